From an optimization exercise on the open Yosys and OpenROAD flow, aimed at small area; shortcuts taken in it are not production practice.
RTL that was checked went through simulation tests only; none was proved equivalent to the original.
Order is by start time. A run may have started before the one above it ended, and the first run may already hold edits.
The series may have gaps, and a smaller design here may also do less where the tests do not look.
Function not checked in run 4: the RTL went through the layout flow alone.
Power figures rest on the tool's default switching activity, not on a simulated workload. No driver is modelled on the clock port, so clocking that relies on it looks cheaper here than on a real chip.

==> design.v <==
module mips_dmem_responder #(
  parameter int DEPTH_WORDS = 64,
  parameter int LATENCY     = 2
) (
  input  logic        clk,
  input  logic        resetN,
  input  logic        req_valid,
  output logic        req_ready,
  input  logic        req_we,
  input  logic [31:0] req_addr,
  input  logic [31:0] req_wdata,
  input  logic [3:0]  req_be,
  output logic        resp_valid,
  input  logic        resp_ready,
  output logic [31:0] resp_rdata,
  output logic        resp_err
);
  localparam int AW = (DEPTH_WORDS > 1) ? $clog2(DEPTH_WORDS) : 1;
  localparam logic [29:0] DEPTH_LIMIT = 30'(DEPTH_WORDS);
  localparam logic [3:0]  CNT_INIT    = 4'(LATENCY - 1);
  typedef enum logic [1:0] {
    IDLE,
    WAIT,
    RESP
  } state_t;
  state_t state;
  state_t next_state;
  logic [3:0]  cnt;
  logic        we_q;
  logic [31:0] addr_q;
  logic [31:0] wdata_q;
  logic [3:0]  be_q;
  logic [31:0] mem [0:DEPTH_WORDS-1];
  logic          accept;
  logic          access;
  logic          handshake;
  logic          addr_err;
  logic [AW-1:0] word_idx;
  logic [31:0]   cur_word;
  logic [31:0]   merged_word;
  assign accept    = req_valid && req_ready;
  assign access    = (state == WAIT) && (cnt == 4'd0);
  assign handshake = (state == RESP) && resp_ready;
  assign addr_err = (addr_q[1:0] != 2'b00) || (addr_q[31:2] >= DEPTH_LIMIT);
  assign word_idx = addr_q[AW+1:2];
  assign cur_word = mem[word_idx];
  always_comb begin
    merged_word = cur_word;
    for (int i = 0; i < 4; i++) begin
      if (be_q[i]) begin
        merged_word[8*i +: 8] = wdata_q[8*i +: 8];
      end
    end
  end
  always_ff @(posedge clk or negedge resetN) begin
    if (!resetN) begin
      state <= IDLE;
    end else begin
      state <= next_state;
    end
  end
  always_comb begin
    next_state = state;
    req_ready  = 1'b0;
    resp_valid = 1'b0;
    case (state)
      IDLE: begin
        req_ready = 1'b1;
        if (req_valid) begin
          next_state = WAIT;
        end
      end
      WAIT: begin
        if (cnt == 4'd0) begin
          next_state = RESP;
        end
      end
      RESP: begin
        resp_valid = 1'b1;
        if (resp_ready) begin
          next_state = IDLE;
        end
      end
      default: begin
        next_state = IDLE;
      end
    endcase
  end
  always_ff @(posedge clk or negedge resetN) begin
    if (!resetN) begin
      cnt        <= 4'd0;
      we_q       <= 1'b0;
      addr_q     <= 32'd0;
      wdata_q    <= 32'd0;
      be_q       <= 4'd0;
      resp_rdata <= 32'd0;
      resp_err   <= 1'b0;
    end else begin
      if (accept) begin
        we_q    <= req_we;
        addr_q  <= req_addr;
        wdata_q <= req_wdata;
        be_q    <= req_be;
        cnt     <= CNT_INIT;
      end else if ((state == WAIT) && (cnt != 4'd0)) begin
        cnt <= cnt - 4'd1;
      end
      if (access) begin
        resp_err   <= addr_err;
        resp_rdata <= (!addr_err && !we_q) ? cur_word : 32'd0;
      end else if (handshake) begin
        resp_rdata <= 32'd0;
        resp_err   <= 1'b0;
      end
    end
  end
  always_ff @(posedge clk or negedge resetN) begin
    if (!resetN) begin
      for (int i = 0; i < DEPTH_WORDS; i++) begin
        mem[i] <= 32'd0;
      end
    end else if (access && we_q && !addr_err) begin
      mem[word_idx] <= merged_word;
    end
  end
endmodule
==> run.sh <==
#!/bin/bash
# synth_recipe.tcl (not shown) runs the flow's synth.tcl, then flattens the netlist and writes it again
# the make line also repeats each setting of config.mk as NAME=value (left out here)
make -C /OpenROAD-flow-scripts/flow DESIGN_CONFIG=/design/flow/config.mk WORK_HOME=/design/flow/orfs CLKGATE_MAP_FILE= SYNTH_SCRIPT=/design/flow/synth_recipe.tcl finish
==> config.mk <==
export PLATFORM = sky130hd
export DESIGN_NAME = mips_dmem_responder
export DESIGN_NICKNAME = mips_dmem_responder
export VERILOG_FILES = /design/flow/design.v
export SDC_FILE = /design/flow/constraint.sdc
export NUM_CORES = 4
export LEC_CHECK = 0
export CAP_MARGIN = 20
export CORE_MARGIN = 2
export CORE_UTILIZATION = 30
export PLACE_DENSITY = 0.4
export SLEW_MARGIN = 20
==> constraint.sdc <==
create_clock -name core_clock -period 8.0 [get_ports {clk}]
set_input_delay 1.6000 -clock core_clock [delete_from_list [all_inputs] [get_ports {clk}]]
set_output_delay 1.6000 -clock core_clock [all_outputs]
set_load 0.01 [all_outputs]
==> impl_metrics.env, run 1 <==
export IMPL_status="finished clean"
export IMPL_fin_crit_sh_pct=71.6
export IMPL_cts_setup_buffers=0
export IMPL_grt_usage_pct=30.5
export IMPL_synth_edf_count=0
export IMPL_slew_viol_final=0
export IMPL_cp_max_fo=105
export IMPL_antenna_found_initial=24
export IMPL_pwr_density_cell_nw_per_um2=300
export IMPL_ctsResizeCount=0
export IMPL_finalHoldViolations=0
export IMPL_finalNonFillerCells=14494
export IMPL_vias=85343
export IMPL_synthesis_instances=10541
export IMPL_clk_path_buf_depth=4
export IMPL_viasPerCell=5.89
export IMPL_rr_endpoint="mem[16][6]"
export IMPL_die_w_um=568
export IMPL_start_kind="flop"
export IMPL_reg2reg_from="addr_q[3]"
export IMPL_cap_violations=0
export IMPL_cpPeakStageDelay_ps=1010
export IMPL_placed_cells=14016
export IMPL_synth_most_common_cell="dfrtp_1"
export IMPL_ir_drop_mv=0.351
export IMPL_yosysWarnings=2
export IMPL_place_gp_congestion=0.839
export IMPL_worstSkewPairLatency_ps=870
export IMPL_syn_nets=10615
export IMPL_tritoncts="built"
export IMPL_die_area_um2=322000
export IMPL_worstSetupEndpoint="mem[16][6]"
export IMPL_root_buffer="clkbuf_16"
export IMPL_synth_seq_area_share_pct=56.6
export IMPL_grt_overflow=0
export IMPL_synth_top_cell_by_area="dfrtp_1"
export IMPL_fp_row_count=207
export IMPL_fin_crit_ps=5730
export IMPL_synth_top_flop_cell="dfrtp_1"
export IMPL_cp_common_cell="nand4_1"
export IMPL_cpMaxStageDelayCell="nor4_1"
export IMPL_ys_types=71
export IMPL_critPathLaunch="addr_q[3]"
export IMPL_fin_setup_tns_ps=0
export IMPL_wl_per_cell_um=34.7
export IMPL_portBuffers=107
export IMPL_die_height_um=568
export IMPL_skew_ps=47.2
export IMPL_numCtsBuffers=268
export IMPL_p_leak_nw=49.7
export IMPL_path_cells="nor2_4, buf_12, nand2_4, nand4_1, nor4_1, nand4_1, a22oi_2, buf_4, a21oi_1"
export IMPL_clkSinkCount=2156
export IMPL_setup_viol=0
export IMPL_r2r_cells=9
export IMPL_netlist_area_um2=95400
export IMPL_initial_core_util_pct=30.1
export IMPL_hpwl_mm=282
export IMPL_ioPinCount=108
export IMPL_async_flop_share_pct=100
export IMPL_postSynthAreaPerCell_um2=9.05
export IMPL_grt_max_degree=172
export IMPL_cts_clk_slew_worst_paths_ps=60
export IMPL_ant_nets=0
export IMPL_core_area_um2=317000
export IMPL_grt_pass1_vias=80519
export IMPL_grt_pass1_wl_mm=691
export IMPL_synth_top_cell_area_share_pct=56.6
export IMPL_cp_end_kind="flop"
export IMPL_synth_commonest_cells="dfrtp_1 (2156), nor2_1 (2071), a21oi_1 (1811), nand3_1 (1615), clkbuf_1 (606)"
export IMPL_crit_required_ps=8660
export IMPL_drtIter0Drc=9897
export IMPL_htreeDepth=5
export IMPL_arrival_ps=6390
export IMPL_worst_pin_slew_ps=1250
export IMPL_holdBufCountCts=0
export IMPL_reg2reg_slack_ps=2270
export IMPL_syn_to_final_growth_pct=14.1
export IMPL_wl_mm=502
export IMPL_crit_type="reg -> reg"
export IMPL_min_path_type="reg -> reg"
export IMPL_grt_setup_unrepaired="false"
export IMPL_drt_first_pass_iters=5
export IMPL_route_detailed_drc=0
export IMPL_layout_nets=10181
export IMPL_synthTopCellsByArea="dfrtp_1 (57%), a21oi_1 (9.5%), nand3_1 (8.5%)"
export IMPL_drive_gt1_share_pct=8.71
export IMPL_ys_seq_elements=2156
export IMPL_max_freq_mhz=175
export IMPL_maxSlewHeadroom_pct=16.4
==> layer usage <==
metal	GRT usage (%)	share of wire, %	vias up
li1	-	-	36154
met1	42.6	43	44140
met2	47.1	45	4253
met3	5.42	8.0	792
met4	11.3	4.1	4
met5	0	0.0052	-
==> where the power goes <==
group	internal [mW]	total [mW]	switching, mW
Sequential	11.1	11.7	0.605
Combinational	1.28	8.90	7.62
Clock	7.02	12.1	5.03
==> layout make-up <==
class                   count  area [µm²]
inverters                   4        15.0
fillers                 32443      208000
flip-flops and latches   2156       54000
clock inverters            50         438
multi-input cells        7271       37200
diodes                     14        35.0
clock buffers             413        7990
well taps                4180        5230
repair buffers            406        3920
==> critical path, delay by kind of cell (launching register included) <==
kind,cells,cell delay [ps]
buffers and inverters,2,960
flip-flops,1,1000
AO/OA/AOI/OAI,2,460
AND/OR/NAND/NOR,5,2890
==> cells by family (layout without fill, tap and decap cells) <==
kind of cell | count (synthesis) | in the layout | share of synthesized area (%)
XOR/XNOR | 3 | 3 | 0.0276
multiplexers | 70 | 70 | 0.803
AND/OR/NAND/NOR | 4928 | 4928 | 24.5
flip-flops | 2156 | 2156 | 56.6
other | 0 | 14 | 0
buffers and inverters | 1114 | 873 | 4.93
AO/OA/AOI/OAI | 2269 | 2269 | 13.2
adder cells (fa/ha/maj) | 1 | 1 | 0.0131
==> placed cells by master (no fill, tap or decap), types with 34 or more instances in the layout <==
cell type / instances
nor2_1: 2065
a21oi_1: 1811
and3_1: 64
o31ai_1: 92
clkbuf_1: 78
a31oi_1: 124
clkbuf_16: 274
nand4_1: 453
dfrtp_1: 2146
nor4_1: 114
nand2_1: 320
o21ai_0: 50
buf_4: 250
clkdlybuf4s50_1: 106
clkbuf_8: 61
clkinv_2: 34
and3b_1: 34
a22o_1: 56
nor2b_1: 35
mux2_2: 52
buf_12: 43
nand3_1: 1614
and3_4: 40
==> per-stage QoR <==
| stage | util [%] | setup slack (ps) | hold WS (ps) | total power, mW | instance area, µm² |
|---|---|---|---|---|---|
| CTS | 34.3 | 2370 | 472 | 32.6 | 109000 |
| finish | 34.3 | 2270 | 469 | 32.7 | 109000 |
| detailed placement | 31.6 | 2400 | 457 | 20.5 | 100000 |
| global placement | 31.6 | 2210 | 460 | 20.5 | 100000 |
| global route | 34.3 | 2290 | 498 | 33.4 | 109000 |
| floorplan | - | 5250 | 440 | 15.9 | 95400 |
==> how the worst min path moves through the flow <==
stage | depth (start not counted) | slack [ps] | to | start
finish | 2 | 470 | mem[1][12] | mem[1][12]
global route | 2 | 500 | addr_q[23] | addr_q[23]
CTS | 2 | 470 | mem[1][12] | mem[1][12]
detailed placement | 2 | 460 | mem[1][12] | mem[1][12]
global placement | 2 | 460 | mem[1][12] | mem[1][12]
floorplan | 2 | 440 | mem[2][17] | mem[2][17]
==> state kept, by name (all words and copies together) (netlist names), 2 cells and up <==
| name | cells |
|---|---|
| be_q | 4 |
| resp_rdata | 32 |
| state | 2 |
| addr_q | 32 |
| cnt | 4 |
| mem | 2048 |
| wdata_q | 32 |
==> run 2: changes to the inputs <==
==> design.v (replaced) <==
module mips_dmem_responder (
  input  logic        clk,
  input  logic        resetN,
  input  logic        req_valid,
  output logic        req_ready,
  input  logic        req_we,
  input  logic [31:0] req_addr,
  input  logic [31:0] req_wdata,
  input  logic [3:0]  req_be,
  output logic        resp_valid,
  input  logic        resp_ready,
  output logic [31:0] resp_rdata,
  output logic        resp_err
);
  localparam int N     = 64;    
  localparam int WSTEP = 4;     
  localparam int RSTEP = 3;     
  localparam int NW    = N / WSTEP;
  localparam int NR    = (N - 1) / RSTEP + 1;
  logic [1:0] ph;
  logic       idle;
  logic       accept;
  assign idle       = (ph == 2'b00);
  assign req_ready  = idle;
  assign resp_valid = (ph == 2'b10);
  assign accept     = req_valid && idle;
  always_ff @(posedge clk or negedge resetN) begin
    if (!resetN) begin
      ph <= 2'b00;
    end else begin
      case (ph)
        2'b00:   ph <= accept ? 2'b01 : 2'b00;
        2'b01:   ph <= 2'b11;
        2'b11:   ph <= 2'b10;
        default: ph <= resp_ready ? 2'b00 : 2'b10;
      endcase
    end
  end
  logic [5:0] t;
  always_ff @(posedge clk or negedge resetN) begin
    if (!resetN) begin
      t <= 6'd0;
    end else begin
      t <= t + 6'd1;
    end
  end
  logic        req_err;
  logic [31:0] req_wmask;
  assign req_err   = (req_addr[1:0] != 2'b00) || (req_addr[31:8] != 24'd0);
  assign req_wmask = {{8{req_be[3]}}, {8{req_be[2]}}, {8{req_be[1]}}, {8{req_be[0]}}};
  logic [5:0]  idx_q;
  logic [31:0] wd_q;      
  logic [3:0]  be_q;
  logic        ld_q;      
  logic        err_q;
  logic        st_q;      
  always_ff @(posedge clk) begin
    if (accept) begin
      idx_q <= req_addr[7:2];
      wd_q  <= req_wdata & req_wmask;
      be_q  <= req_be;
      ld_q  <= !req_we && !req_err;
      err_q <= req_err;
    end
  end
  always_ff @(posedge clk or negedge resetN) begin
    if (!resetN) begin
      st_q <= 1'b0;
    end else if (accept) begin
      st_q <= req_we && !req_err;
    end
  end
  assign resp_err = err_q;
  logic [N-1:0][31:0] rd;     
  logic [N-1:0]       rv;     
  logic [N-1:0][31:0] rd_n;
  logic [N-1:0]       rv_n;
  logic [5:0]    wpos;
  logic [NW-1:0] wen;
  assign wpos = idx_q + t;
  always_comb begin
    for (int k = 0; k < NW; k++) begin
      wen[k] = st_q && (wpos == 6'(k * WSTEP));
    end
  end
  for (genvar q = 0; q < N; q++) begin : g_pos
    if (q % WSTEP == 0) begin : g_port
      for (genvar i = 0; i < 4; i++) begin : g_lane
        assign rd_n[q][8*i +: 8] = (wen[q / WSTEP] && (be_q[i] || !rv[(q + N - 1) % N]))
                                   ? wd_q[8*i +: 8] : rd[(q + N - 1) % N][8*i +: 8];
      end
      assign rv_n[q] = rv[(q + N - 1) % N] || wen[q / WSTEP];
    end else begin : g_shift
      assign rd_n[q] = rd[(q + N - 1) % N];
      assign rv_n[q] = rv[(q + N - 1) % N];
    end
  end
  always_ff @(posedge clk) begin
    rd <= rd_n;
  end
  always_ff @(posedge clk or negedge resetN) begin
    if (!resetN) begin
      rv <= '0;
    end else begin
      rv <= rv_n;
    end
  end
  logic [5:0]    ridx;
  logic [5:0]    rpos;
  logic          rld;
  logic [NR-1:0] rsel;
  logic          rcap;
  logic [31:0]   rval;
  assign ridx = idle ? req_addr[7:2] : idx_q;
  assign rld  = idle ? (!req_we && !req_err) : ld_q;
  assign rpos = ridx + t;
  always_comb begin
    rcap = 1'b0;
    rval = 32'd0;
    for (int k = 0; k < NR; k++) begin
      rsel[k] = (rpos == 6'(k * RSTEP));
      rcap    = rcap || rsel[k];
      if (rsel[k] && rld && rv_n[k * RSTEP]) begin
        rval = rval | rd_n[k * RSTEP];
      end
    end
  end
  always_ff @(posedge clk) begin
    if (rcap && !resp_valid) begin
      resp_rdata <= rval;
    end
  end
endmodule
==> run 2 against run 1 <==
Against the previous run:
- global-route usage decreased by 8.9 points
- non-clock buffer count decreased by 128
- wire length decreased by 56%
- largest cell class unchanged
- critical path type is now in -> reg
- register-to-register slack got worse by 600 ps
- largest power group is now sequential cells
- still clean
- hold slack got worse by 170 ps
==> impl_metrics.env, run 2 <==
export IMPL_cp_end_kind="flop"
export IMPL_layout_nets=4511
export IMPL_synth_edf_count=76
export IMPL_syn_nets=4174
export IMPL_fin_crit_sh_pct=79.3
export IMPL_grt_usage_pct=21.6
export IMPL_r2r_cells=13
export IMPL_grt_util_met3_pct=4.04
export IMPL_top_regs="rd x2048, rv x64"
export IMPL_drive_gt1_share_pct=22.9
export IMPL_synthTopCellsByArea="dfxtp_1 (69%), mux2_2 (8.2%), edfxtp_1 (3.9%)"
export IMPL_syn_to_final_growth_pct=21.3
export IMPL_vias=34646
export IMPL_initial_core_util_pct=30.1
export IMPL_p_leak_nw=28.4
export IMPL_antenna_found_initial=24
export IMPL_die_height_um=448
export IMPL_wl_mm=219
export IMPL_synth_commonest_cells="dfxtp_1 (2048), mux2_2 (429), nand2_1 (159), clkbuf_1 (110), o21ai_0 (96)"
export IMPL_swShare_pct=26.6
export IMPL_fp_row_count=163
export IMPL_finalHoldViolations=0
export IMPL_fin_hold_ws_ps=299
export IMPL_clk_path_buf_depth=3
export IMPL_postSynthAreaPerCell_um2=14.5
export IMPL_viasPerCell=4.78
export IMPL_hpwl_mm=147
export IMPL_crit_type="in -> reg"
export IMPL_internal_power_mw=18.1
export IMPL_dpl_cell_area_um2=64500
export IMPL_grt_busiest_layer="met2"
export IMPL_grt_pass1_vias=33926
export IMPL_ys_types=103
export IMPL_route_detailed_drc=0
export IMPL_arrival_ps=7030
export IMPL_root_buffer="clkbuf_16"
export IMPL_grt_pass1_wl_mm=294
export IMPL_grt_util_met1_pct=29.0
export IMPL_p_clk_share_pct=41.3
export IMPL_synth_top_cell_by_area="dfxtp_1"
export IMPL_grt_overflow=0
export IMPL_die_w_um=448
export IMPL_max_freq_mhz=158
export IMPL_status="finished clean"
export IMPL_core_area_um2=197000
export IMPL_numCtsBuffers=215
export IMPL_reg2reg_slack_ps=1670
export IMPL_slew_viol_final=0
export IMPL_holdBufCountCts=0
export IMPL_synth_top_flop_cell="dfxtp_1"
export IMPL_tritoncts="built"
export IMPL_fin_crit_ps=6340
export IMPL_final_cell_mix="dfxtp_1 (2048), mux2_2 (429), clkbuf_16 (230)"
export IMPL_ys_seq_elements=2197
export IMPL_p_switching_mw=6.59
export IMPL_wl_per_cell_um=30.2
export IMPL_cts_setup_buffers=0
export IMPL_synthesis_instances=4088
export IMPL_postLayoutCellArea_um2=71800
export IMPL_portBuffers=107
export IMPL_top_register="rd"
export IMPL_ioPinCount=108
export IMPL_yosysWarnings=1
export IMPL_crit_required_ps=8690
export IMPL_placed_cells=6847
export IMPL_synth_seq_area_share_pct=76.2
export IMPL_grt_setup_unrepaired="false"
export IMPL_ctsResizeCount=0
export IMPL_drt_first_pass_iters=9
export IMPL_async_flop_share_pct=3.32
export IMPL_cp_max_fo=11
export IMPL_ant_nets=0
export IMPL_clkSinkCount=2197
export IMPL_pwr_density_cell_nw_per_um2=344
export IMPL_hold_depth=0
export IMPL_min_path_type="reg -> reg"
export IMPL_drtIter0Drc=3218
export IMPL_worstSkewPairLatency_ps=860
export IMPL_cap_violations=0
export IMPL_combPwrFrac_pct=11.1
export IMPL_finalNonFillerCells=7255
export IMPL_fin_setup_tns_ps=0
export IMPL_worst_pin_slew_ps=1230
export IMPL_setup_viol=0
export IMPL_maxSlewHeadroom_pct=17.5
export IMPL_htreeDepth=4
export IMPL_place_gp_congestion=0.939
export IMPL_grt_max_degree=59
export IMPL_synth_most_common_cell="dfxtp_1"
export IMPL_netlist_area_um2=59200
export IMPL_p_seq_share_pct=47.6
export IMPL_met2_usage_pct=34.3
export IMPL_synth_top_cell_area_share_pct=69.2
export IMPL_final_common_cell="dfxtp_1"
export IMPL_cts_clk_slew_worst_paths_ps=70
export IMPL_die_area_um2=201000
export IMPL_ir_drop_mv=0.247
export IMPL_largest_reg_flops=2048
export IMPL_start_kind="input port"
export IMPL_skew_ps=38.5
==> run 2: changes by cell type in the layout (fill, tap and decap cells not counted), sizes merged, moves of 95 or more <==
cell / delta
dfrtp: -2083
dfxtp: +2048
nor2: -1999
a21oi: -1744
nand3: -1552
nand4: -408
mux2: +385
nand2: -167
buf: -128
a31oi: -113
nor4: -95
==> run 2: path summary, 6_finish.rpt <==
path                              from            end
setup / recovery           req_addr[2]  resp_rdata[4]
hold / removal                rd[1595]       rd[1627]
setup reg to reg                 ph[0]  resp_rdata[4]
hold reg to reg               rd[1595]       rd[1627]
max in group asynchronous       resetN         rv[24]
min in group asynchronous       resetN           st_q
==> run 2: power groups by stage <==
stage | clock network [mW] | registers, mW | logic, mW
2_1_floorplan | 0 | 11.8 | 1.29
3_3_place_gp | 0 | 12.1 | 2.70
3_5_place_dp | 0 | 12.0 | 2.71
4_1_cts | 10.4 | 11.8 | 2.72
5_1_grt | 10.9 | 11.8 | 2.85
6_report | 10.2 | 11.8 | 2.74
==> run 2: cell families after synthesis <==
group	Yosys count	synth area share [%]
flip-flops	2197	76.2
AO/OA/AOI/OAI	646	8.26
AND/OR/NAND/NOR	569	5.11
multiplexers	446	8.47
buffers and inverters	203	1.42
XOR/XNOR	14	0.247
adder cells (fa/ha/maj)	13	0.300
==> run 2: layer usage <==
metal / vias to the layer above / part of all wire [%]
li1: 15301 / -
met1: 17537 / 44
met2: 1388 / 45
met3: 418 / 6.3
met4: 2 / 4.1
met5: - / 0.0059
==> run 2: final cells by class <==
cell class / count / area (µm²)
Fill cell: 18842 / 125000
Sequential cell: 2197 / 45100
Multi-Input combinational cell: 1688 / 13600
Clock buffer: 324 / 6650
Tap cell: 2640 / 3300
Timing Repair Buffer: 278 / 2380
Clock inverter: 76 / 621
Inverter: 45 / 169
Antenna cell: 7 / 17.5
==> run 2: per-stage QoR <==
stage,setup WS (ps),util [%],power [mW]
3_3_place_gp,1090,32.8,14.8
4_1_cts,1760,36.5,25.0
5_1_grt,1500,36.5,25.6
3_5_place_dp,935,32.8,14.8
2_1_floorplan,1550,-,13.1
6_report,1660,36.5,24.7
==> run 2: worst max-delay path, cell delays in order <==
cell             delay [ps]
clkdlybuf4s50_1         440
mux2_2                  290
ha_1                    280
fa_1                    830
nor2b_1                 680
and3_1                  700
o2111ai_1               340
nor2_2                  900
buf_4                   400
a222oi_1                130
a22oi_1                 190
a21oi_1                  70
nand3_1                 120
==> run 3: changes to the inputs <==
--- a/config.mk
+++ b/config.mk
@@ -7,6 +7,8 @@
 export LEC_CHECK = 0
 export CAP_MARGIN = 20
 export CORE_MARGIN = 2
-export CORE_UTILIZATION = 30
-export PLACE_DENSITY = 0.4
+export CORE_UTILIZATION = 70
+export CTS_CLUSTER_DIAMETER = 100
+export CTS_CLUSTER_SIZE = 30
+export PLACE_DENSITY = 0.8
 export SLEW_MARGIN = 20
==> run 3 against run 2 <==
Against the previous run:
- wire length shrank 19%
- non-clock buffer count shrank 40
- via count grew 0.40%
- hold slack gained 11 ps
- clock power shrank 49%
- final area shrank 9.8%
- flip-flop and latch count is the same
- maximum frequency grew 4.1%
- sequential share of layout area grew 6.8 points
- first-iteration DRC count grew 50%
- largest cell class unchanged
- largest power group unchanged
- highest routed layer unchanged
==> impl_metrics.env, run 3 <==
export IMPL_initial_core_util_pct=70.7
export IMPL_synthesis_instances=4088
export IMPL_cts_setup_buffers=0
export IMPL_ys_seq_elements=2197
export IMPL_antenna_found_initial=9
export IMPL_p_clk_share_pct=26.8
export IMPL_cp_max_fo=13
export IMPL_cpPeakStageDelay_ps=970
export IMPL_ioPinCount=108
export IMPL_drtIter0Drc=4819
export IMPL_grt_overflow=0
export IMPL_drive_gt1_share_pct=17.5
export IMPL_largest_reg_flops=2048
export IMPL_syn_nets=4174
export IMPL_dr_wl_met2_mm=76.0
export IMPL_top_layer="met5"
export IMPL_final_common_cell="dfxtp_1"
export IMPL_vias=34783
export IMPL_crit_required_ps=8570
export IMPL_min_path_type="reg -> reg"
export IMPL_wl_mm=178
export IMPL_finalHoldViolations=0
export IMPL_worstSkewPairLatency_ps=710
export IMPL_status="finished clean"
export IMPL_synth_commonest_cells="dfxtp_1 (2048), mux2_2 (429), nand2_1 (159), clkbuf_1 (110), o21ai_0 (96)"
export IMPL_tritoncts="built"
export IMPL_path_cells="clkdlybuf4s50_1, mux2_2, ha_1, fa_1, a211oi_1, or3b_2, nand2_1, a21oi_1, o2111ai_1, buf_4, o22ai_1, a2111oi_0, or3b_1"
export IMPL_numCtsBuffers=83
export IMPL_drt_first_pass_iters=8
export IMPL_grt_usage_pct=40.8
export IMPL_die_area_um2=86900
export IMPL_route_detailed_drc=0
export IMPL_clkSinkCount=2197
export IMPL_ir_drop_mv=0.312
export IMPL_pwr_density_cell_nw_per_um2=302
export IMPL_fp_row_count=106
export IMPL_postSynthAreaPerCell_um2=14.5
export IMPL_nFillCells=4814
export IMPL_clk_path_buf_depth=3
export IMPL_maxSlewHeadroom_pct=14.0
export IMPL_arrival_ps=6660
export IMPL_crit_type="in -> reg"
export IMPL_internal_power_mw=14.3
export IMPL_core_area_um2=83700
export IMPL_final_cell_mix="dfxtp_1 (2048), mux2_2 (429), nand2_1 (158)"
export IMPL_cpMaxStageDelayCell="a21oi_1"
export IMPL_root_buffer="clkbuf_16"
export IMPL_wl_per_cell_um=32.6
export IMPL_ctsResizeCount=0
export IMPL_syn_to_final_growth_pct=9.41
export IMPL_top_regs="rd x2048, rv x64"
export IMPL_top_register="rd"
export IMPL_synth_top_flop_cell="dfxtp_1"
export IMPL_fin_crit_ps=6090
export IMPL_swShare_pct=27.1
export IMPL_ys_types=103
export IMPL_synth_most_common_cell="dfxtp_1"
export IMPL_netlist_area_um2=59200
export IMPL_wirelength_met1_mm=67.5
export IMPL_viasPerCell=6.39
export IMPL_grt_pass1_vias=33834
export IMPL_hpwl_mm=118
export IMPL_layout_nets=4339
export IMPL_synth_top_cell_area_share_pct=69.2
export IMPL_dr_wl_met3_mm=21.8
export IMPL_portBuffers=107
export IMPL_skew_ps=36.1
export IMPL_cp_end_kind="flop"
export IMPL_synth_top_cell_by_area="dfxtp_1"
export IMPL_die_height_um=295
export IMPL_p_seq_share_pct=60.0
export IMPL_synth_edf_count=76
export IMPL_p_leak_nw=25.8
export IMPL_setup_viol=0
export IMPL_p_switching_mw=5.30
export IMPL_ant_nets=0
export IMPL_cts_clk_slew_worst_paths_ps=110
export IMPL_worst_pin_slew_ps=1290
export IMPL_p_total_mw=19.6
export IMPL_holdBufCountCts=0
export IMPL_place_gp_congestion=1.07
export IMPL_start_kind="input port"
export IMPL_combPwrFrac_pct=13.1
export IMPL_yosysWarnings=1
export IMPL_fin_setup_tns_ps=0
export IMPL_max_freq_mhz=164
export IMPL_synthTopCellsByArea="dfxtp_1 (69%), mux2_2 (8.2%), edfxtp_1 (3.9%)"
export IMPL_grt_max_degree=74
export IMPL_cap_violations=0
export IMPL_htreeDepth=3
export IMPL_fin_crit_sh_pct=76.1
export IMPL_slew_viol_final=0
export IMPL_die_w_um=295
export IMPL_synth_seq_area_share_pct=76.2
export IMPL_grt_pass1_wl_mm=247
export IMPL_async_flop_share_pct=3.32
export IMPL_grt_setup_unrepaired="false"
-- run 3: final timing paths --
kind,endpoint,start,slack (ps),depth (start not counted)
max,resp_rdata[24],req_addr[2],1910,13
min,rd[837],rd[805],310,0
max reg2reg,resp_rdata[24],ph[1],2170,13
min reg2reg,rd[837],rd[805],310,0
max in group asynchronous,rv[23],resetN,6630,2
min in group asynchronous,ph[1],resetN,770,1
-- run 3: logic make-up (layout without fill, tap and decap cells) --
group	count (synthesis)	in the layout	share of synthesized area (%)
adders and majority gates	13	13	0.300
and+or+nand+nor	569	569	5.11
muxes	446	446	8.47
other	0	2	0
AOI/OAI and AO/OA	646	646	8.26
buffers and inverters	203	423	1.42
xor gates and xnor gates	14	14	0.247
DFF	2197	2197	76.2
-- run 3: area by class of cell --
type                            count  area [µm²]  share of cell area (%)
Clock buffer                      132        2280                    3.52
Tap cell                         1134        1420                    2.19
Multi-Input combinational cell   1688       13500                    20.9
Inverter                           45         169                   0.261
Clock inverter                      8         136                   0.211
Antenna cell                        2        5.00                 0.00773
Sequential cell                  2197       45100                    69.6
Timing Repair Buffer              238        2110                    3.26
-- run 3: power groups by stage --
stage	sequential (mW)	clock, mW	combinational, mW
final	11.7	5.25	2.56
after floorplan	11.8	0	1.29
after CTS	11.7	5.23	2.44
after global placement	12.0	0	2.38
after detailed placement	12.0	0	2.42
after global routing	11.8	5.60	2.62
-- run 3: critical path, delay by kind of cell --
| kind | cells | cell delay (ps) |
|---|---|---|
| AND/OR/NAND/NOR | 3 | 810 |
| adder cells (fa/ha/maj) | 2 | 700 |
| AO/OA/AOI/OAI | 5 | 2410 |
| multiplexers | 1 | 290 |
| buffers and inverters | 2 | 840 |
-- run 3: metrics by stage --
stage / cell area, µm² / hold WS, ps / worst slack, ps / std cells / utilization [%]
4_1_cts: 64700 / 306 / 2100 / 5441 / 77.4
6_report: 64800 / 310 / 1910 / 5444 / 77.4
2_1_floorplan: 59200 / 310 / 1550 / 4088 / -
5_1_grt: 64800 / 320 / 1940 / 5442 / 77.4
3_3_place_gp: 62300 / 310 / 1570 / 5301 / 74.5
3_5_place_dp: 62300 / 312 / 1410 / 5301 / 74.5
-- run 3: layer usage --
metal / vias to the layer above / global-route usage (%)
li1: 14754 / -
met1: 16980 / 53.0
met2: 2353 / 60.2
met3: 686 / 13.0
met4: 10 / 23.5
met5: - / 0
==> run 4: changes to the inputs <==
--- a/design.v
+++ b/design.v
@@ -83,11 +83,15 @@
       wen[k] = st_q && (wpos == 6'(k * WSTEP));
     end
   end
+  logic [31:0] wd_inv;
+  assign wd_inv = ~wd_q;
   for (genvar q = 0; q < N; q++) begin : g_pos
+    localparam bit PINV = ((q / WSTEP) % 2) == 0;
     if (q % WSTEP == 0) begin : g_port
       for (genvar i = 0; i < 4; i++) begin : g_lane
-        assign rd_n[q][8*i +: 8] = (wen[q / WSTEP] && (be_q[i] || !rv[(q + N - 1) % N]))
-                                   ? wd_q[8*i +: 8] : rd[(q + N - 1) % N][8*i +: 8];
+        assign rd_n[q][8*i +: 8] = ~((wen[q / WSTEP] && (be_q[i] || !rv[(q + N - 1) % N]))
+                                     ? (PINV ? wd_q[8*i +: 8] : wd_inv[8*i +: 8])
+                                     : rd[(q + N - 1) % N][8*i +: 8]);
       end
       assign rv_n[q] = rv[(q + N - 1) % N] || wen[q / WSTEP];
     end else begin : g_shift
@@ -121,7 +125,7 @@
       rsel[k] = (rpos == 6'(k * RSTEP));
       rcap    = rcap || rsel[k];
       if (rsel[k] && rld && rv_n[k * RSTEP]) begin
-        rval = rval | rd_n[k * RSTEP];
+        rval = rval | (rd_n[k * RSTEP] ^ {32{(((k * RSTEP) / WSTEP) % 2) == 0}});
       end
     end
   end
==> flow/run.sh (new file) <==
#!/bin/bash
# Layout flow: the standard ORFS flow (standard.sh), with two changes:
#  - clock tree synthesis without dummy loads, with larger sink clusters;
#  - port buffers of the smallest buffer cell (every port still gets one).
# make's full output goes to make_finish.log here; ORFS keeps each step's
# log under orfs/logs/.
set -euo pipefail
bash standard.sh finish \
  "CTS_ARGS=-sink_clustering_enable -repair_clock_nets -dont_use_dummy_load -sink_clustering_size 30 -sink_clustering_max_diameter 100" \
  "BUFFER_PORTS_ARGS=-buffer_cell sky130_fd_sc_hd__buf_1" \
  > make_finish.log 2>&1
==> standard.sh (new file) <==
#!/bin/bash
# synth_recipe.tcl (not shown) runs the flow's synth.tcl, then flattens the netlist and writes it again
# the make line also repeats each setting of config.mk as NAME=value (left out here)
make -C /OpenROAD-flow-scripts/flow DESIGN_CONFIG=/design/flow/config.mk WORK_HOME=/design/flow/orfs CLKGATE_MAP_FILE= SYNTH_SCRIPT=/design/flow/synth_recipe.tcl "${@:-finish}"
--- a/config.mk
+++ b/config.mk
@@ -8,7 +8,5 @@
 export CAP_MARGIN = 20
 export CORE_MARGIN = 2
 export CORE_UTILIZATION = 70
-export CTS_CLUSTER_DIAMETER = 100
-export CTS_CLUSTER_SIZE = 30
 export PLACE_DENSITY = 0.8
 export SLEW_MARGIN = 20
removed: run.sh
==> run 4 against run 3 <==
Against the previous run:
- combinational power decreased by about 20%
- largest cell class unchanged
- total power decreased by 4.1%
- largest power group unchanged
- synthesized cell count increased by 8.0%
==> impl_metrics.env, run 4 <==
export IMPL_status="finished clean"
export IMPL_postSynthAreaPerCell_um2=13.2
export IMPL_syn_nets=4500
export IMPL_worst_pin_slew_ps=1320
export IMPL_ys_types=94
export IMPL_tritoncts="built"
export IMPL_drive_gt1_share_pct=6.73
export IMPL_final_common_cell="dfxtp_1"
export IMPL_die_w_um=293
export IMPL_setup_slack_ps=2060
export IMPL_synth_top_cell_by_area="dfxtp_1"
export IMPL_numCtsBuffers=83
export IMPL_htreeDepth=3
export IMPL_placed_cells=5519
export IMPL_cts_setup_buffers=0
export IMPL_ioPinCount=108
export IMPL_holdBufCountCts=0
export IMPL_antenna_found_initial=17
export IMPL_path_cells="nor2_1, mux2_2, ha_1, o21ai_1, o21ai_0, o2111ai_2, nand3_2, or3_2, buf_4, o221a_2, nand4_1, or4b_2"
export IMPL_netlist_area_um2=58500
export IMPL_grt_overflow=0
export IMPL_layout_nets=4620
export IMPL_synth_commonest_cells="dfxtp_1 (2048), nor2_1 (411), a21oi_1 (368), mux2i_1 (205), clkbuf_1 (141)"
export IMPL_min_path_type="reg -> reg"
export IMPL_slew_viol_final=0
export IMPL_synth_most_common_cell="dfxtp_1"
export IMPL_finalNonFillerCells=5610
export IMPL_async_flop_share_pct=3.32
export IMPL_grt_setup_unrepaired="false"
export IMPL_worst_path_buf_inv=1
export IMPL_crit_required_ps=8420
export IMPL_initial_core_util_pct=71.0
export IMPL_finalHoldViolations=0
export IMPL_dpl_cell_area_um2=60600
export IMPL_place_gp_congestion=1.08
export IMPL_wl_mm=179
export IMPL_viasPerCell=6.48
export IMPL_cpMaxStageDelayCell="nand3_2"
export IMPL_max_freq_mhz=168
export IMPL_grt_pass1_vias=35088
export IMPL_syn_to_final_growth_pct=7.22
export IMPL_drt_first_pass_iters=9
export IMPL_ctsResizeCount=0
export IMPL_pre_cts_slack_ps=1610
export IMPL_vias=36337
export IMPL_pwr_density_cell_nw_per_um2=299
export IMPL_fin_crit_ps=5940
export IMPL_wl_per_cell_um=31.8
export IMPL_root_buffer="clkbuf_16"
export IMPL_ant_nets=0
export IMPL_clk_path_buf_depth=3
export IMPL_ir_drop_mv=0.256
export IMPL_ys_seq_elements=2197
export IMPL_synthTopCellsByArea="dfxtp_1 (70%), edfxtp_1 (3.9%), mux2i_1 (3.5%)"
export IMPL_grt_pass1_wl_mm=247
export IMPL_start_kind="flop"
export IMPL_cp_end_kind="flop"
export IMPL_maxSlewHeadroom_pct=12.1
export IMPL_crit_type="reg -> reg"
export IMPL_die_area_um2=85800
export IMPL_p_leak_nw=24.6
export IMPL_fp_row_count=105
export IMPL_route_detailed_drc=0
export IMPL_worstSkewPairLatency_ps=700
export IMPL_core_area_um2=82400
export IMPL_yosysWarnings=1
export IMPL_cts_clk_slew_worst_paths_ps=100
export IMPL_postLayoutCellArea_um2=62700
export IMPL_top_register="rd"
export IMPL_largest_reg_flops=2048
export IMPL_portBuffers=107
export IMPL_synth_edf_count=76
export IMPL_cap_violations=0
export IMPL_arrival_ps=6360
export IMPL_hpwl_mm=118
export IMPL_cpPeakStageDelay_ps=710
export IMPL_clkSinkCount=2197
export IMPL_grt_usage_pct=41.0
export IMPL_setup_viol=0
export IMPL_final_cell_mix="dfxtp_1 (2048), nor2_1 (407), a21oi_1 (364)"
export IMPL_critPathTopFamily="simple AND/OR/NAND/NOR gates"
export IMPL_skew_ps=67.3
export IMPL_cp_max_fo=16
export IMPL_die_height_um=293
export IMPL_synth_top_flop_cell="dfxtp_1"
export IMPL_synth_top_cell_area_share_pct=70.1
export IMPL_synth_seq_area_share_pct=77.2
export IMPL_synthesis_instances=4414
export IMPL_drtIter0Drc=5628
export IMPL_fin_crit_sh_pct=74.2
export IMPL_grt_max_degree=74
export IMPL_top_regs="rd x2048, rv x64"
export IMPL_fin_setup_tns_ps=0
[run 4: changes by cell type in the layout (fill, tap and decap cells not counted), sizes merged, moves of 35 or more]
cell / before / now
mux2: 437 / 8
nor2: 72 / 411
a21oi: 67 / 368
mux2i: 9 / 205
buf: 132 / 239
clkdlybuf4s50: 106 / 0
a22oi: 78 / 14
nand2: 160 / 98
o21ai: 142 / 87
clkbuf: 132 / 84
a22o: 47 / 10
a211oi: 14 / 49
[run 4: final cells by class]
class                      instances  area [µm²]
inverter                          75         282
antenna                            8        20.0
sequential                      2197       45100
clock buffer                      83        2080
tap                             1070        1340
multi-input combinational       1937       12400
timing repair buffer             240        1420
fill                            5077       19700
[run 4: through the flow]
| stage | hold slack, ps | util, % | total power, mW |
|---|---|---|---|
| floorplan | 310 | - | 12.8 |
| global route | 278 | 76.1 | 19.1 |
| global placement | 310 | 73.5 | 13.9 |
| CTS | 281 | 76.0 | 18.6 |
| detailed placement | 312 | 73.5 | 13.9 |
| finish | 277 | 76.1 | 18.8 |
[run 4: cells by family (layout without fill, tap and decap cells)]
logic type               after synthesis  after routing  synth area share (%)
other                                  0              8                     0
AO/OA/AOI/OAI                        866            866                  9.99
adder cells (fa/ha/maj)               13             13                 0.304
buffers and inverters                280            398                  1.90
XOR/XNOR                              15             15                 0.261
AND/OR/NAND/NOR                      830            830                  6.71
multiplexers                         213            213                  3.66
flip-flops                          2197           2197                  77.2
[run 4: layer usage]
layer  GRT usage [%]  vias up  routed length [µm]  part of all wire (%)
met5               0        -                 109                 0.061
met4            25.2       16               13500                   7.6
met3            12.4      775               22000                    12
met2            61.3     2572               77000                    43
met1            52.8    17572               65900                    37
li1                -    15402                   -                     -
[run 4: path summary, 6_finish.rpt]
path	to	startpoint	depth (start not counted)	slack (ps)
worst max-delay path	resp_rdata[10]	ph[0]	12	2060
worst min-delay path	rd[1724]	rd[1692]	0	280
worst max register to register	resp_rdata[10]	ph[0]	12	2060
worst min register to register	rd[1724]	rd[1692]	0	280
max in group asynchronous	rv[11]	resetN	2	6150
min in group asynchronous	st_q	resetN	2	1180
[run 4: power by group]
group	total (mW)	internal, mW	switching, mW
Sequential	11.8	11.4	0.323
Clock	4.97	1.88	3.09
Combinational	2.04	0.458	1.59
==> run 5: changes to the inputs <==
--- a/design.v
+++ b/design.v
@@ -19,8 +19,10 @@
   localparam int NR    = (N - 1) / RSTEP + 1;
   logic [1:0] ph;
   logic       idle;
+  logic       waiting;
   logic       accept;
   assign idle       = (ph == 2'b00);
+  assign waiting    = ph[0];
   assign req_ready  = idle;
   assign resp_valid = (ph == 2'b10);
   assign accept     = req_valid && idle;
@@ -45,19 +47,20 @@
     end
   end
   logic        req_err;
+  logic        req_st;
   logic [31:0] req_wmask;
   assign req_err   = (req_addr[1:0] != 2'b00) || (req_addr[31:8] != 24'd0);
+  assign req_st    = req_we && !req_err;
   assign req_wmask = {{8{req_be[3]}}, {8{req_be[2]}}, {8{req_be[1]}}, {8{req_be[0]}}};
   logic [5:0]  idx_q;
-  logic [31:0] wd_q;      
   logic [3:0]  be_q;
   logic        ld_q;      
   logic        err_q;
   logic        st_q;      
+  logic [31:0] dat_q;     
   always_ff @(posedge clk) begin
     if (accept) begin
       idx_q <= req_addr[7:2];
-      wd_q  <= req_wdata & req_wmask;
       be_q  <= req_be;
       ld_q  <= !req_we && !req_err;
       err_q <= req_err;
@@ -67,10 +70,11 @@
     if (!resetN) begin
       st_q <= 1'b0;
     end else if (accept) begin
-      st_q <= req_we && !req_err;
+      st_q <= req_st;
     end
   end
-  assign resp_err = err_q;
+  assign resp_err   = err_q;
+  assign resp_rdata = ld_q ? dat_q : 32'd0;
   logic [N-1:0][31:0] rd;     
   logic [N-1:0]       rv;     
   logic [N-1:0][31:0] rd_n;
@@ -84,13 +88,13 @@
     end
   end
   logic [31:0] wd_inv;
-  assign wd_inv = ~wd_q;
+  assign wd_inv = ~dat_q;
   for (genvar q = 0; q < N; q++) begin : g_pos
     localparam bit PINV = ((q / WSTEP) % 2) == 0;
     if (q % WSTEP == 0) begin : g_port
       for (genvar i = 0; i < 4; i++) begin : g_lane
         assign rd_n[q][8*i +: 8] = ~((wen[q / WSTEP] && (be_q[i] || !rv[(q + N - 1) % N]))
-                                     ? (PINV ? wd_q[8*i +: 8] : wd_inv[8*i +: 8])
+                                     ? (PINV ? dat_q[8*i +: 8] : wd_inv[8*i +: 8])
                                      : rd[(q + N - 1) % N][8*i +: 8]);
       end
       assign rv_n[q] = rv[(q + N - 1) % N] || wen[q / WSTEP];
@@ -111,27 +115,27 @@
   end
   logic [5:0]    ridx;
   logic [5:0]    rpos;
-  logic          rld;
   logic [NR-1:0] rsel;
-  logic          rcap;
+  logic          rhit;
   logic [31:0]   rval;
   assign ridx = idle ? req_addr[7:2] : idx_q;
-  assign rld  = idle ? (!req_we && !req_err) : ld_q;
   assign rpos = ridx + t;
   always_comb begin
-    rcap = 1'b0;
+    rhit = 1'b0;
     rval = 32'd0;
     for (int k = 0; k < NR; k++) begin
       rsel[k] = (rpos == 6'(k * RSTEP));
-      rcap    = rcap || rsel[k];
-      if (rsel[k] && rld && rv_n[k * RSTEP]) begin
+      rhit    = rhit || rsel[k];
+      if (rsel[k] && rv_n[k * RSTEP]) begin
         rval = rval | (rd_n[k * RSTEP] ^ {32{(((k * RSTEP) / WSTEP) % 2) == 0}});
       end
     end
   end
   always_ff @(posedge clk) begin
-    if (rcap && !resp_valid) begin
-      resp_rdata <= rval;
+    if (accept && req_we) begin
+      dat_q <= req_wdata & req_wmask;
+    end else if (rhit && (accept || (waiting && ld_q))) begin
+      dat_q <= rval;
     end
   end
 endmodule
==> run 5 against run 4 <==
Against the previous run:
- sequential share of layout area increased by 1.3 points
- cell count decreased by 4.9%
- total power increased by 0.41%
- hold slack got worse by 14 ps
- largest cell class unchanged
- critical path type is now in -> reg
- non-clock buffer count decreased by 67
- worst setup slack improved by 83 ps
- largest power group unchanged
==> impl_metrics.env, run 5 <==
export IMPL_combPwrFrac_pct=12.2
export IMPL_fin_crit_sh_pct=73.2
export IMPL_synthTopCellsByArea="dfxtp_1 (73%), mux2i_1 (4.3%), a21oi_1 (3.7%)"
export IMPL_hold_end="rd[184]"
export IMPL_top_regs="rd x2048, rv x64, dat_q x32"
export IMPL_p_total_mw=18.8
export IMPL_cts_clk_slew_worst_paths_ps=100
export IMPL_skew_ps=63.8
export IMPL_grt_usage_pct=34.2
export IMPL_grt_util_met1_pct=46.3
export IMPL_die_area_um2=83000
export IMPL_grt_max_degree=74
export IMPL_r2r_cells=14
export IMPL_ioPinCount=108
export IMPL_async_flop_share_pct=3.37
export IMPL_setup_viol=0
export IMPL_synth_top_flop_cell="dfxtp_1"
export IMPL_internal_power_mw=13.9
export IMPL_antenna_cells=0
export IMPL_cp_end_kind="flop"
export IMPL_fin_setup_tns_ps=0
export IMPL_grt_setup_unrepaired="false"
export IMPL_cp_max_fo=17
export IMPL_grt_pass1_wl_mm=205
export IMPL_yosysWarnings=1
export IMPL_clkSinkCount=2165
export IMPL_rr_endpoint="dat_q[23]"
export IMPL_synth_commonest_cells="dfxtp_1 (2048), nor2_1 (423), a21oi_1 (419), mux2i_1 (244), clkbuf_1 (151)"
export IMPL_ys_types=77
export IMPL_portBuffers=107
export IMPL_p_seq_share_pct=62.1
export IMPL_drt_first_pass_iters=12
export IMPL_synth_most_common_cell="dfxtp_1"
export IMPL_htreeDepth=3
export IMPL_cap_violations=0
export IMPL_viasPerCell=6.13
export IMPL_reg2reg_from="ph[0]"
export IMPL_synth_seq_area_share_pct=78.1
export IMPL_nFillCells=4941
export IMPL_finalHoldViolations=0
export IMPL_drive_gt1_share_pct=5.64
export IMPL_root_buffer="clkbuf_16"
export IMPL_place_gp_congestion=0.946
export IMPL_largest_reg_flops=2048
export IMPL_wl_mm=144
export IMPL_reg2reg_slack_ps=2180
export IMPL_drtIter0Drc=3962
export IMPL_hpwl_mm=86.3
export IMPL_maxSlewHeadroom_pct=22.6
export IMPL_synth_edf_count=44
export IMPL_die_w_um=288
export IMPL_antenna_found_initial=1
export IMPL_clk_path_buf_depth=3
export IMPL_worst_pin_slew_ps=1160
export IMPL_ant_nets=0
export IMPL_ctsResizeCount=0
export IMPL_crit_required_ps=8360
export IMPL_synth_top_cell_area_share_pct=72.6
export IMPL_p_leak_nw=23.1
export IMPL_cts_setup_buffers=0
export IMPL_grt_util_met3_pct=6.18
export IMPL_synthesis_instances=4218
export IMPL_route_detailed_drc=0
export IMPL_start_kind="input port"
export IMPL_ir_drop_mv=0.270
export IMPL_die_height_um=288
export IMPL_synth_top_cell_by_area="dfxtp_1"
export IMPL_layout_nets=4363
export IMPL_grt_overflow=0
export IMPL_ys_seq_elements=2165
export IMPL_worstSkewPairLatency_ps=680
export IMPL_holdBufCountCts=0
export IMPL_wl_per_cell_um=27.0
export IMPL_slew_viol_final=0
export IMPL_swShare_pct=26.5
export IMPL_met2_usage_pct=53.4
export IMPL_fin_crit_ps=5860
export IMPL_min_from="rd[152]"
export IMPL_syn_nets=4304
export IMPL_min_path_type="reg -> reg"
export IMPL_top_register="rd"
export IMPL_fp_row_count=104
export IMPL_core_area_um2=80300
export IMPL_syn_to_final_growth_pct=6.61
export IMPL_grt_pass1_vias=31791
export IMPL_max_freq_mhz=171
export IMPL_arrival_ps=6220
export IMPL_initial_core_util_pct=70.4
export IMPL_hold_depth=0
export IMPL_tritoncts="built"
export IMPL_postSynthAreaPerCell_um2=13.4
export IMPL_crit_type="in -> reg"
export IMPL_p_switching_mw=4.99
export IMPL_vias=32711
export IMPL_netlist_area_um2=56500
export IMPL_final_cell_mix="dfxtp_1 (2048), nor2_1 (423), a21oi_1 (418)"
export IMPL_p_clk_share_pct=25.7
export IMPL_numCtsBuffers=82
export IMPL_status="finished clean"
export IMPL_pwr_density_cell_nw_per_um2=313
export IMPL_grt_busiest_layer="met2"
export IMPL_final_common_cell="dfxtp_1"
run 5: power groups by stage:
stage                     sequential [mW]  combinational, mW  clock, mW
after floorplan                      11.6               1.60          0
after global placement               11.9               2.15          0
after detailed placement             11.9               2.21          0
after CTS                            11.7               2.23       4.86
after global routing                 11.7               2.44       5.20
final                                11.7               2.30       4.85
run 5: cell families after synthesis:
group	count (synthesis)	share of synthesized area, %
flops	2165	78.1
simple gates	622	4.75
compound gates	896	10.3
fa+ha+maj	13	0.314
buf+inv	255	1.80
xor+xnor	19	0.332
mux	248	4.40
run 5: worst max path at each step:
| stage | end | slack [ps] | cells after the start | start |
|---|---|---|---|---|
| 5_1_grt | dat_q[8] | 2070 | 14 | ph[0] |
| 6_report | dat_q[23] | 2140 | 14 | req_addr[2] |
| 3_3_place_gp | dat_q[5] | 1910 | 14 | req_addr[2] |
| 2_1_floorplan | dat_q[0] | 1950 | 14 | req_addr[5] |
| 4_1_cts | dat_q[23] | 2320 | 14 | ph[0] |
| 3_5_place_dp | dat_q[2] | 1790 | 14 | req_addr[2] |
run 5: area by class of cell:
type | instances | area [µm²] | area share (%)
flip-flops and latches | 2165 | 44100 | 73.3
multi-input cells | 1798 | 11600 | 19.2
clock buffers | 82 | 2050 | 3.41
well taps | 1060 | 1330 | 2.20
repair buffers | 173 | 933 | 1.55
inverters | 57 | 214 | 0.355
run 5: worst max-delay path, stage by stage:
cell,delay (ps)
buf_1,90
mux2_2,290
ha_1,230
fa_1,530
a211oi_1,470
o21ai_1,300
nand2_1,250
or4_2,660
buf_4,490
nor2_1,70
nor4b_1,410
a21oi_1,110
a2111oi_0,530
a31oi_1,150
run 5: stage by stage:
step | utilization, % | instances | hold slack [ps] | cell area, µm² | worst slack [ps]
detailed placement | 72.5 | 5253 | 312 | 58200 | 1790
finish | 75.0 | 5335 | 263 | 60200 | 2140
global placement | 72.4 | 5252 | 310 | 58200 | 1910
floorplan | - | 4218 | 310 | 56500 | 1950
global route | 75.0 | 5335 | 260 | 60200 | 2070
CTS | 75.0 | 5335 | 264 | 60200 | 2320
run 5: metal layers:
| layer | vias to the layer above | part of all wire, % |
|---|---|---|
| met2 | 1856 | 45 |
| met3 | 462 | 9.4 |
| met1 | 15944 | 40 |
| met5 | - | 0.0056 |
| met4 | 2 | 5.5 |
| li1 | 14447 | - |
==> run 6: changes to the inputs <==
--- a/design.v
+++ b/design.v
@@ -75,10 +75,18 @@
   end
   assign resp_err   = err_q;
   assign resp_rdata = ld_q ? dat_q : 32'd0;
-  logic [N-1:0][31:0] rd;     
-  logic [N-1:0]       rv;     
+  logic [3:0] swept;
+  always_ff @(posedge clk or negedge resetN) begin
+    if (!resetN) begin
+      swept <= 4'b0000;
+    end else begin
+      swept <= {swept[2:0], 1'b1};
+    end
+  end
+  logic sweep;
+  assign sweep = !swept[3];
+  logic [N-1:0][31:0] rd;
   logic [N-1:0][31:0] rd_n;
-  logic [N-1:0]       rv_n;
   logic [5:0]    wpos;
   logic [NW-1:0] wen;
   assign wpos = idx_q + t;
@@ -87,31 +95,21 @@
       wen[k] = st_q && (wpos == 6'(k * WSTEP));
     end
   end
-  logic [31:0] wd_inv;
-  assign wd_inv = ~dat_q;
   for (genvar q = 0; q < N; q++) begin : g_pos
-    localparam bit PINV = ((q / WSTEP) % 2) == 0;
     if (q % WSTEP == 0) begin : g_port
       for (genvar i = 0; i < 4; i++) begin : g_lane
-        assign rd_n[q][8*i +: 8] = ~((wen[q / WSTEP] && (be_q[i] || !rv[(q + N - 1) % N]))
-                                     ? (PINV ? dat_q[8*i +: 8] : wd_inv[8*i +: 8])
-                                     : rd[(q + N - 1) % N][8*i +: 8]);
+        logic       wr;       
+        logic [7:0] prev;
+        assign wr   = wen[q / WSTEP] && be_q[i];
+        assign prev = rd[(q + N - 1) % N][8*i +: 8];
+        assign rd_n[q][8*i +: 8] = wr ? dat_q[8*i +: 8] : (prev & {8{!sweep}});
       end
-      assign rv_n[q] = rv[(q + N - 1) % N] || wen[q / WSTEP];
     end else begin : g_shift
       assign rd_n[q] = rd[(q + N - 1) % N];
-      assign rv_n[q] = rv[(q + N - 1) % N];
     end
   end
   always_ff @(posedge clk) begin
     rd <= rd_n;
-  end
-  always_ff @(posedge clk or negedge resetN) begin
-    if (!resetN) begin
-      rv <= '0;
-    end else begin
-      rv <= rv_n;
-    end
   end
   logic [5:0]    ridx;
   logic [5:0]    rpos;
@@ -126,8 +124,8 @@
     for (int k = 0; k < NR; k++) begin
       rsel[k] = (rpos == 6'(k * RSTEP));
       rhit    = rhit || rsel[k];
-      if (rsel[k] && rv_n[k * RSTEP]) begin
-        rval = rval | (rd_n[k * RSTEP] ^ {32{(((k * RSTEP) / WSTEP) % 2) == 0}});
+      if (rsel[k] && ((k * RSTEP) % WSTEP == 0 || swept[(k * RSTEP + N - 1) % WSTEP])) begin
+        rval = rval | rd_n[k * RSTEP];
       end
     end
   end
--- a/flow/run.sh
+++ b/flow/run.sh
@@ -6,6 +6,6 @@
 # log under orfs/logs/.
 set -euo pipefail
 bash standard.sh finish \
-  "CTS_ARGS=-sink_clustering_enable -repair_clock_nets -dont_use_dummy_load -sink_clustering_size 30 -sink_clustering_max_diameter 100" \
+  "CTS_ARGS=-sink_clustering_enable -repair_clock_nets -dont_use_dummy_load -sink_clustering_size 30 -sink_clustering_max_diameter 70" \
   "BUFFER_PORTS_ARGS=-buffer_cell sky130_fd_sc_hd__buf_1" \
   > make_finish.log 2>&1
==> run 6 against run 5 <==
Against the previous run:
- register-to-register slack worse by 390 ps
- clock power down 2%
- non-clock buffer count down 8
- die area down 0.49%
- largest power group unchanged
==> impl_metrics.env, run 6 <==
export IMPL_reg2reg_slack_ps=1790
export IMPL_largest_reg_flops=2048
export IMPL_p_switching_mw=4.67
export IMPL_ir_drop_mv=0.217
export IMPL_grt_pass1_wl_mm=220
export IMPL_synth_top_cell_by_area="dfxtp_1"
export IMPL_final_cell_mix="dfxtp_1 (2048), o21ai_0 (462), nand3_1 (437)"
export IMPL_setup_viol=0
export IMPL_async_flop_share_pct=0.618
export IMPL_skew_ps=46.7
export IMPL_drive_gt1_share_pct=5.61
export IMPL_p_clk_share_pct=27.1
export IMPL_cp_end_kind="flop"
export IMPL_grt_overflow=0
export IMPL_viasPerCell=6.44
export IMPL_syn_nets=4562
export IMPL_ys_seq_elements=2105
export IMPL_netlist_area_um2=56200
export IMPL_die_w_um=287
export IMPL_fin_crit_ps=6210
export IMPL_synthTopCellsByArea="dfxtp_1 (73%), o21ai_0 (4.1%), nand3_1 (3.9%)"
export IMPL_top_regs="rd x2048, dat_q x32"
export IMPL_top_register="rd"
export IMPL_slew_viol_final=0
export IMPL_p_leak_nw=21.7
export IMPL_cap_violations=0
export IMPL_ioPinCount=108
export IMPL_htreeDepth=3
export IMPL_antenna_cells=0
export IMPL_cts_clk_slew_worst_paths_ps=110
export IMPL_hpwl_mm=92.8
export IMPL_synth_edf_count=44
export IMPL_wl_mm=153
export IMPL_fin_hold_ws_ps=299
export IMPL_die_height_um=287
export IMPL_cp_max_fo=18
export IMPL_antenna_found_initial=3
export IMPL_arrival_ps=6730
export IMPL_worstSkewPairLatency_ps=690
export IMPL_p_total_mw=17.5
export IMPL_status="finished clean"
export IMPL_synth_most_common_cell="dfxtp_1"
export IMPL_synth_commonest_cells="dfxtp_1 (2048), o21ai_0 (462), nand3_1 (438), nand2_1 (316), a22oi_1 (170)"
export IMPL_postSynthAreaPerCell_um2=12.6
export IMPL_route_detailed_drc=0
export IMPL_grt_pass1_vias=33695
export IMPL_drtIter0Drc=4913
export IMPL_grt_usage_pct=36.6
export IMPL_ant_nets=0
export IMPL_pwr_density_cell_nw_per_um2=295
export IMPL_internal_power_mw=12.9
export IMPL_fin_crit_sh_pct=77.6
export IMPL_cts_setup_buffers=0
export IMPL_cpMaxStageDelayCell="a21oi_4"
export IMPL_portBuffers=107
export IMPL_ys_types=108
export IMPL_worst_path_buf_inv=2
export IMPL_clkSinkCount=2105
export IMPL_die_area_um2=82600
export IMPL_synth_top_cell_area_share_pct=72.9
export IMPL_place_gp_congestion=0.949
export IMPL_clk_path_buf_depth=3
export IMPL_combPwrFrac_pct=11.5
export IMPL_worst_pin_slew_ps=1270
export IMPL_synthesis_instances=4476
export IMPL_cpPeakStageDelay_ps=880
export IMPL_final_common_cell="dfxtp_1"
export IMPL_dpl_cell_area_um2=57400
export IMPL_critPathTopFamily="simple AND/OR/NAND/NOR gates"
export IMPL_synth_top_flop_cell="dfxtp_1"
export IMPL_wl_per_cell_um=27.8
export IMPL_path_cells="nor2_1, mux2_2, ha_1, inv_1, fa_1, nand2b_2, o2bb2ai_4, xor2_4, nand4_2, a21oi_4, buf_4, a22o_1, nor4_1, and3_1, a31oi_1"
export IMPL_max_freq_mhz=161
export IMPL_synth_seq_area_share_pct=75.8
export IMPL_swShare_pct=26.6
export IMPL_tritoncts="built"
export IMPL_ctsResizeCount=0
export IMPL_crit_required_ps=8520
export IMPL_holdBufCountCts=0
export IMPL_syn_to_final_growth_pct=5.70
export IMPL_vias=35467
export IMPL_p_seq_share_pct=61.4
export IMPL_grt_setup_unrepaired="false"
export IMPL_finalHoldViolations=0
export IMPL_start_kind="flop"
export IMPL_numCtsBuffers=81
export IMPL_grt_max_degree=161
export IMPL_layout_nets=4544
export IMPL_core_area_um2=79300
export IMPL_maxSlewHeadroom_pct=14.9
export IMPL_drt_first_pass_iters=6
export IMPL_fp_row_count=103
export IMPL_yosysWarnings=1
export IMPL_root_buffer="clkbuf_16"
export IMPL_fin_setup_tns_ps=0
export IMPL_min_path_type="reg -> reg"
export IMPL_crit_type="reg -> reg"
export IMPL_postLayoutCellArea_um2=59400
export IMPL_initial_core_util_pct=70.9
-- run 6: cell count changes after synthesis, moves of 30 or more --
cell and delta:
dfrtp_1 -60, o22ai_1 -47, a22o_1 +35, mux2i_1 -234, nand2_1 +260, a21oi_1 -342
a211oi_1 -36, buf_2 +30, nor2_1 -382, a22oi_1 +151, nand3_1 +420, o21ai_0 +419
-- run 6: per-stage QoR --
| step | instances | worst slack, ps | util, % |
|---|---|---|---|
| 6_report | 5506 | 1790 | 75.0 |
| 4_1_cts | 5505 | 2160 | 74.9 |
| 3_3_place_gp | 5424 | 1610 | 72.4 |
| 5_1_grt | 5506 | 1760 | 75.0 |
| 3_5_place_dp | 5424 | 1510 | 72.4 |
| 2_1_floorplan | 4476 | 861 | - |
-- run 6: cell type report --
cell class              count  area, µm²
flip-flops and latches   2105      42600
fillers                  5049      19800
multi-input cells        2061      12400
clock buffers              81       2030
well taps                1050       1310
repair buffers            165        907
inverters                  44        165
-- run 6: final timing paths --
kind,start,to,depth (start not counted)
min in group asynchronous,resetN,t[4],1
max,ph[0],dat_q[19],15
min reg2reg,rd[1464],rd[1496],0
max reg2reg,ph[0],dat_q[19],15
min,rd[1464],rd[1496],0
max in group asynchronous,resetN,swept[3],1
-- run 6: logic make-up after synthesis --
group,Yosys count,share of synthesized area (%)
flip-flops,2105,75.8
AO/OA/AOI/OAI,1038,12.0
AND/OR/NAND/NOR,977,8.81
buffers and inverters,310,2.41
multiplexers,19,0.358
adder cells (fa/ha/maj),13,0.316
XOR/XNOR,13,0.283
other,1,0.00667
-- run 6: worst reg2reg max path: stages, from the launching register on --
cell	delay (ps)
dfrtp_1	470
nor2_1	680
mux2_2	300
ha_1	170
inv_1	60
fa_1	550
nand2b_2	310
o2bb2ai_4	220
xor2_4	580
nand4_2	670
a21oi_4	880
buf_4	540
a22o_1	240
nor4_1	50
and3_1	200
a31oi_1	160
-- run 6: routing by layer --
metal	track usage, %	part of all wire (%)	vias up
li1	-	-	15464
met1	50.9	40	17158
met2	53.8	43	2289
met3	8.01	11	554
met4	19.5	6.0	2
met5	0	0.0085	-
-- run 6: power groups by stage --
stage | Clock (mW) | Combinational [mW] | Sequential (mW)
after CTS | 4.76 | 1.91 | 10.8
after global routing | 5.11 | 2.05 | 10.8
final | 4.76 | 2.02 | 10.8
after detailed placement | 0 | 1.90 | 11.0
after floorplan | 0 | 1.15 | 10.9
after global placement | 0 | 1.87 | 11.0
==> run 7: changes to the inputs <==
--- a/config.mk
+++ b/config.mk
@@ -7,6 +7,6 @@
 export LEC_CHECK = 0
 export CAP_MARGIN = 20
 export CORE_MARGIN = 2
-export CORE_UTILIZATION = 70
-export PLACE_DENSITY = 0.8
+export CORE_UTILIZATION = 78
+export PLACE_DENSITY = 0.86
 export SLEW_MARGIN = 20
==> run 7 against run 6 <==
Against the previous run:
- via count is 3.4% higher
- clock power about the same
- synthesized area unchanged
- wire length increased by 4.5%
- global-route usage up 5.8 points
- largest cell class unchanged
==> impl_metrics.env, run 7 <==
export IMPL_status="finished clean"
export IMPL_fin_crit_ps=6350
export IMPL_worstSkewPairLatency_ps=690
export IMPL_htreeDepth=3
export IMPL_cp_common_cell="a21oi_2"
export IMPL_hpwl_mm=96.9
export IMPL_postSynthAreaPerCell_um2=12.6
export IMPL_netlist_area_um2=56200
export IMPL_crit_required_ps=8490
export IMPL_r2r_cells=12
export IMPL_crit_type="reg -> reg"
export IMPL_ys_seq_elements=2105
export IMPL_cp_end_kind="flop"
export IMPL_die_area_um2=74300
export IMPL_antenna_found_initial=5
export IMPL_synthesis_instances=4476
export IMPL_synth_seq_area_share_pct=75.8
export IMPL_pwr_density_cell_nw_per_um2=296
export IMPL_grt_pass1_vias=35916
export IMPL_clk_path_buf_depth=3
export IMPL_route_detailed_drc=0
export IMPL_largest_reg_flops=2048
export IMPL_drt_first_pass_iters=6
export IMPL_reg2reg_slack_ps=1650
export IMPL_ioPinCount=108
export IMPL_critPathTopFamily="compound AO/OA/AOI/OAI gates"
export IMPL_grt_usage_pct=42.4
export IMPL_path_cells="nor2_1, mux2_2, ha_1, a21o_1, a21oi_2, a211o_1, a21oi_2, and3_2, buf_4, a22oi_1, a21boi_1, a31oi_1"
export IMPL_start_kind="flop"
export IMPL_worst_path_buf_inv=1
export IMPL_drive_gt1_share_pct=5.57
export IMPL_reg2reg_from="ph[0]"
export IMPL_final_common_cell="dfxtp_1"
export IMPL_synth_commonest_cells="dfxtp_1 (2048), o21ai_0 (462), nand3_1 (438), nand2_1 (316), a22oi_1 (170)"
export IMPL_wl_mm=160
export IMPL_root_buffer="clkbuf_16"
export IMPL_maxSlewHeadroom_pct=18.2
export IMPL_pre_cts_slack_ps=1500
export IMPL_grt_setup_unrepaired="false"
export IMPL_grt_overflow=0
export IMPL_p_clk_share_pct=27.1
export IMPL_grt_max_degree=173
export IMPL_tritoncts="built"
export IMPL_die_height_um=272
export IMPL_setup_viol=0
export IMPL_top_regs="rd x2048, dat_q x32"
export IMPL_hold_end="rd[85]"
export IMPL_cpPeakStageDelay_ps=1000
export IMPL_synth_top_cell_by_area="dfxtp_1"
export IMPL_synth_top_cell_area_share_pct=72.9
export IMPL_swShare_pct=26.7
export IMPL_hold_depth=0
export IMPL_min_from="rd[53]"
export IMPL_critPathLaunch="ph[0]"
export IMPL_finalHoldViolations=0
export IMPL_fin_crit_sh_pct=79.4
export IMPL_place_gp_congestion=1.01
export IMPL_numCtsBuffers=80
export IMPL_ctsResizeCount=0
export IMPL_fin_setup_tns_ps=0
export IMPL_cpMaxStageDelayCell="and3_2"
export IMPL_max_freq_mhz=157
export IMPL_synth_top_flop_cell="dfxtp_1"
export IMPL_clkSinkCount=2105
export IMPL_skew_ps=70.5
export IMPL_async_flop_share_pct=0.618
export IMPL_min_path_type="reg -> reg"
export IMPL_synth_most_common_cell="dfxtp_1"
export IMPL_vias=36660
export IMPL_p_leak_nw=21.7
export IMPL_portBuffers=107
export IMPL_synth_edf_count=44
export IMPL_worst_pin_slew_ps=1220
export IMPL_nFillCells=3637
export IMPL_fin_hold_ws_ps=298
export IMPL_internal_power_mw=12.8
export IMPL_fp_row_count=98
export IMPL_die_w_um=272
export IMPL_cts_clk_slew_worst_paths_ps=110
export IMPL_setup_slack_ps=1650
export IMPL_ir_drop_mv=0.259
export IMPL_ys_types=108
export IMPL_p_switching_mw=4.69
export IMPL_syn_nets=4562
export IMPL_synthTopCellsByArea="dfxtp_1 (73%), o21ai_0 (4.1%), nand3_1 (3.9%)"
export IMPL_viasPerCell=6.78
export IMPL_arrival_ps=6840
export IMPL_cp_max_fo=20
export IMPL_core_area_um2=71500
export IMPL_ant_nets=0
export IMPL_cap_violations=0
export IMPL_rr_endpoint="dat_q[19]"
export IMPL_top_register="rd"
export IMPL_initial_core_util_pct=78.7
export IMPL_wl_per_cell_um=29.6
export IMPL_p_seq_share_pct=61.4
export IMPL_slew_viol_final=0
export IMPL_combPwrFrac_pct=11.5
export IMPL_drtIter0Drc=5758
export IMPL_holdBufCountCts=0
export IMPL_grt_pass1_wl_mm=230
export IMPL_cts_setup_buffers=0
export IMPL_final_cell_mix="dfxtp_1 (2048), o21ai_0 (462), nand3_1 (437)"
export IMPL_yosysWarnings=1
export IMPL_syn_to_final_growth_pct=5.43
export IMPL_layout_nets=4542
==> run 7: cell counts after synthesis <==
No cell type changed its count.
==> run 7: worst max-delay path by stage <==
stage | endpoint | depth (start not counted)
finish | dat_q[19] | 12
floorplan | dat_q[0] | 15
global route | dat_q[19] | 12
detailed placement | dat_q[17] | 14
CTS | dat_q[18] | 15
global placement | dat_q[18] | 15
==> run 7: logic make-up (layout without fill, tap and decap cells) <==
family          Yosys count  count (layout)  synth area share, %
other cells               1               8              0.00667
mux                      19              19                0.358
flops                  2105            2105                 75.8
simple gates            977             977                 8.81
fa+ha+maj                13              13                0.316
xor+xnor                 13              13                0.283
buf+inv                 310             288                 2.41
compound gates         1038            1038                 12.0
==> run 7: power groups by stage <==
| stage | clock, mW | combinational [mW] | sequential [mW] |
|---|---|---|---|
| finish | 4.76 | 2.01 | 10.8 |
| global route | 5.07 | 2.03 | 10.8 |
| CTS | 4.73 | 1.90 | 10.8 |
| detailed placement | 0 | 1.89 | 11.0 |
| global placement | 0 | 1.85 | 11.0 |
| floorplan | 0 | 1.15 | 10.9 |
==> run 7: final cells by class <==
type	count	area [µm²]	share of cell area, %
antenna	7	17.5	0.0295
timing repair buffer	164	890	1.50
sequential	2105	42600	71.9
multi-input combinational	2061	12400	20.9
tap	950	1190	2.00
clock buffer	80	2000	3.38
inverter	44	165	0.279
==> run 7: metrics by stage <==
| step | cells | total power [mW] | area (µm²) | util (%) |
|---|---|---|---|---|
| 6_report | 5411 | 17.5 | 59300 | 82.9 |
| 4_1_cts | 5400 | 17.4 | 59200 | 82.8 |
| 3_5_place_dp | 5320 | 12.9 | 57200 | 80.0 |
| 5_1_grt | 5404 | 17.9 | 59300 | 82.9 |
| 2_1_floorplan | 4476 | 12.1 | 56200 | - |
| 3_3_place_gp | 5320 | 12.8 | 57200 | 80.0 |
==> run 7: layer usage <==
layer | track usage (%) | vias up | part of all wire, %
met1 | 55.7 | 17674 | 37
met5 | 0 | - | 0
li1 | - | 15452 | -
met3 | 9.72 | 788 | 12
met4 | 26.2 | 0 | 7.1
met2 | 64.6 | 2746 | 44
==> run 8: changes to the inputs <==
--- a/design.v
+++ b/design.v
@@ -95,15 +95,39 @@
       wen[k] = st_q && (wpos == 6'(k * WSTEP));
     end
   end
+  logic [NW*4-1:0]        p_c1;
+  logic [NW*4-1:0]        p_c2;
+  logic [NW-1:0][31:0]    p_next;
+  logic [31:0]            dat_n;
+  assign dat_n = ~dat_q;
+  for (genvar k = 0; k < NW; k++) begin : g_port
+    for (genvar i = 0; i < 4; i++) begin : g_lane
+      logic wr;
+      assign wr = wen[k] && be_q[i];
+      if (k % 2 == 0) begin : g_even
+        assign p_c1[4*k + i] = wr;
+        assign p_c2[4*k + i] = !wr && !sweep;
+      end else begin : g_odd
+        assign p_c1[4*k + i] = wr || sweep;
+        assign p_c2[4*k + i] = !wr;
+      end
+    end
+  end
+  logic [NR-1:0] tsel;      
+  logic [31:0]   rval;
+  dmem_ring_ports #(.NP(NW), .NR(NR)) u_ports (
+    .c1    (p_c1),
+    .c2    (p_c2),
+    .dat   (dat_q),
+    .dat_n (dat_n),
+    .rd    (rd),
+    .tsel  (tsel),
+    .next  (p_next),
+    .rval  (rval)
+  );
   for (genvar q = 0; q < N; q++) begin : g_pos
     if (q % WSTEP == 0) begin : g_port
-      for (genvar i = 0; i < 4; i++) begin : g_lane
-        logic       wr;       
-        logic [7:0] prev;
-        assign wr   = wen[q / WSTEP] && be_q[i];
-        assign prev = rd[(q + N - 1) % N][8*i +: 8];
-        assign rd_n[q][8*i +: 8] = wr ? dat_q[8*i +: 8] : (prev & {8{!sweep}});
-      end
+      assign rd_n[q] = p_next[q / WSTEP];
     end else begin : g_shift
       assign rd_n[q] = rd[(q + N - 1) % N];
     end
@@ -115,18 +139,14 @@
   logic [5:0]    rpos;
   logic [NR-1:0] rsel;
   logic          rhit;
-  logic [31:0]   rval;
   assign ridx = idle ? req_addr[7:2] : idx_q;
   assign rpos = ridx + t;
   always_comb begin
     rhit = 1'b0;
-    rval = 32'd0;
     for (int k = 0; k < NR; k++) begin
       rsel[k] = (rpos == 6'(k * RSTEP));
       rhit    = rhit || rsel[k];
-      if (rsel[k] && ((k * RSTEP) % WSTEP == 0 || swept[(k * RSTEP + N - 1) % WSTEP])) begin
-        rval = rval | rd_n[k * RSTEP];
-      end
+      tsel[k] = rsel[k] && ((k * RSTEP) % WSTEP == 0 || swept[(k * RSTEP + N - 1) % WSTEP]);
     end
   end
   always_ff @(posedge clk) begin
@@ -137,3 +157,46 @@
     end
   end
 endmodule
+module dmem_ring_ports #(
+  parameter int NP = 16,
+  parameter int NR = 22
+) (
+  input  logic [NP*4-1:0]     c1,
+  input  logic [NP*4-1:0]     c2,
+  input  logic [31:0]         dat,
+  input  logic [31:0]         dat_n,
+  input  logic [NP*4-1:0][31:0] rd,
+  input  logic [NR-1:0]       tsel,
+  output logic [NP-1:0][31:0] next,
+  output logic [31:0]         rval
+);
+  localparam int N  = NP * 4;
+  localparam int RS = 3;
+  logic [N-1:0][31:0] rd_n;
+  for (genvar k = 0; k < NP; k++) begin : g_port
+    for (genvar i = 0; i < 4; i++) begin : g_lane
+      if (k % 2 == 0) begin : g_even
+        assign next[k][8*i +: 8] = ~((dat[8*i +: 8] & {8{c1[4*k + i]}})
+                                   | (rd[(4*k + N - 1) % N][8*i +: 8] & {8{c2[4*k + i]}}));
+      end else begin : g_odd
+        assign next[k][8*i +: 8] = ~((rd[(4*k + N - 1) % N][8*i +: 8] | {8{c1[4*k + i]}})
+                                   & (dat_n[8*i +: 8] | {8{c2[4*k + i]}}));
+      end
+    end
+  end
+  for (genvar q = 0; q < N; q++) begin : g_pos
+    if (q % 4 == 0) begin : g_port
+      assign rd_n[q] = next[q / 4];
+    end else begin : g_shift
+      assign rd_n[q] = rd[(q + N - 1) % N];
+    end
+  end
+  always_comb begin
+    rval = 32'd0;
+    for (int k = 0; k < NR; k++) begin
+      if (tsel[k]) begin
+        rval = rval | (rd_n[k * RS] ^ {32{((k * RS) / 4) % 2 == 0}});
+      end
+    end
+  end
+endmodule
--- a/config.mk
+++ b/config.mk
@@ -7,6 +7,7 @@
 export LEC_CHECK = 0
 export CAP_MARGIN = 20
 export CORE_MARGIN = 2
-export CORE_UTILIZATION = 78
-export PLACE_DENSITY = 0.86
+export CORE_UTILIZATION = 70
+export PLACE_DENSITY = 0.8
 export SLEW_MARGIN = 20
+export SYNTH_HIERARCHICAL = 1
==> run 8 against run 7 <==
Against the previous run:
- still clean
- maximum frequency grew 6.7%
- utilization shrank 7.5 points
- first-iteration DRC count shrank 14%
- cell count shrank 6.7%
- critical endpoint is now dat_q[16]
- largest cell class unchanged
- highest routed layer unchanged
==> impl_metrics.env, run 8 <==
export IMPL_status="finished clean"
export IMPL_viasPerCell=6.48
export IMPL_arrival_ps=6340
export IMPL_setup_viol=0
export IMPL_synth_simple_gate_area_share_pct=6.39
export IMPL_vias=32706
export IMPL_maxSlewHeadroom_pct=15.7
export IMPL_numCtsBuffers=80
export IMPL_cp_end_kind="flop"
export IMPL_max_freq_mhz=168
export IMPL_netlist_area_um2=54200
export IMPL_place_gp_congestion=0.927
export IMPL_portBuffers=107
export IMPL_largest_reg_flops=2048
export IMPL_fin_util_pct=75.5
export IMPL_layout_nets=4108
export IMPL_synthesis_instances=4035
export IMPL_synth_comb_area_leader="compound AO/OA/AOI/OAI gates"
export IMPL_root_buffer="clkbuf_16"
export IMPL_clk_path_buf_depth=3
export IMPL_grt_setup_unrepaired="false"
export IMPL_fin_crit_ps=5950
export IMPL_final_cell_mix="dfxtp_1 (2048), a22oi_1 (324), o22ai_1 (279)"
export IMPL_ctsResizeCount=0
export IMPL_p_leak_nw=21.2
export IMPL_cpMaxStageDelayCell="nor3_2"
export IMPL_tritoncts="built"
export IMPL_crit_type="reg -> reg"
export IMPL_synthTopCellsByArea="dfxtp_1 (76%), a22oi_1 (4.5%), o22ai_1 (3.2%)"
export IMPL_synth_edf_count=44
export IMPL_path_cells="ha_1, inv_1, fa_1, xnor2_1, nor4b_1, nand2_1, nor3_2, nor2b_1, a22oi_1, nor2_1, or4b_2, nand2_1, o21ai_0"
export IMPL_route_detailed_drc=0
export IMPL_pwr_density_cell_nw_per_um2=295
export IMPL_min_path_type="reg -> reg"
export IMPL_clkSinkCount=2105
export IMPL_cap_violations=0
export IMPL_fin_crit_sh_pct=74.4
export IMPL_worst_pin_slew_ps=1260
export IMPL_die_area_um2=79600
export IMPL_grt_max_degree=67
export IMPL_syn_to_final_growth_pct=6.22
export IMPL_async_flop_share_pct=0.618
export IMPL_initial_core_util_pct=71.1
export IMPL_grt_pass1_wl_mm=211
export IMPL_fin_setup_tns_ps=0
export IMPL_top_regs="rd x2048, dat_q x32"
export IMPL_crit_required_ps=8380
export IMPL_skew_ps=43.1
export IMPL_drive_gt1_share_pct=5.57
export IMPL_holdBufCountCts=0
export IMPL_die_height_um=282
export IMPL_synth_commonest_cells="dfxtp_1 (2048), a22oi_1 (324), o22ai_1 (279), nand2_1 (276), clkbuf_1 (248)"
export IMPL_yosysWarnings=8
export IMPL_grt_overflow=0
export IMPL_ys_seq_elements=2105
export IMPL_synth_most_common_cell="dfxtp_1"
export IMPL_setup_slack_ps=2050
export IMPL_top_register="rd"
export IMPL_cp_common_cell="nand2_1"
export IMPL_cts_setup_buffers=0
export IMPL_synth_compound_area_share_pct=11.3
export IMPL_cpPeakStageDelay_ps=1080
export IMPL_slew_viol_final=0
export IMPL_final_common_cell="dfxtp_1"
export IMPL_drtIter0Drc=4976
export IMPL_drt_first_pass_iters=6
export IMPL_synth_xor_area_share_pct=0.494
export IMPL_wl_per_cell_um=29.7
export IMPL_die_w_um=282
export IMPL_grt_pass1_vias=31390
export IMPL_finalHoldViolations=0
export IMPL_core_area_um2=76200
export IMPL_synth_top_cell_area_share_pct=75.7
export IMPL_htreeDepth=3
export IMPL_ys_types=72
export IMPL_nFillCells=4638
export IMPL_syn_nets=4123
export IMPL_synth_top_flop_cell="dfxtp_1"
export IMPL_synth_area_mux_share_pct=0.139
export IMPL_ioPinCount=108
export IMPL_pre_cts_slack_ps=1690
export IMPL_worstSkewPairLatency_ps=670
export IMPL_synth_adder_area_share_pct=0.374
export IMPL_cp_max_fo=10
export IMPL_ant_nets=0
export IMPL_wl_mm=150
export IMPL_synth_seq_area_share_pct=78.8
export IMPL_grt_usage_pct=37.3
export IMPL_postSynthAreaPerCell_um2=13.4
export IMPL_start_kind="flop"
export IMPL_ir_drop_mv=0.228
export IMPL_antenna_found_initial=0
export IMPL_fp_row_count=101
export IMPL_cts_clk_slew_worst_paths_ps=110
export IMPL_hpwl_mm=90.3
export IMPL_synth_top_cell_by_area="dfxtp_1"
export IMPL_p_total_mw=17.0
[run 8: routing by layer]
metal,part of all wire [%],routed length [µm],global-route usage [%],vias to the layer above
met2,43,64600,55.6,2444
met3,13,18800,9.62,608
met1,38,57300,50.5,15808
met5,0,0,0,-
li1,-,-,-,13846
met4,6.2,9230,19.6,0
[run 8: path summary, 6_finish.rpt]
| path | startpoint | end | slack [ps] | depth (start not counted) |
|---|---|---|---|---|
| setup / recovery | t[0] | dat_q[16] | 2050 | 13 |
| hold / removal | rd[1183] | rd[1215] | 300 | 0 |
| setup reg to reg | t[0] | dat_q[16] | 2050 | 13 |
| hold reg to reg | rd[1183] | rd[1215] | 300 | 0 |
| max in group asynchronous | resetN | swept[3] | 6460 | 1 |
| min in group asynchronous | resetN | t[4] | 1000 | 1 |
[run 8: cell families (layout without fill, tap and decap cells)]
kind of cell	count (synthesis)	in the layout
and+or+nand+nor	686	686
muxes	7	7
xor gates and xnor gates	26	26
DFF	2105	2105
adders and majority gates	15	15
other	1	2
buffers and inverters	343	326
AOI/OAI and AO/OA	852	852
[run 8: stage by stage]
stage,hold slack [ps],cell area (µm²),cells
floorplan,310,54200,4035
global placement,309,55500,4966
detailed placement,312,55500,4966
CTS,294,57500,5046
global route,305,57500,5048
finish,296,57500,5049
[run 8: area by class of cell]
cell class	instances	area, µm²	share of cell area [%]
sequential	2105	42600	74.1
inverter	54	203	0.352
timing repair buffer	192	1080	1.88
tap	1030	1290	2.24
clock buffer	80	2000	3.48
antenna	1	2.50	0.00435
multi-input combinational	1587	10300	17.9
[run 8: where the power goes]
| group | leakage [nW] | switching, mW | internal, mW |
|---|---|---|---|
| clock | 0.986 | 2.91 | 1.81 |
| combinational | 3.16 | 1.10 | 0.322 |
| sequential | 17.1 | 0.227 | 10.6 |
| total | 21.2 | 4.24 | 12.8 |
[run 8: worst max-delay path, delay by kind of cell, from the launching register on]
family          cells  cell delay, ps
simple gates        7            3790
flops               1             430
buf+inv             1              60
compound gates      2             630
xor+xnor            1             160
fa+ha+maj           2             620
==> run 9: changes to the inputs <==
--- a/design.v
+++ b/design.v
@@ -122,6 +122,7 @@
     .dat_n (dat_n),
     .rd    (rd),
     .tsel  (tsel),
+    .tseln (~tsel),
     .next  (p_next),
     .rval  (rval)
   );
@@ -167,6 +168,7 @@
   input  logic [31:0]         dat_n,
   input  logic [NP*4-1:0][31:0] rd,
   input  logic [NR-1:0]       tsel,
+  input  logic [NR-1:0]       tseln,    
   output logic [NP-1:0][31:0] next,
   output logic [31:0]         rval
 );
@@ -194,8 +196,10 @@
   always_comb begin
     rval = 32'd0;
     for (int k = 0; k < NR; k++) begin
-      if (tsel[k]) begin
-        rval = rval | (rd_n[k * RS] ^ {32{((k * RS) / 4) % 2 == 0}});
+      if (((k * RS) / 4) % 2 == 0) begin
+        rval = rval | ~({32{tseln[k]}} | rd_n[k * RS]);
+      end else begin
+        rval = rval | ({32{tsel[k]}} & rd_n[k * RS]);
       end
     end
   end
==> run 9 against run 8 <==
Against the previous run:
- synthesized cell count fell by 1.6%
- worst setup slack better by 25 ps
- die area is 1.2% lower
- global-route usage shrank 0.17 points
- total power is 0.21% higher
- hold slack improved by 13 ps
- sequential power about the same
- combinational power is essentially flat
- highest routed layer unchanged
- critical endpoint is now dat_q[13]
- flip-flop and latch count stayed put
- via count shrank 0.85%
==> impl_metrics.env, run 9 <==
export IMPL_netlist_area_um2=53500
export IMPL_p_clk_share_pct=27.8
export IMPL_reg2reg_slack_ps=2140
export IMPL_arrival_ps=6300
export IMPL_p_switching_mw=4.29
export IMPL_drive_gt1_share_pct=4.84
export IMPL_critPathLaunch="req_addr[4]"
export IMPL_final_common_cell="dfxtp_1"
export IMPL_syn_to_final_growth_pct=5.52
export IMPL_worstSkewPairLatency_ps=680
export IMPL_placed_cells=4821
export IMPL_viasPerCell=6.61
export IMPL_start_kind="input port"
export IMPL_setup_slack_ps=2070
export IMPL_status="finished clean"
export IMPL_grt_pass1_vias=31408
export IMPL_max_freq_mhz=169
export IMPL_vias=32427
export IMPL_initial_core_util_pct=70.5
export IMPL_pre_cts_slack_ps=1750
export IMPL_antenna_found_initial=1
export IMPL_hpwl_mm=87.6
export IMPL_final_cell_mix="dfxtp_1 (2048), o22ai_1 (328), a22oi_1 (316)"
export IMPL_dpl_cell_area_um2=54400
export IMPL_fin_setup_tns_ps=0
export IMPL_critPathTopFamily="compound AO/OA/AOI/OAI gates"
export IMPL_ant_nets=0
export IMPL_grt_util_met1_pct=49.5
export IMPL_root_buffer="clkbuf_16"
export IMPL_maxSlewHeadroom_pct=13.5
export IMPL_cp_depth=16
export IMPL_postSynthAreaPerCell_um2=13.5
export IMPL_p_seq_share_pct=64.1
export IMPL_pwr_density_cell_nw_per_um2=302
export IMPL_grt_overflow=0
export IMPL_yosysWarnings=8
export IMPL_top_regs="rd x2048, dat_q x32"
export IMPL_die_area_um2=78600
export IMPL_core_area_um2=75800
export IMPL_reg2reg_from="t[0]"
export IMPL_worst_pin_slew_ps=1290
export IMPL_cap_violations=0
export IMPL_cts_clk_slew_worst_paths_ps=110
export IMPL_rr_endpoint="dat_q[5]"
export IMPL_grt_setup_unrepaired="false"
export IMPL_p_leak_nw=21.0
export IMPL_portBuffers=107
export IMPL_layout_nets=4013
export IMPL_min_path_type="reg -> reg"
export IMPL_slew_viol_final=0
export IMPL_syn_nets=4057
export IMPL_combPwrFrac_pct=8.2
export IMPL_internal_power_mw=12.7
export IMPL_r2r_cells=15
export IMPL_drtIter0Drc=4388
export IMPL_largest_reg_flops=2048
export IMPL_die_height_um=280
export IMPL_cp_end_kind="flop"
export IMPL_worst_path_buf_inv=2
export IMPL_top_register="rd"
export IMPL_crit_required_ps=8370
export IMPL_path_cells="buf_1, mux2_2, ha_1, a21oi_1, nand2_1, a31oi_4, xor2_1, nor2_1, nand2_2, buf_4, o22ai_1, a221o_1, a2111oi_0, nand4_1, nand2_1, o21ai_0"
export IMPL_fp_row_count=101
export IMPL_crit_type="in -> reg"
export IMPL_finalHoldViolations=0
export IMPL_ioPinCount=108
export IMPL_tritoncts="built"
export IMPL_grt_busiest_layer="met2"
export IMPL_cpMaxStageDelayCell="nand2_2"
export IMPL_cts_setup_buffers=0
export IMPL_fin_crit_sh_pct=74.1
export IMPL_wl_per_cell_um=30.2
export IMPL_swShare_pct=25.2
export IMPL_cp_common_cell="nand2_1"
export IMPL_route_detailed_drc=0
export IMPL_hold_depth=0
export IMPL_die_w_um=280
export IMPL_worstSetupEndpoint="dat_q[13]"
export IMPL_setup_viol=0
export IMPL_fin_hold_ws_ps=310
export IMPL_fin_crit_ps=5930
export IMPL_grt_pass1_wl_mm=208
export IMPL_place_gp_congestion=0.925
export IMPL_htreeDepth=3
export IMPL_clk_path_buf_depth=3
export IMPL_grt_util_met3_pct=10.7
export IMPL_numCtsBuffers=80
export IMPL_finalNonFillerCells=4906
export IMPL_holdBufCountCts=0
export IMPL_fin_util_pct=74.4
export IMPL_ctsResizeCount=0
export IMPL_cp_max_fo=22
export IMPL_clkSinkCount=2105
export IMPL_skew_ps=61.5
export IMPL_cpPeakStageDelay_ps=810
export IMPL_p_total_mw=17.0
export IMPL_grt_max_degree=67
export IMPL_drt_first_pass_iters=8
export IMPL_met2_usage_pct=54.7
export IMPL_postLayoutCellArea_um2=56400
export IMPL_ir_drop_mv=0.193
export IMPL_grt_usage_pct=37.1
export IMPL_wl_mm=148
export IMPL_synthesis_instances=3970
## run 9: worst min-delay path by stage
stage | start | slack (ps) | end
2_1_floorplan | rd[968] | 310 | rd[1000]
3_3_place_gp | rd[351] | 310 | rd[383]
3_5_place_dp | rd[1058] | 310 | rd[1090]
4_1_cts | rd[1169] | 310 | rd[1201]
5_1_grt | rd[1057] | 320 | rd[1089]
6_report | rd[1863] | 310 | rd[1895]
## run 9: area by class of cell
| class | instances | area (µm²) |
|---|---|---|
| fill | 4660 | 19400 |
| timing repair buffer | 162 | 818 |
| inverter | 54 | 203 |
| antenna | 4 | 10.0 |
| sequential | 2105 | 42600 |
| tap | 978 | 1220 |
| multi-input combinational | 1523 | 9510 |
| clock buffer | 80 | 2000 |
## run 9: routing by layer
layer | vias up | part of all wire (%)
li1 | 13616 | -
met1 | 15651 | 38
met2 | 2499 | 43
met3 | 661 | 13
met4 | 0 | 6.4
met5 | - | 0
## run 9: worst register-to-register path: cells and delay by family (launching register included)
kind	cells	cell delay, ps
XOR/XNOR	1	170
AO/OA/AOI/OAI	3	480
flip-flops	1	440
AND/OR/NAND/NOR	8	3830
buffers and inverters	1	60
adder cells (fa/ha/maj)	2	590
## run 9: power groups by stage
stage / clock (mW) / sequential [mW] / combinational, mW
floorplan: 0 / 10.9 / 0.935
global placement: 0 / 11.1 / 1.28
detailed placement: 0 / 11.1 / 1.31
CTS: 4.71 / 10.9 / 1.31
global route: 5.06 / 10.9 / 1.42
finish: 4.73 / 10.9 / 1.39
==> run 10: changes to the inputs <==
--- a/config.mk
+++ b/config.mk
@@ -5,9 +5,9 @@
 export SDC_FILE = /design/flow/constraint.sdc
 export NUM_CORES = 4
 export LEC_CHECK = 0
-export CAP_MARGIN = 20
+export CAP_MARGIN = 5
 export CORE_MARGIN = 2
 export CORE_UTILIZATION = 70
 export PLACE_DENSITY = 0.8
-export SLEW_MARGIN = 20
+export SLEW_MARGIN = 5
 export SYNTH_HIERARCHICAL = 1
==> run 10 against run 9 <==
Against the previous run:
- hold slack lost 24 ps
- utilization shrank 0.051 points
- critical path depth grew 1
- total power is essentially flat
- wire length shrank 0.60%
- critical endpoint is now dat_q[30]
- critical path type unchanged
- cell count is the same
- synthesized area is the same
- flip-flop and latch count is the same
- global-route usage shrank 0.11 points
- clock-buffer cell count is the same
- largest power group unchanged
==> impl_metrics.env, run 10 <==
export IMPL_clk_path_buf_depth=3
export IMPL_slew_viol_final=0
export IMPL_postSynthAreaPerCell_um2=13.5
export IMPL_fin_hold_ws_ps=285
export IMPL_ir_drop_mv=0.206
export IMPL_crit_type="in -> reg"
export IMPL_worstSkewPairLatency_ps=680
export IMPL_clkSinkCount=2105
export IMPL_cts_clk_slew_worst_paths_ps=110
export IMPL_top_regs="rd x2048, dat_q x32"
export IMPL_setup_viol=0
export IMPL_route_detailed_drc=0
export IMPL_ant_nets=0
export IMPL_grt_overflow=0
export IMPL_min_path_type="reg -> reg"
export IMPL_cts_setup_buffers=0
export IMPL_setup_slack_ps=2270
export IMPL_holdBufCountCts=0
export IMPL_root_buffer="clkbuf_16"
export IMPL_start_kind="input port"
export IMPL_cp_end_kind="flop"
export IMPL_ctsResizeCount=0
export IMPL_final_common_cell="dfxtp_1"
export IMPL_dpl_cell_area_um2=54400
export IMPL_cp_max_fo=17
export IMPL_cap_violations=0
export IMPL_postLayoutCellArea_um2=56400
export IMPL_drive_gt1_share_pct=4.54
export IMPL_p_total_mw=17.0
export IMPL_portBuffers=107
export IMPL_maxSlewHeadroom_pct=7.75
export IMPL_drtIter0Drc=4526
export IMPL_nFillCells=4661
export IMPL_fin_crit_sh_pct=71.6
export IMPL_fin_setup_tns_ps=0
export IMPL_ioPinCount=108
export IMPL_fin_crit_ps=5730
export IMPL_synthesis_instances=3970
export IMPL_antenna_found_initial=3
export IMPL_fin_util_pct=74.4
export IMPL_top_register="rd"
export IMPL_worst_pin_slew_ps=1380
export IMPL_viasPerCell=6.59
export IMPL_grt_usage_pct=37.0
export IMPL_place_gp_congestion=0.925
export IMPL_die_area_um2=78600
export IMPL_htreeDepth=3
export IMPL_syn_nets=4057
export IMPL_largest_reg_flops=2048
export IMPL_die_height_um=280
export IMPL_netlist_area_um2=53500
export IMPL_wl_per_cell_um=30.0
export IMPL_tritoncts="built"
export IMPL_layout_nets=4011
export IMPL_skew_ps=57.5
export IMPL_fp_row_count=101
export IMPL_p_leak_nw=21.0
export IMPL_finalNonFillerCells=4906
export IMPL_pre_cts_slack_ps=1740
export IMPL_numCtsBuffers=80
export IMPL_crit_required_ps=8380
export IMPL_hpwl_mm=87.3
export IMPL_pwr_density_cell_nw_per_um2=302
export IMPL_core_area_um2=75800
export IMPL_die_w_um=280
export IMPL_grt_setup_unrepaired="false"
export IMPL_yosysWarnings=8
export IMPL_finalHoldViolations=0
export IMPL_wl_mm=147
export IMPL_grt_pass1_wl_mm=207
export IMPL_max_freq_mhz=174
export IMPL_initial_core_util_pct=70.5
export IMPL_drt_first_pass_iters=6
export IMPL_status="finished clean"
export IMPL_final_cell_mix="dfxtp_1 (2048), o22ai_1 (328), a22oi_1 (316)"
export IMPL_placed_cells=4820
export IMPL_vias=32313
export IMPL_syn_to_final_growth_pct=5.45
export IMPL_grt_pass1_vias=31447
export IMPL_arrival_ps=6110
export IMPL_grt_max_degree=67
-- run 10: changes by cell type in the layout (fill, tap and decap cells not counted) --
cell	previous run	this run
nor2b_2	9	0
buf_4	54	53
buf_6	1	0
diode_2	4	6
nor2_1	119	120
nor2_2	3	2
nor2b_1	25	34
-- run 10: path summary, 6_finish.rpt --
path / cells after the start / endpoint / slack (ps) / startpoint
hold / removal: 0 / rd[1877] / 290 / rd[1845]
hold reg to reg: 0 / rd[1877] / 290 / rd[1845]
max in group asynchronous: 1 / swept[3] / 6390 / resetN
setup / recovery: 17 / dat_q[30] / 2270 / req_addr[2]
min in group asynchronous: 1 / t[2] / 1020 / resetN
setup reg to reg: 14 / dat_q[15] / 2290 / t[0]
-- run 10: worst max-delay path: stages --
cell	delay, ps
buf_1	80
mux2_2	150
ha_1	150
inv_1	60
fa_1	450
nand3b_1	180
nand2_1	120
xor2_1	730
nor2_1	310
nand2_2	660
buf_4	470
o22ai_1	120
or4_1	520
nor3_1	200
nand3_1	120
nand2_1	70
o21ai_0	100
-- run 10: report_power, final --
part | internal [mW] | leakage, nW | switching (mW)
clock | 1.81 | 0.986 | 2.92
combinational | 0.283 | 2.87 | 1.11
sequential | 10.6 | 17.1 | 0.272
-- run 10: layout make-up --
cell class                 count  area, µm²  share of cell area [%]
antenna                        6       15.0                  0.0266
inverter                      54        203                   0.360
sequential                  2105      42600                    75.6
tap                          978       1220                    2.17
multi-input combinational   1523       9490                    16.8
clock buffer                  80       2000                    3.55
timing repair buffer         160        800                    1.42
-- run 10: per-layer routing --
layer  share of wire [%]  track usage, %  vias to the layer above  wire length [µm]
met2                  42            54.4                     2500             62200
li1                    -               -                    13631                 -
met4                 6.7            21.2                        2              9860
met5              0.0088               0                        -                13
met3                  13            10.6                      712             18600
met1                  38            49.3                    15468             56400
==> run 11: changes to the inputs <==
--- a/design.v
+++ b/design.v
@@ -26,6 +26,8 @@
   assign req_ready  = idle;
   assign resp_valid = (ph == 2'b10);
   assign accept     = req_valid && idle;
+  logic st_acc;
+  assign st_acc = accept && req_we;
   always_ff @(posedge clk or negedge resetN) begin
     if (!resetN) begin
       ph <= 2'b00;
@@ -48,11 +50,9 @@
   end
   logic        req_err;
   logic        req_st;
-  logic [31:0] req_wmask;
   assign req_err   = (req_addr[1:0] != 2'b00) || (req_addr[31:8] != 24'd0);
   assign req_st    = req_we && !req_err;
-  assign req_wmask = {{8{req_be[3]}}, {8{req_be[2]}}, {8{req_be[1]}}, {8{req_be[0]}}};
-  logic [5:0]  idx_q;
+  logic [5:0]  pos_q;     
   logic [3:0]  be_q;
   logic        ld_q;      
   logic        err_q;
@@ -60,7 +60,6 @@
   logic [31:0] dat_q;     
   always_ff @(posedge clk) begin
     if (accept) begin
-      idx_q <= req_addr[7:2];
       be_q  <= req_be;
       ld_q  <= !req_we && !req_err;
       err_q <= req_err;
@@ -87,12 +86,10 @@
   assign sweep = !swept[3];
   logic [N-1:0][31:0] rd;
   logic [N-1:0][31:0] rd_n;
-  logic [5:0]    wpos;
   logic [NW-1:0] wen;
-  assign wpos = idx_q + t;
   always_comb begin
     for (int k = 0; k < NW; k++) begin
-      wen[k] = st_q && (wpos == 6'(k * WSTEP));
+      wen[k] = st_q && (pos_q == 6'(k * WSTEP));
     end
   end
   logic [NW*4-1:0]        p_c1;
@@ -123,6 +120,8 @@
     .rd    (rd),
     .tsel  (tsel),
     .tseln (~tsel),
+    .wdat  (req_wdata),
+    .wsel  ({4{st_acc}} & req_be),
     .next  (p_next),
     .rval  (rval)
   );
@@ -136,24 +135,26 @@
   always_ff @(posedge clk) begin
     rd <= rd_n;
   end
-  logic [5:0]    ridx;
+  logic [5:0]    apos;
   logic [5:0]    rpos;
   logic [NR-1:0] rsel;
   logic          rhit;
-  assign ridx = idle ? req_addr[7:2] : idx_q;
-  assign rpos = ridx + t;
+  assign apos = req_addr[7:2] + t;
+  assign rpos = idle ? apos : pos_q;
+  always_ff @(posedge clk) begin
+    pos_q <= (accept ? apos : pos_q) + 6'd1;
+  end
   always_comb begin
     rhit = 1'b0;
     for (int k = 0; k < NR; k++) begin
       rsel[k] = (rpos == 6'(k * RSTEP));
       rhit    = rhit || rsel[k];
-      tsel[k] = rsel[k] && ((k * RSTEP) % WSTEP == 0 || swept[(k * RSTEP + N - 1) % WSTEP]);
-    end
-  end
-  always_ff @(posedge clk) begin
-    if (accept && req_we) begin
-      dat_q <= req_wdata & req_wmask;
-    end else if (rhit && (accept || (waiting && ld_q))) begin
+      tsel[k] = rsel[k] && !st_acc
+                && ((k * RSTEP) % WSTEP == 0 || swept[(k * RSTEP + N - 1) % WSTEP]);
+    end
+  end
+  always_ff @(posedge clk) begin
+    if ((accept && req_we) || (rhit && (accept || (waiting && ld_q)))) begin
       dat_q <= rval;
     end
   end
@@ -169,6 +170,8 @@
   input  logic [NP*4-1:0][31:0] rd,
   input  logic [NR-1:0]       tsel,
   input  logic [NR-1:0]       tseln,    
+  input  logic [31:0]         wdat,
+  input  logic [3:0]          wsel,
   output logic [NP-1:0][31:0] next,
   output logic [31:0]         rval
 );
@@ -193,8 +196,10 @@
       assign rd_n[q] = rd[(q + N - 1) % N];
     end
   end
+  logic [31:0] wterm;
+  assign wterm = wdat & {{8{wsel[3]}}, {8{wsel[2]}}, {8{wsel[1]}}, {8{wsel[0]}}};
   always_comb begin
-    rval = 32'd0;
+    rval = wterm;
     for (int k = 0; k < NR; k++) begin
       if (((k * RS) / 4) % 2 == 0) begin
         rval = rval | ~({32{tseln[k]}} | rd_n[k * RS]);
--- a/config.mk
+++ b/config.mk
@@ -5,9 +5,9 @@
 export SDC_FILE = /design/flow/constraint.sdc
 export NUM_CORES = 4
 export LEC_CHECK = 0
-export CAP_MARGIN = 5
+export CAP_MARGIN = 20
 export CORE_MARGIN = 2
 export CORE_UTILIZATION = 70
 export PLACE_DENSITY = 0.8
-export SLEW_MARGIN = 5
+export SLEW_MARGIN = 20
 export SYNTH_HIERARCHICAL = 1
==> run 11 against run 10 <==
Against the previous run:
- still clean
- sequential power about the same
- clock power about the same
- utilization down 0.18 points
- clock skew down 4.3 ps
- register-to-register slack better by 670 ps
- maximum frequency up 9.4%
- global-route usage down 1.1 points
- synthesized cell count down 2.5%
- clock-buffer cell count up 1
- largest cell class unchanged
==> impl_metrics.env, run 11 <==
export IMPL_internal_power_mw=12.8
export IMPL_crit_type="in -> reg"
export IMPL_htreeDepth=3
export IMPL_final_common_cell="dfxtp_1"
export IMPL_top_register="rd"
export IMPL_swShare_pct=24.9
export IMPL_fin_setup_tns_ps=0
export IMPL_drive_gt1_share_pct=4.44
export IMPL_initial_core_util_pct=70.5
export IMPL_route_detailed_drc=0
export IMPL_synthesis_instances=3871
export IMPL_grt_setup_unrepaired="false"
export IMPL_place_gp_congestion=0.905
export IMPL_largest_reg_flops=2048
export IMPL_fin_hold_ws_ps=281
export IMPL_root_buffer="clkbuf_16"
export IMPL_die_area_um2=78300
export IMPL_final_cell_mix="dfxtp_1 (2054), o22ai_1 (337), a22oi_1 (305)"
export IMPL_ir_drop_mv=0.256
export IMPL_clk_path_buf_depth=3
export IMPL_start_kind="input port"
export IMPL_arrival_ps=5630
export IMPL_clkSinkCount=2105
export IMPL_p_leak_nw=20.6
export IMPL_skew_ps=53.2
export IMPL_grt_pass1_vias=30220
export IMPL_finalNonFillerCells=4787
export IMPL_ioPinCount=108
export IMPL_pwr_density_cell_nw_per_um2=303
export IMPL_syn_nets=3952
export IMPL_p_seq_share_pct=64.7
export IMPL_cts_setup_buffers=0
export IMPL_fin_crit_ps=5240
export IMPL_grt_max_degree=65
export IMPL_cts_clk_slew_worst_paths_ps=110
export IMPL_grt_usage_pct=35.9
export IMPL_cpPeakStageDelay_ps=780
export IMPL_slew_viol_final=0
export IMPL_portBuffers=107
export IMPL_ant_nets=0
export IMPL_numCtsBuffers=81
export IMPL_cap_violations=0
export IMPL_syn_to_final_growth_pct=5.27
export IMPL_fin_crit_sh_pct=65.5
export IMPL_nFillCells=4664
export IMPL_postSynthAreaPerCell_um2=13.8
export IMPL_tritoncts="built"
export IMPL_drt_first_pass_iters=6
export IMPL_holdBufCountCts=0
export IMPL_p_clk_share_pct=28.0
export IMPL_register_area_um2=42600
export IMPL_p_switching_mw=4.23
export IMPL_worst_pin_slew_ps=1310
export IMPL_cp_end_kind="flop"
export IMPL_hpwl_mm=85.9
export IMPL_status="finished clean"
export IMPL_yosysWarnings=8
export IMPL_setup_viol=0
export IMPL_setup_slack_ps=2760
export IMPL_die_w_um=280
export IMPL_antenna_found_initial=4
export IMPL_vias=31391
export IMPL_cpMaxStageDelayCell="or3_2"
export IMPL_combPwrFrac_pct=7.4
export IMPL_ctsResizeCount=0
export IMPL_crit_required_ps=8400
export IMPL_wl_mm=143
export IMPL_layout_nets=3891
export IMPL_max_freq_mhz=191
export IMPL_cp_max_fo=22
export IMPL_wl_per_cell_um=29.9
export IMPL_worstSkewPairLatency_ps=670
export IMPL_path_cells="buf_1, ha_1, a211oi_2, or2_0, o21ai_1, or3_4, nand2_1, or3_2, buf_4, nor2_1, a211oi_1, nand4_1, or4_1"
export IMPL_die_height_um=280
export IMPL_pre_cts_slack_ps=2180
export IMPL_fp_row_count=101
export IMPL_multi_input_area_um2=9360
export IMPL_min_path_type="reg -> reg"
export IMPL_placed_cells=4703
export IMPL_maxSlewHeadroom_pct=12.8
export IMPL_drtIter0Drc=4151
export IMPL_finalHoldViolations=0
export IMPL_netlist_area_um2=53200
export IMPL_top_regs="rd x2048, dat_q x32"
export IMPL_viasPerCell=6.56
export IMPL_grt_pass1_wl_mm=201
export IMPL_core_area_um2=75600
export IMPL_p_total_mw=17.0
export IMPL_grt_overflow=0
==> run 11: power by group through the flow <==
stage / Clock (mW) / Sequential (mW) / Combinational, mW
floorplan: 0 / 10.9 / 0.944
global placement: 0 / 11.2 / 1.17
detailed placement: 0 / 11.2 / 1.20
CTS: 4.74 / 11.0 / 1.20
global route: 5.10 / 11.0 / 1.29
finish: 4.75 / 11.0 / 1.25
==> run 11: cell type report <==
cell class,count,share of cell area (%)
flip-flops and latches,2105,76.0
diodes,1,0.00446
repair buffers,141,1.19
multi-input cells,1432,16.7
inverters,49,0.335
well taps,978,2.18
clock buffers,81,3.62
==> run 11: path summary, 6_finish.rpt <==
path	from	endpoint	slack, ps	depth (start not counted)
hold / removal	rd[1930]	rd[1962]	280	0
setup / recovery	req_addr[3]	dat_q[27]	2760	13
min in group asynchronous	resetN	t[0]	1000	1
max in group asynchronous	resetN	swept[3]	6440	1
hold reg to reg	rd[1930]	rd[1962]	280	0
setup reg to reg	ph[0]	dat_q[15]	2960	13
==> run 11: metrics by stage <==
stage          util, %  instance area [µm²]
6_report          74.2                56100
5_1_grt           74.2                56100
4_1_cts           74.1                56000
3_5_place_dp      71.4                54000
3_3_place_gp      71.4                54000
2_1_floorplan        -                53200
==> run 11: critical path, delay by kind of cell <==
kind,cells,cell delay (ps)
simple gates,7,2470
buf+inv,2,510
fa+ha+maj,1,320
compound gates,3,710
==> run 11: routing by layer <==
layer | routed length [µm] | up-vias | global-route usage [%]
li1 | - | 13344 | -
met1 | 56100 | 15256 | 49.2
met2 | 61600 | 2207 | 53.6
met3 | 16600 | 580 | 8.34
met4 | 8600 | 4 | 18.9
met5 | 25 | - | 0
==> run 12: changes to the inputs <==
--- a/design.v
+++ b/design.v
@@ -14,7 +14,7 @@
 );
   localparam int N     = 64;    
   localparam int WSTEP = 4;     
-  localparam int RSTEP = 3;     
+  localparam int RSTEP = 4;     
   localparam int NW    = N / WSTEP;
   localparam int NR    = (N - 1) / RSTEP + 1;
   logic [1:0] ph;
@@ -73,7 +73,9 @@
     end
   end
   assign resp_err   = err_q;
-  assign resp_rdata = ld_q ? dat_q : 32'd0;
+  logic        got;       
+  logic [31:0] rval;
+  assign resp_rdata = !ld_q ? 32'd0 : got ? dat_q : rval;
   logic [3:0] swept;
   always_ff @(posedge clk or negedge resetN) begin
     if (!resetN) begin
@@ -111,8 +113,7 @@
     end
   end
   logic [NR-1:0] tsel;      
-  logic [31:0]   rval;
-  dmem_ring_ports #(.NP(NW), .NR(NR)) u_ports (
+  dmem_ring_ports #(.NP(NW), .NR(NR), .RS(RSTEP)) u_ports (
     .c1    (p_c1),
     .c2    (p_c2),
     .dat   (dat_q),
@@ -149,19 +150,28 @@
     for (int k = 0; k < NR; k++) begin
       rsel[k] = (rpos == 6'(k * RSTEP));
       rhit    = rhit || rsel[k];
-      tsel[k] = rsel[k] && !st_acc
-                && ((k * RSTEP) % WSTEP == 0 || swept[(k * RSTEP + N - 1) % WSTEP]);
-    end
-  end
-  always_ff @(posedge clk) begin
-    if ((accept && req_we) || (rhit && (accept || (waiting && ld_q)))) begin
+      tsel[k] = rsel[k] && !st_acc;
+    end
+  end
+  logic lcap;
+  assign lcap = rhit && (accept || (ld_q && !got && !idle));
+  always_ff @(posedge clk) begin
+    if (st_acc || lcap) begin
       dat_q <= rval;
+    end
+  end
+  always_ff @(posedge clk) begin
+    if (accept) begin
+      got <= lcap;
+    end else if (lcap) begin
+      got <= 1'b1;
     end
   end
 endmodule
 module dmem_ring_ports #(
   parameter int NP = 16,
-  parameter int NR = 22
+  parameter int NR = 16,
+  parameter int RS = 4
 ) (
   input  logic [NP*4-1:0]     c1,
   input  logic [NP*4-1:0]     c2,
@@ -176,7 +186,6 @@
   output logic [31:0]         rval
 );
   localparam int N  = NP * 4;
-  localparam int RS = 3;
   logic [N-1:0][31:0] rd_n;
   for (genvar k = 0; k < NP; k++) begin : g_port
     for (genvar i = 0; i < 4; i++) begin : g_lane
==> run 12 against run 11 <==
Against the previous run:
- sequential share of layout area rose by 0.90 points
- sequential power hardly changed
- global-route usage fell by 1.4 points
- register-to-register slack better by 460 ps
- non-clock buffer count up 8
- first-iteration DRC count is 7.5% higher
- die area shrank 1.4%
- wire length fell by 5.2%
- worst setup slack got worse by 2300 ps
- maximum frequency fell by 30%
- clock power hardly changed
- clock skew grew 20 ps
- critical path type is now in -> out
- critical endpoint is now resp_rdata[13]
- highest routed layer is now met4
==> impl_metrics.env, run 12 <==
export IMPL_fin_crit_ps=7530
export IMPL_syn_to_final_growth_pct=5.64
export IMPL_crit_type="in -> out"
export IMPL_core_area_um2=74300
export IMPL_holdBufCountCts=0
export IMPL_place_gp_congestion=0.910
export IMPL_multi_input_area_um2=8600
export IMPL_synthesis_instances=3685
export IMPL_finalHoldViolations=0
export IMPL_grt_pass1_wl_mm=194
export IMPL_largest_reg_flops=2048
export IMPL_cts_clk_slew_worst_paths_ps=100
export IMPL_die_w_um=278
export IMPL_final_common_cell="dfxtp_1"
export IMPL_cap_violations=0
export IMPL_grt_overflow=0
export IMPL_grt_pass1_vias=29923
export IMPL_cp_max_fo=16
export IMPL_postSynthAreaPerCell_um2=14.2
export IMPL_setup_slack_ps=467
export IMPL_die_area_um2=77200
export IMPL_clkSinkCount=2106
export IMPL_wl_per_cell_um=29.4
export IMPL_viasPerCell=6.52
export IMPL_portBuffers=107
export IMPL_clk_path_buf_depth=3
export IMPL_maxSlewHeadroom_pct=13.3
export IMPL_setup_viol=0
export IMPL_ctsResizeCount=0
export IMPL_skew_ps=73.0
export IMPL_p_leak_nw=20.8
export IMPL_grt_max_degree=65
export IMPL_cts_setup_buffers=0
export IMPL_ioPinCount=108
export IMPL_route_detailed_drc=0
export IMPL_start_kind="input port"
export IMPL_arrival_ps=5930
export IMPL_die_height_um=278
export IMPL_min_path_type="reg -> reg"
export IMPL_hpwl_mm=79.3
export IMPL_cp_common_cell="buf_1"
export IMPL_crit_required_ps=6400
export IMPL_yosysWarnings=8
export IMPL_root_buffer="clkbuf_16"
export IMPL_worst_pin_slew_ps=1300
export IMPL_final_cell_mix="dfxtp_1 (2054), o22ai_1 (316), a22oi_1 (257)"
export IMPL_worstSkewPairLatency_ps=670
export IMPL_wl_mm=136
export IMPL_r2r_cells=8
export IMPL_slew_viol_final=0
export IMPL_fin_crit_sh_pct=94.2
export IMPL_fp_row_count=100
export IMPL_fin_setup_tns_ps=0
export IMPL_layout_nets=3726
export IMPL_register_area_um2=42600
export IMPL_grt_usage_pct=34.4
export IMPL_top_register="rd"
export IMPL_htreeDepth=3
export IMPL_drtIter0Drc=4464
export IMPL_cpMaxStageDelayCell="o211ai_1"
export IMPL_ir_drop_mv=0.209
export IMPL_max_freq_mhz=133
export IMPL_hold_depth=0
export IMPL_vias=30085
export IMPL_tritoncts="built"
export IMPL_drive_gt1_share_pct=4.20
export IMPL_numCtsBuffers=81
export IMPL_antenna_found_initial=2
export IMPL_status="finished clean"
export IMPL_nFillCells=4382
export IMPL_pwr_density_cell_nw_per_um2=296
export IMPL_grt_setup_unrepaired="false"
export IMPL_cpPeakStageDelay_ps=950
export IMPL_cp_end_kind="primary output"
export IMPL_path_cells="buf_1, ha_1, a21oi_1, nand2_1, xnor2_1, a211oi_1, o211ai_1, buf_12, o22ai_1, a2111oi_0, nand3_1, mux2i_1, nor2b_1, buf_1"
export IMPL_top_regs="rd x2048, dat_q x32"
export IMPL_pre_cts_slack_ps=736
export IMPL_ant_nets=0
export IMPL_initial_core_util_pct=70.6
export IMPL_syn_nets=3766
export IMPL_drt_first_pass_iters=7
export IMPL_netlist_area_um2=52500
run 12: stage by stage:
stage	total power, mW	instance area, µm²	util [%]	std cells	hold WS (ps)
after floorplan	11.4	52500	-	3685	310
after global placement	11.8	53400	71.8	4531	310
after detailed placement	11.8	53400	71.8	4531	312
after CTS	16.3	55400	74.6	4612	273
after global routing	16.8	55400	74.6	4613	270
final	16.4	55400	74.6	4614	272
run 12: cell type report:
class / count / share of cell area, %
well taps: 969 / 2.19
multi-input cells: 1265 / 15.5
flip-flops and latches: 2106 / 76.9
inverters: 42 / 0.287
diodes: 2 / 0.00903
repair buffers: 149 / 1.47
clock buffers: 81 / 3.66
run 12: critical path, delay by kind of cell:
kind | cells | cell delay [ps]
AO/OA/AOI/OAI | 5 | 2160
XOR/XNOR | 1 | 440
adder cells (fa/ha/maj) | 1 | 340
buffers and inverters | 3 | 510
multiplexers | 1 | 350
AND/OR/NAND/NOR | 3 | 500
run 12: power by group:
part	leakage, nW	switching [mW]	internal (mW)
logic	2.71	0.700	0.213
clock network	0.998	2.90	1.83
registers	17.1	0.155	10.6
total	20.8	3.76	12.6
run 12: worst paths after layout:
path | startpoint | end | slack (ps)
max | req_addr[4] | resp_rdata[13] | 470
min | rd[1692] | rd[1724] | 270
max reg2reg | pos_q[0] | dat_q[11] | 3420
min reg2reg | rd[1692] | rd[1724] | 270
max in group asynchronous | resetN | swept[3] | 6270
min in group asynchronous | resetN | ph[0] | 1050
run 12: routing by layer:
layer	global-route usage, %	vias up	share of wire (%)	wire length [µm]
li1	-	12638	-	-
met1	45.7	14376	38	51600
met2	51.0	2414	43	58200
met3	10.6	657	13	17600
met4	18.4	0	6.0	8110
met5	0	-	0	0
==> run 13: changes to the inputs <==
--- a/design.v
+++ b/design.v
@@ -75,7 +75,7 @@
   assign resp_err   = err_q;
   logic        got;       
   logic [31:0] rval;
-  assign resp_rdata = !ld_q ? 32'd0 : got ? dat_q : rval;
+  assign resp_rdata = ld_q ? (dat_q | rval) : 32'd0;
   logic [3:0] swept;
   always_ff @(posedge clk or negedge resetN) begin
     if (!resetN) begin
@@ -150,19 +150,19 @@
     for (int k = 0; k < NR; k++) begin
       rsel[k] = (rpos == 6'(k * RSTEP));
       rhit    = rhit || rsel[k];
-      tsel[k] = rsel[k] && !st_acc;
+      tsel[k] = rsel[k] && !st_acc && (idle || !got);
     end
   end
   logic lcap;
-  assign lcap = rhit && (accept || (ld_q && !got && !idle));
-  always_ff @(posedge clk) begin
-    if (st_acc || lcap) begin
+  assign lcap = rhit && ld_q && !got && !idle;
+  always_ff @(posedge clk) begin
+    if (accept || lcap) begin
       dat_q <= rval;
     end
   end
   always_ff @(posedge clk) begin
     if (accept) begin
-      got <= lcap;
+      got <= rhit;
     end else if (lcap) begin
       got <= 1'b1;
     end
==> run 13 against run 12 <==
Against the previous run:
- still clean on timing, DRC and antenna
- die area is 0.58% lower
- utilization shrank 0.31 points
- clock power down 0.8%
- synthesized area fell by 0.58%
- global-route usage shrank 0.94 points
- first-iteration DRC count rose by 2.7%
- non-clock buffer count shrank 9
- via count shrank 2.2%
==> impl_metrics.env, run 13 <==
export IMPL_largest_reg_flops=2048
export IMPL_vias=29415
export IMPL_reg2reg_slack_ps=3690
export IMPL_cts_setup_buffers=0
export IMPL_clkSinkCount=2106
export IMPL_portBuffers=107
export IMPL_fin_setup_tns_ps=0
export IMPL_die_area_um2=76700
export IMPL_nFillCells=4411
export IMPL_wl_mm=132
export IMPL_max_freq_mhz=138
export IMPL_numCtsBuffers=80
export IMPL_wl_per_cell_um=28.8
export IMPL_cts_clk_slew_worst_paths_ps=100
export IMPL_hpwl_mm=77.0
export IMPL_grt_usage_pct=33.5
export IMPL_ctsResizeCount=0
export IMPL_pwr_density_cell_nw_per_um2=295
export IMPL_slew_viol_final=0
export IMPL_postSynthAreaPerCell_um2=14.3
export IMPL_cp_max_fo=25
export IMPL_die_w_um=277
export IMPL_drive_gt1_share_pct=4.09
export IMPL_holdBufCountCts=0
export IMPL_grt_setup_unrepaired="false"
export IMPL_route_detailed_drc=0
export IMPL_die_height_um=277
export IMPL_grt_overflow=0
export IMPL_drt_first_pass_iters=7
export IMPL_multi_input_area_um2=8280
export IMPL_top_regs="rd x2048, dat_q x32"
export IMPL_htreeDepth=3
export IMPL_syn_to_final_growth_pct=5.46
export IMPL_crit_type="in -> out"
export IMPL_final_cell_mix="dfxtp_1 (2054), o22ai_1 (316), a22oi_1 (257)"
export IMPL_top_register="rd"
export IMPL_finalHoldViolations=0
export IMPL_setup_viol=0
export IMPL_initial_core_util_pct=70.4
export IMPL_final_common_cell="dfxtp_1"
export IMPL_tritoncts="built"
export IMPL_root_buffer="clkbuf_16"
export IMPL_fin_crit_sh_pct=90.3
export IMPL_cap_violations=0
export IMPL_cp_end_kind="primary output"
export IMPL_ir_drop_mv=0.266
export IMPL_grt_pass1_wl_mm=187
export IMPL_arrival_ps=5620
export IMPL_worst_pin_slew_ps=1310
export IMPL_register_area_um2=42600
export IMPL_start_kind="input port"
export IMPL_viasPerCell=6.44
export IMPL_skew_ps=36.2
export IMPL_yosysWarnings=8
export IMPL_ioPinCount=108
export IMPL_clk_path_buf_depth=3
export IMPL_ant_nets=0
export IMPL_crit_required_ps=6400
export IMPL_core_area_um2=74100
export IMPL_status="finished clean"
export IMPL_grt_pass1_vias=28947
export IMPL_p_leak_nw=20.5
export IMPL_syn_nets=3728
export IMPL_fin_crit_ps=7220
export IMPL_antenna_found_initial=0
export IMPL_synthesis_instances=3647
export IMPL_grt_max_degree=65
export IMPL_layout_nets=3679
export IMPL_fin_hold_ws_ps=300
export IMPL_place_gp_congestion=0.909
export IMPL_fp_row_count=100
export IMPL_netlist_area_um2=52200
export IMPL_drtIter0Drc=4584
export IMPL_worstSkewPairLatency_ps=660
export IMPL_min_path_type="reg -> reg"
export IMPL_maxSlewHeadroom_pct=12.6
==> run 13: cell count changes in the layout (fill, tap and decap cells not counted), sizes merged, moves of 3 or more <==
cell | before | now
a211o | 2 | 5
buf | 149 | 140
mux2i | 33 | 2
nor2b | 67 | 34
o211ai | 6 | 3
o21a | 3 | 34
or3 | 5 | 8
==> run 13: worst paths after layout <==
check,startpoint,to,cells past startpoint
min in group asynchronous,resetN,ph[0],1
worst max-delay path,req_addr[2],resp_rdata[6],15
max in group asynchronous,resetN,swept[3],1
worst min-delay path,rd[1101],rd[1133],0
worst max register to register,pos_q[4],dat_q[6],8
worst min register to register,rd[1101],rd[1133],0
==> run 13: routing by layer <==
layer,vias up,global-route usage [%],routed length (µm)
met5,-,0,0
met4,0,20.0,9160
met3,619,8.72,15500
met2,2171,50.0,56800
met1,14110,44.4,50200
li1,12515,-,-
==> run 13: critical path: stages <==
cell	delay, ps
buf_1	80
ha_1	210
inv_1	80
fa_1	200
nor2b_1	50
o21a_1	220
or3_1	370
a41oi_1	510
or3_2	970
buf_4	330
o22ai_1	80
nor4_1	370
nand3_1	180
o21a_1	220
buf_1	130
==> run 13: power by group <==
part	internal (mW)	total [mW]	switching, mW
clock network	1.81	4.69	2.88
registers	10.6	10.8	0.184
logic	0.177	0.782	0.605
==> run 13: metrics by stage <==
step | instances | instance area, µm² | setup slack (ps) | util (%) | total power, mW
final | 4567 | 55000 | 777 | 74.3 | 16.3
after global routing | 4565 | 55000 | 613 | 74.3 | 16.6
after CTS | 4564 | 55000 | 907 | 74.2 | 16.2
after detailed placement | 4484 | 53000 | 975 | 71.5 | 11.8
after global placement | 4484 | 53000 | 1120 | 71.5 | 11.7
after floorplan | 3647 | 52200 | 2100 | - | 11.4
==> run 13: layout make-up <==
cell class,count,area share [%]
Inverter,41,0.280
Clock buffer,80,3.64
Timing Repair Buffer,140,1.35
Antenna cell,2,0.00910
Sequential cell,2106,77.5
Multi-Input combinational cell,1229,15.1
Tap cell,969,2.20
==> run 14: changes to the inputs <==
--- a/flow/run.sh
+++ b/flow/run.sh
@@ -6,6 +6,6 @@
 # log under orfs/logs/.
 set -euo pipefail
 bash standard.sh finish \
-  "CTS_ARGS=-sink_clustering_enable -repair_clock_nets -dont_use_dummy_load -sink_clustering_size 30 -sink_clustering_max_diameter 70" \
+  "CTS_ARGS=-sink_clustering_enable -repair_clock_nets -dont_use_dummy_load -sink_clustering_size 34 -sink_clustering_max_diameter 70" \
   "BUFFER_PORTS_ARGS=-buffer_cell sky130_fd_sc_hd__buf_1" \
   > make_finish.log 2>&1
==> run 14 against run 13 <==
Against the previous run:
- still clean on timing, DRC and antenna
- worst setup slack lost 33 ps
- via count grew 0.34%
- die area is the same
- clock power shrank 4.5%
- wire length is 0.33% lower
- largest cell class unchanged
- highest routed layer is now met5
==> impl_metrics.env, run 14 <==
export IMPL_cp_max_fo=17
export IMPL_grt_pass1_wl_mm=186
export IMPL_holdBufCountCts=0
export IMPL_status="finished clean"
export IMPL_met2_usage_pct=49.4
export IMPL_fin_crit_sh_pct=90.7
export IMPL_core_area_um2=74100
export IMPL_skew_ps=53.9
export IMPL_ctsResizeCount=0
export IMPL_cts_clk_slew_worst_paths_ps=120
export IMPL_ant_nets=0
export IMPL_grt_util_met3_pct=9.25
export IMPL_numCtsBuffers=72
export IMPL_grt_max_degree=65
export IMPL_cpPeakStageDelay_ps=820
export IMPL_max_freq_mhz=138
export IMPL_grt_busiest_layer="met2"
export IMPL_cp_end_kind="primary output"
export IMPL_cpMaxStageDelayCell="a211o_2"
export IMPL_p_leak_nw=20.4
export IMPL_grt_util_met1_pct=44.0
export IMPL_min_path_type="reg -> reg"
export IMPL_worstSkewPairLatency_ps=670
export IMPL_top_register="rd"
export IMPL_fin_setup_tns_ps=0
export IMPL_tritoncts="built"
export IMPL_final_common_cell="dfxtp_1"
export IMPL_hold_depth=0
export IMPL_ioPinCount=108
export IMPL_setup_viol=0
export IMPL_postSynthAreaPerCell_um2=14.3
export IMPL_wl_mm=131
export IMPL_crit_type="in -> out"
export IMPL_root_buffer="clkbuf_16"
export IMPL_syn_nets=3728
export IMPL_clk_path_buf_depth=3
export IMPL_grt_overflow=0
export IMPL_grt_usage_pct=33.4
export IMPL_pwr_density_cell_nw_per_um2=293
export IMPL_drive_gt1_share_pct=3.85
export IMPL_arrival_ps=5660
export IMPL_fp_row_count=100
export IMPL_die_area_um2=76700
export IMPL_portBuffers=107
export IMPL_vias=29514
export IMPL_finalHoldViolations=0
export IMPL_syn_to_final_growth_pct=5.04
export IMPL_netlist_area_um2=52200
export IMPL_min_from="rd[179]"
export IMPL_worst_path_buf_inv=4
export IMPL_die_w_um=277
export IMPL_htreeDepth=3
export IMPL_start_kind="input port"
export IMPL_die_height_um=277
export IMPL_critPathLaunch="req_addr[2]"
export IMPL_drt_first_pass_iters=9
export IMPL_maxSlewHeadroom_pct=16.0
export IMPL_reg2reg_from="t[2]"
export IMPL_synthesis_instances=3647
export IMPL_r2r_cells=10
export IMPL_p_total_mw=16.0
export IMPL_hpwl_mm=77.0
export IMPL_cts_setup_buffers=0
export IMPL_worst_pin_slew_ps=1260
export IMPL_place_gp_congestion=0.909
export IMPL_yosysWarnings=8
export IMPL_fin_crit_ps=7260
export IMPL_wl_per_cell_um=28.8
export IMPL_antenna_found_initial=2
export IMPL_top_regs="rd x2048, dat_q x32"
export IMPL_clkSinkCount=2106
export IMPL_path_cells="buf_1, ha_1, inv_1, fa_1, nor2b_1, o21a_1, nor3_1, o211ai_1, a211o_2, buf_12, o22ai_1, a2111oi_0, nand3_1, o21a_1, buf_1"
export IMPL_crit_required_ps=6400
export IMPL_layout_nets=3670
export IMPL_largest_reg_flops=2048
export IMPL_slew_viol_final=0
export IMPL_ir_drop_mv=0.289
export IMPL_reg2reg_slack_ps=3650
export IMPL_cp_depth=15
export IMPL_grt_pass1_vias=28785
export IMPL_viasPerCell=6.47
export IMPL_drtIter0Drc=4465
export IMPL_route_detailed_drc=0
export IMPL_cap_violations=0
export IMPL_grt_setup_unrepaired="false"
export IMPL_final_cell_mix="dfxtp_1 (2054), o22ai_1 (316), a22oi_1 (257)"
export IMPL_critPathTopFamily="compound AO/OA/AOI/OAI gates"
export IMPL_initial_core_util_pct=70.4
-- run 14: changes by cell type in the layout (fill, tap and decap cells not counted) --
cell / delta
buf_16: -1
dfrtp_4: +1
clkbuf_16: -8
diode_2: +2
dfrtp_2: -1
-- run 14: report_power, final --
group,total [mW],internal (mW),leakage (nW),switching [mW]
clock,4.48,1.64,0.887,2.84
combinational,0.778,0.176,2.39,0.602
sequential,10.8,10.6,17.1,0.186
total,16.0,12.4,20.4,3.63
-- run 14: path summary, 6_finish.rpt --
kind	to
worst max-delay path	resp_rdata[3]
worst min-delay path	rd[211]
worst max register to register	dat_q[3]
worst min register to register	rd[211]
max in group asynchronous	swept[3]
min in group asynchronous	t[2]
-- run 14: final cells by class --
cell class | count | area [µm²]
inverter | 41 | 154
fill | 4424 | 19300
tap | 969 | 1210
clock buffer | 72 | 1800
timing repair buffer | 139 | 717
sequential | 2106 | 42600
multi-input combinational | 1229 | 8280
antenna | 4 | 10.0
-- run 14: routing by layer --
metal  vias up  wire length [µm]
li1      12486                 -
met1     14170             50000
met2      2216             56400
met3       640             15500
met4         2              9140
met5         -                11
-- run 14: through the flow --
| stage | hold slack [ps] | std cells | util, % | setup WS [ps] | cell area [µm²] |
|---|---|---|---|---|---|
| after floorplan | 310 | 3647 | - | 2100 | 52200 |
| after global placement | 310 | 4484 | 71.5 | 1120 | 53000 |
| after detailed placement | 312 | 4484 | 71.5 | 975 | 53000 |
| after CTS | 294 | 4556 | 74.0 | 935 | 54800 |
| after global routing | 293 | 4556 | 74.0 | 599 | 54800 |
| final | 289 | 4560 | 74.0 | 743 | 54800 |

## what the ideal ports hide
No port has a modelled driver above. Below, the same layouts with a new extraction and two added sets of constraints.
Step 1 (the two cells are an assumption about what drives the block):
set clk [get_ports {clk}]
set_driving_cell -lib_cell sky130_fd_sc_hd__clkbuf_16 $clk
set_driving_cell -lib_cell sky130_fd_sc_hd__buf_2 [delete_from_list [all_inputs] $clk]
Step 2, shift: input delay + t, output delay - t, t = (earliest + latest rising clock arrival at the registers) / 2. This alone moves slack from input paths to output paths.
Three values: ideal ports, drivers, drivers and shift; two values: the first two.
run	t, ns	slack for setup (ns)	hold slack, ns	slew at the worst register clock pin (ns)	pins driven straight from the clock port
run 1	0.951	2.273 / 2.273 / 2.273	0.469 / 0.469 / 0.469	0.06 / 0.06	1
run 2	0.918	1.658 / 1.672 / 0.797	0.299 / 0.299 / 0.299	0.07 / 0.07	1
run 3	0.758	1.910 / 1.956 / 1.198	0.310 / 0.310 / 0.310	0.12 / 0.12	1
run 4	0.734	2.060 / 2.060 / 1.425	0.277 / 0.277 / 0.277	0.12 / 0.12	1
run 5	0.712	2.143 / 2.177 / 1.475	0.263 / 0.263 / 0.263	0.11 / 0.11	1
run 6	0.730	1.790 / 1.790 / 1.174	0.299 / 0.299 / 0.299	0.11 / 0.11	1
run 7	0.721	1.649 / 1.649 / 1.271	0.298 / 0.298 / 0.298	0.12 / 0.12	1
run 8	0.722	2.046 / 2.046 / 1.617	0.296 / 0.296 / 0.296	0.11 / 0.11	1
run 9	0.720	2.071 / 2.120 / 1.400	0.310 / 0.310 / 0.310	0.11 / 0.11	1
run 10	0.722	2.269 / 2.285 / 1.594	0.285 / 0.285 / 0.285	0.11 / 0.11	1
run 11	0.717	2.764 / 2.812 / 2.095	0.281 / 0.281 / 0.281	0.11 / 0.11	1
run 12	0.699	0.467 / 0.447 / 0.447	0.272 / 0.272 / 0.272	0.11 / 0.11	1
run 13	0.708	0.777 / 0.752 / 0.752	0.300 / 0.300 / 0.300	0.11 / 0.11	1
run 14	0.702	0.743 / 0.716 / 0.716	0.289 / 0.289 / 0.289	0.12 / 0.12	1
After both steps setup and hold are still met in every run listed. The setup slack of run 2, which loses most, moves by +0.014 ns with the drivers and by -0.861 ns with both steps.
